Background: an optimization exercise with open tools, aiming at small area and a short achievable clock period. Do not read the settings as production practice. Function was checked by simulation only, so behaviour that the tests miss may differ from the original. The runs stand in the order in which they began. Some may have run side by side, so a run need not build on the results above it, and the first need not be the original design. Not every run is shown, and edits may drop behaviour that the tests do not exercise. Power and IR drop assume default switching activity.

<file path="flow/design.v">
package bp_pkg;
  localparam int unsigned BP_DW      = 32;
  localparam int unsigned BP_ENTRIES = 16;
  localparam int unsigned BP_CTR_W   = 2;
  localparam int unsigned BP_IDX     = $clog2(BP_ENTRIES);
  typedef logic [BP_CTR_W-1:0] ctr_t;
  typedef struct packed {
    logic                      valid;
    logic [BP_DW-BP_IDX-3:0]   tag;
    logic [BP_DW-1:0]          target;
    ctr_t                      ctr;
  } btb_entry_t;
  function automatic logic [31:0] ctr_weak_t(input int unsigned w);
    ctr_weak_t = 32'd1 << (w - 1);
  endfunction
  function automatic logic [31:0] ctr_weak_nt(input int unsigned w);
    ctr_weak_nt = (32'd1 << (w - 1)) - 32'd1;
  endfunction
endpackage
module bp_sat_ctr #(
  parameter int unsigned W = 2
) (
  input  logic [W-1:0] ctr_i,
  input  logic         inc_i,
  input  logic         force_max_i,
  output logic [W-1:0] ctr_o
);
  localparam logic [W-1:0] MAX = '1;
  always_comb begin
    ctr_o = ctr_i;
    if (force_max_i)
      ctr_o = MAX;
    else if (inc_i) begin
      if (ctr_i != MAX) ctr_o = ctr_i + W'(1);
    end else if (ctr_i != '0)
      ctr_o = ctr_i - W'(1);
  end
endmodule
module branch_predictor #(
  parameter int unsigned DATA_WIDTH = bp_pkg::BP_DW,
  parameter int unsigned ENTRIES    = bp_pkg::BP_ENTRIES,
  parameter int unsigned CTR_WIDTH  = bp_pkg::BP_CTR_W
) (
  input  logic                  clk,
  input  logic                  rst,
  input  logic [DATA_WIDTH-1:0] PCF,
  output logic                  PredTakenF,
  output logic [DATA_WIDTH-1:0] PredTargetF,
  input  logic                  UpdateE,
  input  logic                  JumpE,
  input  logic [DATA_WIDTH-1:0] PCE,
  input  logic                  TakenE,
  input  logic [DATA_WIDTH-1:0] TargetE,
  input  logic                  PredTakenE,
  input  logic [DATA_WIDTH-1:0] PredTargetE,
  output logic                  MispredictE,
  output logic [DATA_WIDTH-1:0] RedirectPCE,
  output logic [31:0]           BranchCnt,
  output logic [31:0]           MissCnt
);
  localparam int unsigned IDX_BITS = $clog2(ENTRIES);
  localparam int unsigned TAG_BITS = DATA_WIDTH - IDX_BITS - 2;
  localparam int unsigned ENTRY_W  = 1 + TAG_BITS + DATA_WIDTH + CTR_WIDTH;
  typedef logic [CTR_WIDTH-1:0] lctr_t;
  typedef struct packed {
    logic                  valid;
    logic [TAG_BITS-1:0]   tag;
    logic [DATA_WIDTH-1:0] target;
    lctr_t                 ctr;
  } entry_t;
  localparam lctr_t  WEAK_T    = lctr_t'(bp_pkg::ctr_weak_t(CTR_WIDTH));
  localparam lctr_t  WEAK_NT   = lctr_t'(bp_pkg::ctr_weak_nt(CTR_WIDTH));
  localparam entry_t RST_ENTRY = {1'b0, {TAG_BITS{1'b0}}, {DATA_WIDTH{1'b0}}, WEAK_NT};
  logic [ENTRY_W-1:0] btb_q [ENTRIES];
  logic [IDX_BITS-1:0] idx_f;
  logic [TAG_BITS-1:0] tag_f;
  entry_t              ent_f;
  logic                hit_f;
  assign idx_f = PCF[IDX_BITS+1:2];
  assign tag_f = PCF[DATA_WIDTH-1:IDX_BITS+2];
  assign ent_f = btb_q[idx_f];
  assign hit_f = ent_f.valid && (ent_f.tag == tag_f);
  assign PredTakenF  = hit_f & ent_f.ctr[CTR_WIDTH-1];
  assign PredTargetF = hit_f ? ent_f.target : '0;
  logic [IDX_BITS-1:0] idx_e;
  logic [TAG_BITS-1:0] tag_e;
  entry_t              ent_e;
  entry_t              ent_d;
  logic                hit_e;
  logic                wr_en;
  lctr_t               ctr_nxt;
  assign idx_e = PCE[IDX_BITS+1:2];
  assign tag_e = PCE[DATA_WIDTH-1:IDX_BITS+2];
  assign ent_e = btb_q[idx_e];
  assign hit_e = ent_e.valid && (ent_e.tag == tag_e);
  bp_sat_ctr #(.W(CTR_WIDTH)) u_sat_ctr (
    .ctr_i       (ent_e.ctr),
    .inc_i       (TakenE),
    .force_max_i (JumpE),
    .ctr_o       (ctr_nxt)
  );
  assign MispredictE = UpdateE &
                       ((TakenE != PredTakenE) |
                        (TakenE & PredTakenE & (TargetE != PredTargetE)));
  assign RedirectPCE = TakenE ? TargetE : PCE + DATA_WIDTH'(4);
  always_comb begin
    wr_en = 1'b0;
    ent_d = ent_e;
    if (UpdateE) begin
      if (hit_e) begin
        wr_en     = 1'b1;
        ent_d.ctr = ctr_nxt;
        if (TakenE) ent_d.target = TargetE;
      end else if (TakenE) begin
        wr_en        = 1'b1;
        ent_d.valid  = 1'b1;
        ent_d.tag    = tag_e;
        ent_d.target = TargetE;
        ent_d.ctr    = JumpE ? '1 : WEAK_T;
      end
    end
  end
  always_ff @(posedge clk) begin
    if (rst) begin
      for (int i = 0; i < int'(ENTRIES); i++) btb_q[i] <= RST_ENTRY;
    end else if (wr_en) begin
      btb_q[idx_e] <= ent_d;
    end
  end
  logic [31:0] branch_cnt_q, branch_cnt_d;
  logic [31:0] miss_cnt_q, miss_cnt_d;
  always_comb begin
    branch_cnt_d = branch_cnt_q;
    miss_cnt_d   = miss_cnt_q;
    if (UpdateE && branch_cnt_q != '1)     branch_cnt_d = branch_cnt_q + 32'd1;
    if (MispredictE && miss_cnt_q != '1)   miss_cnt_d   = miss_cnt_q + 32'd1;
  end
  always_ff @(posedge clk) begin
    if (rst) begin
      branch_cnt_q <= '0;
      miss_cnt_q   <= '0;
    end else begin
      branch_cnt_q <= branch_cnt_d;
      miss_cnt_q   <= miss_cnt_d;
    end
  end
  assign BranchCnt = branch_cnt_q;
  assign MissCnt   = miss_cnt_q;
  logic unused_pc_lsb;
  assign unused_pc_lsb = ^{PCF[1:0], PCE[1:0]};
endmodule
</file>
<file path="flow/run.sh">
#!/bin/bash
# synth_recipe.tcl (not shown) runs the flow's synth.tcl, then flattens the netlist and writes it again
# the make line also repeats each setting of config.mk as NAME=value (left out here)
make -C /OpenROAD-flow-scripts/flow DESIGN_CONFIG=/design/flow/config.mk WORK_HOME=/design/flow/orfs CLKGATE_MAP_FILE= SYNTH_SCRIPT=/design/flow/synth_recipe.tcl finish
</file>
<file path="flow/config.mk">
export PLATFORM = sky130hd
export DESIGN_NAME = branch_predictor
export DESIGN_NICKNAME = branch_predictor
export VERILOG_FILES = /design/flow/design.v
export SDC_FILE = /design/flow/constraint.sdc
export NUM_CORES = 4
export LEC_CHECK = 0
export CAP_MARGIN = 20
export CORE_MARGIN = 2
export CORE_UTILIZATION = 40
export SLEW_MARGIN = 20
</file>
<file path="flow/constraint.sdc">
create_clock -name core_clock -period 7.0 [get_ports {clk}]
set_input_delay 1.4000 -clock core_clock [delete_from_list [all_inputs] [get_ports {clk}]]
set_output_delay 1.4000 -clock core_clock [all_outputs]
set_load 0.01 [all_outputs]
</file>
==> out/metrics.cfg, run 1 <==
[floorplan]
die_y_um=378
ioPinCount=264
initial_utilization=0.402
rows=137
core_mm2=0.139
die_area_mm2=0.143
die_width_um=378

[cts]
path_clk_slew_ps=60
clock_sinks=1040
clk_path_buf_depth=3
cts_tree=built
hold_buffers=0
ctsRootBufferMaster=clkbuf_16
clk_latency_ps=760
cts_made_buffers=115
cts_max_level=3

[logic_synthesis]
synthArstFlopShare=0
avgSynthCellArea_um2=14.1
synthCells=3979
synth-seq-cells=1040
synth-edff-count=976
seq_area_frac_synth=0.546
yosysWarningCount=2
synth_commonest_cells=edfxtp_1, nor2_1, mux4_2, a21oi_1, clkbuf_1
synthMostInstantiatedCell=edfxtp_1
yosys.area.top_type=edfxtp_1
synth-main-ff-cell=edfxtp_1
synth_cell_types=70
synth.top_cells.by_area=edfxtp_1, mux4_2, nor2_1
syn_area_mm2=0.0560
yosysTopAreaCellShare=0.523
syn_nets=4120

[layout]
syn2layout_area_growth_pct=16.6
layout.nets=4289
drive_gt1_frac=0.241
nFillCells=12300
final_util=0.469

[sta]
holdWs_ps=507
worstMarginPinSlew_ps=1090
fin_tns_setup_ps=0
period_share=0.968
fin_skew_ps=35.6
relSlewSlack=0.272
rsz0062_at_grt=no
hold_viol_final=0
timing.fmax_mhz=148
layout_min_cycle_time_ps=6770
report.final.slew_viol_count=0
setup_slack_ps=227
setup_viol=0

[hold_path]
hold_class=reg -> reg
min-delay-start=branch_cnt_q[23]

[critical_path]
startpoint=PCF[2]
crit_path_top_delay_cell=clkdlybuf4s50_1
cp_cell_sequence=buf_8 -> buf_4 -> mux4_2 -> mux4_2 -> xnor2_1 -> nand4_1 -> nor4_1 -> buf_4 -> nand4_1 -> buf_12 -> nor2b_1 -> clkdlybuf4s50_1
r2r_setup_slack_ps=2500
path_class=in -> out
worstPathRequired_ps=5600
worstRegToRegCells=9
start_kind=input pin
rr_startpoint=btb_q[6][38]
end_kind=primary output
r2r-end=btb_q[8][22]
max_stage_delay_ps=590
critical_path.max_fanout=34
crit_end=PredTargetF[4]
cp_data_arrival_time_ps=5370

[place]
dp_hpwl_mm=123
gp_congestion=0.974
numPortBuffers=261
pre_cts_slack_ps=115

[grt]
grt_pass1_wl_mm=294
overflow=0
first_global_vias=39300
grt_start_max_net_pins=71
antenna_found_initial=14
grt_use_total=0.290

[status]
status=finished clean

[power_and_ir_drop]
cellLeakagePower_nw=22.1
ir_worst_vdd_mv=0.193
p_per_area_mw_per_mm2=237

[routing]
wirelength_mm=209
drtIter0Drc=5736
first_pass_iters=6
drt-vias-per-instance=6.48
num_vias=39700
final_antenna_net_count=0
wl_per_cell_um=34.0
drc=0

[run]
cap_viol_max_count=0

-- per-stage QoR --
step	cells	cell area (µm²)	power, mW
final	6127	65300	15.5
after global routing	6125	65300	15.8
after CTS	6125	65300	15.5
after detailed placement	5907	61500	9.29
after global placement	5907	61500	9.27
after floorplan	3979	56000	8.46
-- kinds of logic after synthesis --
logic type,count (synthesis),synth area share
compound gates,600,0.0625
xor+xnor,157,0.0245
fa+ha+maj,7,0.00156
buf+inv,443,0.0363
flops,1040,0.546
mux,678,0.246
simple gates,1054,0.0830
-- report_power, final --
group / leakage [nW] / internal [mW] / total (mW) / switching, mW
clock network: 1.87 / 3.60 / 6.28 / 2.68
logic: 9.68 / 0.835 / 2.08 / 1.25
registers: 10.6 / 7.01 / 7.12 / 0.116
-- worst min path at each step --
stage / endpoint / slack, ps / cells past startpoint
after floorplan: branch_cnt_q[21] / 510 / 2
after global placement: branch_cnt_q[21] / 480 / 2
after detailed placement: branch_cnt_q[23] / 500 / 2
after CTS: branch_cnt_q[23] / 500 / 2
after global routing: branch_cnt_q[23] / 560 / 2
final: branch_cnt_q[23] / 510 / 2
-- registers in the layout, summed over array words and instances, names as in the netlist --
register,cells
btb_q,976
branch_cnt_q,32
miss_cnt_q,32
-- layout make-up --
cell class | instances | area (µm²) | area share
Sequential cell | 1040 | 30600 | 0.468
Multi-Input combinational cell | 2496 | 23700 | 0.362
Timing Repair Buffer | 448 | 4710 | 0.0721
Clock buffer | 130 | 2980 | 0.0456
Tap cell | 1876 | 2350 | 0.0359
Clock inverter | 88 | 862 | 0.0132
Inverter | 47 | 179 | 0.00274
Antenna cell | 2 | 5.00 | 0.0000766
-- placed cells by master (no fill, tap or decap), types with 24 or more instances in the layout --
| cell | instances |
|---|---|
| buf_4 | 136 |
| nand4_1 | 33 |
| mux4_2 | 558 |
| nor2_1 | 611 |
| nand3_1 | 64 |
| nor2b_1 | 52 |
| a21oi_1 | 397 |
| inv_1 | 44 |
| nand2_1 | 118 |
| clkdlybuf4s50_1 | 251 |
| and3_1 | 32 |
| clkinv_1 | 29 |
| o21ai_0 | 55 |
| nor4_1 | 24 |
| buf_12 | 55 |
| edfxtp_1 | 976 |
| mux2i_1 | 110 |
| clkbuf_16 | 117 |
| xor2_1 | 52 |
| xnor2_1 | 105 |
| nor3_1 | 60 |
| dfxtp_1 | 64 |
| clkinv_2 | 27 |
-- worst max-delay path: cells and delay by family --
family                 cells  cell delay, ps
buffers and inverters      5            1680
multiplexers               2            1050
AND/OR/NAND/NOR            4             970
XOR/XNOR                   1             180
-- repair_timing --
item | 4_1_cts | 5_1_grt
setup endpoints to repair | 0 | 1
setup buffers | 0 | 0
gates resized for setup | 0 | 1
-- per-layer routing --
metal | vias to the layer above | global-route usage | part of all wire
li1 | 15900 | - | -
met2 | 2905 | 0.443 | 0.45
met4 | 22 | 0.105 | 0.038
met3 | 473 | 0.0926 | 0.14
met5 | - | 0 | 0.00080
met1 | 20500 | 0.389 | 0.37
==> inputs of run 2 (changes only) <==
==> flow/design.v (replaced) <==
package bp_pkg;
  localparam int unsigned BP_DW      = 32;
  localparam int unsigned BP_ENTRIES = 16;
  localparam int unsigned BP_CTR_W   = 2;
  localparam int unsigned BP_IDX     = $clog2(BP_ENTRIES);
  typedef logic [BP_CTR_W-1:0] ctr_t;
  typedef struct packed {
    logic                      valid;
    logic [BP_DW-BP_IDX-3:0]   tag;
    logic [BP_DW-1:0]          target;
    ctr_t                      ctr;
  } btb_entry_t;
  function automatic logic [31:0] ctr_weak_t(input int unsigned w);
    ctr_weak_t = 32'd1 << (w - 1);
  endfunction
  function automatic logic [31:0] ctr_weak_nt(input int unsigned w);
    ctr_weak_nt = (32'd1 << (w - 1)) - 32'd1;
  endfunction
endpackage
module bp_sat_ctr #(
  parameter int unsigned W = 2
) (
  input  logic [W-1:0] ctr_i,
  input  logic         inc_i,
  input  logic         force_max_i,
  output logic [W-1:0] ctr_o
);
  localparam logic [W-1:0] MAX = '1;
  always_comb begin
    ctr_o = ctr_i;
    if (force_max_i)
      ctr_o = MAX;
    else if (inc_i) begin
      if (ctr_i != MAX) ctr_o = ctr_i + W'(1);
    end else if (ctr_i != '0)
      ctr_o = ctr_i - W'(1);
  end
endmodule
module branch_predictor #(
  parameter int unsigned DATA_WIDTH = bp_pkg::BP_DW,
  parameter int unsigned ENTRIES    = bp_pkg::BP_ENTRIES,
  parameter int unsigned CTR_WIDTH  = bp_pkg::BP_CTR_W
) (
  input  logic                  clk,
  input  logic                  rst,
  input  logic [DATA_WIDTH-1:0] PCF,
  output logic                  PredTakenF,
  output logic [DATA_WIDTH-1:0] PredTargetF,
  input  logic                  UpdateE,
  input  logic                  JumpE,
  input  logic [DATA_WIDTH-1:0] PCE,
  input  logic                  TakenE,
  input  logic [DATA_WIDTH-1:0] TargetE,
  input  logic                  PredTakenE,
  input  logic [DATA_WIDTH-1:0] PredTargetE,
  output logic                  MispredictE,
  output logic [DATA_WIDTH-1:0] RedirectPCE,
  output logic [31:0]           BranchCnt,
  output logic [31:0]           MissCnt
);
  localparam int unsigned IDX_BITS = $clog2(ENTRIES);
  localparam int unsigned TAG_BITS = DATA_WIDTH - IDX_BITS - 2;
  typedef logic [CTR_WIDTH-1:0] lctr_t;
  localparam lctr_t WEAK_T = lctr_t'(bp_pkg::ctr_weak_t(CTR_WIDTH));
  logic [ENTRIES-1:0]    valid_q;
  logic [TAG_BITS-1:0]   tag_q [ENTRIES];
  logic [DATA_WIDTH-1:0] tgt_q [ENTRIES];
  lctr_t                 ctr_q [ENTRIES];
  logic [IDX_BITS-1:0] idx_f;
  logic [TAG_BITS-1:0] tag_f;
  logic [ENTRIES-1:0]  hit_f;
  assign idx_f = PCF[IDX_BITS+1:2];
  assign tag_f = PCF[DATA_WIDTH-1:IDX_BITS+2];
  always_comb begin
    PredTakenF  = 1'b0;
    PredTargetF = '0;
    for (int i = 0; i < int'(ENTRIES); i++) begin
      hit_f[i]    = valid_q[i] && (idx_f == IDX_BITS'(i)) && (tag_q[i] == tag_f);
      PredTakenF  = PredTakenF | (hit_f[i] & ctr_q[i][CTR_WIDTH-1]);
      PredTargetF = PredTargetF | ({DATA_WIDTH{hit_f[i]}} & tgt_q[i]);
    end
  end
  logic [IDX_BITS-1:0] idx_e;
  logic [TAG_BITS-1:0] tag_e;
  lctr_t               ctr_e;
  logic                hit_e;
  lctr_t               ctr_nxt;
  lctr_t               ctr_d;
  logic                wr_e;
  logic                wr_ctr;
  assign idx_e = PCE[IDX_BITS+1:2];
  assign tag_e = PCE[DATA_WIDTH-1:IDX_BITS+2];
  assign ctr_e = ctr_q[idx_e];
  assign hit_e = valid_q[idx_e] && (tag_q[idx_e] == tag_e);
  bp_sat_ctr #(.W(CTR_WIDTH)) u_sat_ctr (
    .ctr_i       (ctr_e),
    .inc_i       (TakenE),
    .force_max_i (JumpE),
    .ctr_o       (ctr_nxt)
  );
  assign wr_e   = UpdateE & TakenE;
  assign wr_ctr = UpdateE & (TakenE | hit_e);
  assign ctr_d  = hit_e ? ctr_nxt : (JumpE ? '1 : WEAK_T);
  assign MispredictE = UpdateE &
                       ((TakenE != PredTakenE) |
                        (TakenE & PredTakenE & (TargetE != PredTargetE)));
  assign RedirectPCE = TakenE ? TargetE : PCE + DATA_WIDTH'(4);
  for (genvar i = 0; i < int'(ENTRIES); i++) begin : g_ent
    logic sel;
    assign sel = (idx_e == IDX_BITS'(i));
    always_ff @(posedge clk) begin
      if (rst)             valid_q[i] <= 1'b0;
      else if (wr_e & sel) valid_q[i] <= 1'b1;
    end
    always_ff @(posedge clk) begin
      if (wr_e & sel) begin
        tag_q[i] <= tag_e;
        tgt_q[i] <= TargetE;
      end
      if (wr_ctr & sel) ctr_q[i] <= ctr_d;
    end
  end
  logic [31:0] branch_cnt_q;
  logic [31:0] miss_cnt_q;
  always_ff @(posedge clk) begin
    if (rst) begin
      branch_cnt_q <= '0;
      miss_cnt_q   <= '0;
    end else begin
      if (UpdateE && branch_cnt_q != '1)   branch_cnt_q <= branch_cnt_q + 32'd1;
      if (MispredictE && miss_cnt_q != '1) miss_cnt_q   <= miss_cnt_q + 32'd1;
    end
  end
  assign BranchCnt = branch_cnt_q;
  assign MissCnt   = miss_cnt_q;
  logic unused_pc_lsb;
  assign unused_pc_lsb = ^{PCF[1:0], PCE[1:0]};
endmodule
==> run 2 against run 1 <==
Sequential power decreased by 3.2%. Cell area down 16%. Highest routed layer unchanged. Sequential cell count did not move. Largest power group unchanged. Wire length fell by 9.1%. Non-clock buffer count rose by 72. Total power shrank 11%. Utilization grew 2.1 points. Still clean on timing, DRC and antenna. Register-to-register slack improved by 460 ps.
==> out/metrics.cfg, run 2 <==
[status]
status=finished clean

[logic_synthesis]
syn_area_mm2=0.0452
seq_area_frac_synth=0.673
yosysWarningCount=5
syn_nets=3309
synth-edff-count=960
synthMostInstantiatedCell=edfxtp_1
synth-main-ff-cell=edfxtp_1
yosysTopAreaCellShare=0.638
synth_cell_types=68
synthArstFlopShare=0
avgSynthCellArea_um2=14.3
synthCells=3168
synth.top_cells.by_area=edfxtp_1, xnor2_1, dfxtp_1
yosys.area.top_type=edfxtp_1
synth_commonest_cells=edfxtp_1, xnor2_1, nor2_1, nand4_1, a221oi_1
synth-seq-cells=1040

[place]
placed_cells_incl_taps=4984
dp_hpwl_mm=129
pre_cts_slack_ps=245
numPortBuffers=261
gp_congestion=1.04
place_area_mm2=0.0516

[power_and_ir_drop]
ir_worst_vdd_mv=0.192
p_per_area_mw_per_mm2=251
switching_share=0.240
clockPowerShare=0.420
total_power_mw=13.9
p_switching_mw=3.33
p_seq_frac=0.497
p_comb_frac=0.083
power.internal_mw=10.5
cellLeakagePower_nw=17.2

[floorplan]
ioPinCount=264
die_width_um=340
die_y_um=340
initial_utilization=0.402
rows=123
core_mm2=0.112
die_area_mm2=0.116

[hold_path]
worst_hold_path.endpoint=miss_cnt_q[23]
hold_class=reg -> reg
min_path_cells=2
min-delay-start=miss_cnt_q[23]

[sta]
setup_viol=0
holdWs_ps=504
hold_viol_final=0
report.final.slew_viol_count=0
fin_tns_setup_ps=0
setup_slack_ps=76.1
worstMarginPinSlew_ps=1200
period_share=0.989
timing.fmax_mhz=144
rsz0062_at_grt=no
fin_skew_ps=35.3
layout_min_cycle_time_ps=6920
relSlewSlack=0.201

[cts]
cts_resized=0
cts_max_level=3
clk_path_buf_depth=3
path_clk_slew_ps=60
clock_sinks=1040
clk_latency_ps=720
hold_buffers=0
ctsRootBufferMaster=clkbuf_16
cts_tree=built
cts_setup_buffers=0
cts_made_buffers=106

[routing]
drt-vias-per-instance=6.33
wl_per_cell_um=36.6
wirelength_mm=189
drc=0
first_pass_iters=7
num_vias=32800
final_antenna_net_count=0
drtIter0Drc=5565

[layout]
top_regs=tgt_q (512), tag_q (416)
finalNonFillerCells=5181
syn2layout_area_growth_pct=21.9
regMostFlops=tgt_q
layout.nets=3733
stdcell_area_mm2=0.0551
final_util=0.491
final_common_cell=edfxtp_1
mostFrequentLayoutCells=edfxtp_1, xnor2_1, clkdlybuf4s50_1
drive_gt1_frac=0.136
largest_reg_flops=512

[critical_path]
end_kind=primary output
r2r_setup_slack_ps=2960
rr_startpoint=tag_q[0][17]
worstRegToRegCells=10
worstPathRequired_ps=5600
critical_path.max_fanout=21
path_class=in -> out
r2r-end=ctr_q[8][0]
start_kind=input pin
cp_data_arrival_time_ps=5520

[grt]
antenna_found_initial=11
first_global_vias=30700
grt_start_max_net_pins=83
overflow=0
grt_pass1_wl_mm=257
grt_use_total=0.321

[run]
cap_viol_max_count=0

## run 2: per-layer routing
layer	routed length [µm]	global-route usage
met5	78	0
met1	74700	0.451
met3	24300	0.0839
met2	81400	0.470
met4	8990	0.136
## run 2: area by class of cell
class	count	area, µm²
antenna	1	2.50
clock buffer	130	2840
clock inverter	66	703
fill	9752	57200
inverter	34	128
multi-input combinational	1890	14000
sequential	1040	30400
tap	1500	1880
timing repair buffer	520	5110
## run 2: kinds of logic (layout without fill, tap and decap cells)
| kind of cell | after synthesis | in the layout | synth area share |
|---|---|---|---|
| adders and majority gates | 9 | 9 | 0.00238 |
| DFF | 1040 | 1040 | 0.673 |
| muxes | 32 | 32 | 0.00941 |
| and+or+nand+nor | 686 | 686 | 0.0786 |
| AOI/OAI and AO/OA | 630 | 630 | 0.111 |
| buffers and inverters | 238 | 750 | 0.0229 |
| xor gates and xnor gates | 533 | 533 | 0.103 |
| other | 0 | 1 | 0 |
## run 2: power groups by stage
stage                     combinational, mW  sequential (mW)  clock (mW)
after floorplan                       0.456             7.01           0
after global placement                 1.10             7.02           0
after detailed placement               1.10             7.02           0
after CTS                              1.11             6.89        5.84
after global routing                   1.16             6.89        6.07
final                                  1.15             6.89        5.82
## run 2: critical path, cell delays in order
cell and delay [ps]:
clkdlybuf4s50_1 630, xnor2_1 420, nand4_1 300, nor4_1 480, nand4_1 380, nor4_2 520
buf_12 290, buf_12 190, a221oi_1 100, nand4_1 170, clkdlybuf4s50_1 600
## run 2: how the worst max path moves through the flow
stage	slack [ps]	startpoint	cells past startpoint	to
floorplan	1060	PCE[3]	9	tag_q[5][0]
global placement	200	PCF[15]	11	PredTargetF[6]
detailed placement	240	PCF[15]	12	PredTargetF[17]
CTS	210	PCF[15]	12	PredTargetF[24]
global route	70	PCF[15]	12	PredTargetF[24]
finish	80	PCF[15]	11	PredTargetF[12]
==> inputs of run 3 (changes only) <==
--- a/flow/design.v
+++ b/flow/design.v
@@ -63,9 +63,9 @@
   typedef logic [CTR_WIDTH-1:0] lctr_t;
   localparam lctr_t WEAK_T = lctr_t'(bp_pkg::ctr_weak_t(CTR_WIDTH));
   logic [ENTRIES-1:0]    valid_q;
-  logic [TAG_BITS-1:0]   tag_q [ENTRIES];
-  logic [DATA_WIDTH-1:0] tgt_q [ENTRIES];
-  lctr_t                 ctr_q [ENTRIES];
+  logic [ENTRIES-1:0][TAG_BITS-1:0]   tag_q;
+  logic [ENTRIES-1:0][DATA_WIDTH-1:0] tgt_q;
+  logic [ENTRIES-1:0][CTR_WIDTH-1:0]  ctr_q;
   logic [IDX_BITS-1:0] idx_f;
   logic [TAG_BITS-1:0] tag_f;
   logic [ENTRIES-1:0]  hit_f;
@@ -112,13 +112,23 @@
       if (rst)             valid_q[i] <= 1'b0;
       else if (wr_e & sel) valid_q[i] <= 1'b1;
     end
-    always_ff @(posedge clk) begin
-      if (wr_e & sel) begin
-        tag_q[i] <= tag_e;
-        tgt_q[i] <= TargetE;
-      end
-      if (wr_ctr & sel) ctr_q[i] <= ctr_d;
-    end
+    logic we_tt, we_c;
+    assign we_tt = wr_e & sel;
+    assign we_c  = wr_ctr & sel;
+    bp_hold_reg #(.W(TAG_BITS + DATA_WIDTH)) u_tt (
+      .clk  (clk),
+      .we   (we_tt),
+      .we_n (~we_tt),
+      .d    ({tag_e, TargetE}),
+      .q    ({tag_q[i], tgt_q[i]})
+    );
+    bp_hold_reg #(.W(CTR_WIDTH)) u_ctr (
+      .clk  (clk),
+      .we   (we_c),
+      .we_n (~we_c),
+      .d    (ctr_d),
+      .q    (ctr_q[i])
+    );
   end
   logic [31:0] branch_cnt_q;
   logic [31:0] miss_cnt_q;
@@ -136,3 +146,14 @@
   logic unused_pc_lsb;
   assign unused_pc_lsb = ^{PCF[1:0], PCE[1:0]};
 endmodule
+module bp_hold_reg #(
+  parameter int unsigned W = 1
+) (
+  input  logic         clk,
+  input  logic         we,
+  input  logic         we_n,
+  input  logic [W-1:0] d,
+  output logic [W-1:0] q
+);
+  always_ff @(posedge clk) q <= ({W{we}} & d) | ({W{we_n}} & q);
+endmodule
--- a/flow/config.mk
+++ b/flow/config.mk
@@ -9,3 +9,4 @@
 export CORE_MARGIN = 2
 export CORE_UTILIZATION = 40
 export SLEW_MARGIN = 20
+export SYNTH_HIERARCHICAL = 1
==> run 3 against run 2 <==
Non-clock buffer count down 44. Setup slack improved by 160 ps. Via count is 23% higher. First-iteration DRC count rose by 9.8%. Clock power is 6.4% higher. Sequential cell count stayed put. Fmax grew 2.3%. Cell count is 16% higher. Clock-buffer cell count is 23 higher. Synthesized cell count rose by 32%.
==> out/metrics.cfg, run 3 <==
[status]
status=finished clean

[hold_path]
hold_class=reg -> reg

[cts]
cts_tree=built
cts_resized=0
clk_path_buf_depth=3
path_clk_slew_ps=60
clock_sinks=1040
hold_buffers=0
cts_max_level=3
cts_made_buffers=109
clk_latency_ps=730
ctsRootBufferMaster=clkbuf_16
cts_setup_buffers=0

[place]
gp_congestion=1.05
numPortBuffers=261
dp_hpwl_mm=132

[critical_path]
cp_data_arrival_time_ps=5370
max_stage_delay_ps=780
cp_cell_sequence=clkdlybuf4s50_1 -> xnor2_1 -> nand4_1 -> nor4_1 -> buf_4 -> nand2_1 -> nor4_2 -> buf_12 -> a22o_1 -> a221oi_1 -> nand4_1 -> clkdlybuf4s50_1
end_kind=primary output
worstPathRequired_ps=5600
crit_end=PredTargetF[27]
critical_path.max_fanout=17
start_kind=input pin
startpoint=PCF[16]
cp_top_family=buffers and inverters
worstRegToRegCells=11
path_depth=12
r2r-end=g_ent[15].u_ctr.q[1]
r2r_setup_slack_ps=2270
rr_startpoint=g_ent[15].u_tt.q[47]
crit_path_top_delay_cell=clkdlybuf4s50_1
cp.buffers_inverters=4
path_class=in -> out

[routing]
num_vias=40200
drc=0
wirelength_mm=207
final_antenna_net_count=0
wl_per_cell_um=34.6
drtIter0Drc=6112
first_pass_iters=8
drt-vias-per-instance=6.71

[sta]
period_share=0.967
fin_skew_ps=37.8
relSlewSlack=0.175
layout_min_cycle_time_ps=6770
fin_tns_setup_ps=0
hold_viol_final=0
setup_viol=0
report.final.slew_viol_count=0
rsz0062_at_grt=no
timing.fmax_mhz=148
holdWs_ps=470
worstMarginPinSlew_ps=1240

[layout]
drive_gt1_frac=0.128
nFillCells=10500
layout.nets=4530
syn2layout_area_growth_pct=17.9
mostFrequentLayoutCells=a22o_1, dfxtp_1, xnor2_1
multiInputGateArea_mm2=0.0232
seqCellArea_mm2=0.0208
largest_reg_flops=928
regMostFlops=g_ent.u_tt.q
final_common_cell=a22o_1

[floorplan]
die_area_mm2=0.118
rows=124
die_y_um=344
core_mm2=0.115
initial_utilization=0.403
die_width_um=344
ioPinCount=264

[power_and_ir_drop]
cellLeakagePower_nw=21.3
p_per_area_mw_per_mm2=313
ir_worst_vdd_mv=0.214

[grt]
grt_start_max_net_pins=69
overflow=0
antenna_found_initial=12
grt_pass1_wl_mm=290
first_global_vias=37700
grt_use_total=0.340

[logic_synthesis]
yosys.area.top_type=dfxtp_1
syn_nets=4313
seq_area_frac_synth=0.451
synthMostInstantiatedCell=a22o_1
synthArstFlopShare=0
synth-edff-count=0
synthCells=4172
synth-main-ff-cell=dfxtp_1
synth_commonest_cells=a22o_1, dfxtp_1, xnor2_1, nand4_1, a221oi_1
synth.top_cells.by_area=dfxtp_1, a22o_1, xnor2_1
avgSynthCellArea_um2=11.1
yosysWarningCount=10
syn_area_mm2=0.0462
yosysTopAreaCellShare=0.451
synth_cell_types=66
synth-seq-cells=1040

[run]
cap_viol_max_count=0

## run 3: cell count changes after synthesis, moves of 28 or more
cell / before / now
a21oi_1: 50 / 22
a22o_1: 153 / 1101
a22oi_1: 66 / 6
buf_2: 61 / 111
buf_4: 11 / 45
buf_6: 3 / 70
dfxtp_1: 80 / 1040
edfxtp_1: 960 / 0
mux2i_1: 20 / 77
mux4_2: 8 / 103
nor2_1: 164 / 119
## run 3: routing by layer
metal	global-route usage	part of all wire	vias up
met5	0	0.00034	-
met4	0.161	0.052	12
met3	0.112	0.13	533
met2	0.481	0.41	2970
met1	0.463	0.40	20100
li1	-	-	16600
## run 3: worst register-to-register path, stage by stage (launching register included)
cell and delay [ps]:
dfxtp_1 370, mux4_2 480, a22oi_1 520, o2111ai_1 210, a2111oi_0 940, buf_4 280
a31oi_1 70, or4_1 570, o31a_1 270, buf_4 250, or3b_1 440, a22o_1 220
## run 3: cells by family (layout without fill, tap and decap cells)
logic type	Yosys count	count (layout)	synth area share
AO/OA/AOI/OAI	1362	1362	0.252
XOR/XNOR	547	547	0.104
other	0	1	0
AND/OR/NAND/NOR	619	619	0.0718
buffers and inverters	410	711	0.0514
flip-flops	1040	1040	0.451
adder cells (fa/ha/maj)	7	7	0.00190
multiplexers	187	187	0.0686
## run 3: cell type report
cell class,instances,share of cell area
Multi-Input combinational cell,2722,0.426
Sequential cell,1040,0.382
Timing Repair Buffer,476,0.0842
Clock buffer,153,0.0576
Tap cell,1512,0.0347
Clock inverter,42,0.0117
Inverter,40,0.00299
Antenna cell,1,0.0000460
## run 3: through the flow
step / instances / area, µm² / setup WS (ps) / utilization / total power, mW
final: 5986 / 54500 / 234 / 0.476 / 17.0
after detailed placement: 5790 / 50700 / 457 / 0.443 / 10.8
after global placement: 5790 / 50700 / 467 / 0.443 / 10.7
after global routing: 5986 / 54500 / 225 / 0.476 / 17.5
after floorplan: 4172 / 46200 / 1470 / - / 9.58
after CTS: 5985 / 54500 / 451 / 0.476 / 16.9
## run 3: worst min path at each step
stage	from	to	slack [ps]	cells after the start
after detailed placement	g_ent[3].u_tt.q[24]	g_ent[3].u_tt.q[24]	450	1
final	g_ent[14].u_tt.q[28]	g_ent[14].u_tt.q[28]	470	1
after global placement	g_ent[2].u_ctr.q[0]	g_ent[2].u_ctr.q[0]	450	1
after CTS	g_ent[6].u_tt.q[21]	g_ent[6].u_tt.q[21]	470	1
after global routing	g_ent[9].u_tt.q[23]	g_ent[9].u_tt.q[23]	480	1
after floorplan	g_ent[10].u_ctr.q[0]	g_ent[10].u_ctr.q[0]	430	1
## run 3: power breakdown
| group | switching, mW | internal (mW) | leakage (nW) | total, mW |
|---|---|---|---|---|
| Combinational | 1.45 | 1.51 | 10.8 | 2.96 |
| Sequential | 0.855 | 7.02 | 8.64 | 7.88 |
| Clock | 2.58 | 3.61 | 1.85 | 6.19 |
| Total | 4.89 | 12.1 | 21.3 | 17.0 |
==> inputs of run 4 (changes only) <==
--- a/flow/design.v
+++ b/flow/design.v
@@ -63,9 +63,9 @@
   typedef logic [CTR_WIDTH-1:0] lctr_t;
   localparam lctr_t WEAK_T = lctr_t'(bp_pkg::ctr_weak_t(CTR_WIDTH));
   logic [ENTRIES-1:0]    valid_q;
-  logic [ENTRIES-1:0][TAG_BITS-1:0]   tag_q;
-  logic [ENTRIES-1:0][DATA_WIDTH-1:0] tgt_q;
-  logic [ENTRIES-1:0][CTR_WIDTH-1:0]  ctr_q;
+  logic [TAG_BITS-1:0]   tag_q [ENTRIES];
+  logic [DATA_WIDTH-1:0] tgt_q [ENTRIES];
+  lctr_t                 ctr_q [ENTRIES];
   logic [IDX_BITS-1:0] idx_f;
   logic [TAG_BITS-1:0] tag_f;
   logic [ENTRIES-1:0]  hit_f;
@@ -112,23 +112,13 @@
       if (rst)             valid_q[i] <= 1'b0;
       else if (wr_e & sel) valid_q[i] <= 1'b1;
     end
-    logic we_tt, we_c;
-    assign we_tt = wr_e & sel;
-    assign we_c  = wr_ctr & sel;
-    bp_hold_reg #(.W(TAG_BITS + DATA_WIDTH)) u_tt (
-      .clk  (clk),
-      .we   (we_tt),
-      .we_n (~we_tt),
-      .d    ({tag_e, TargetE}),
-      .q    ({tag_q[i], tgt_q[i]})
-    );
-    bp_hold_reg #(.W(CTR_WIDTH)) u_ctr (
-      .clk  (clk),
-      .we   (we_c),
-      .we_n (~we_c),
-      .d    (ctr_d),
-      .q    (ctr_q[i])
-    );
+    always_ff @(posedge clk) begin
+      if (wr_e & sel) begin
+        tag_q[i] <= tag_e;
+        tgt_q[i] <= TargetE;
+      end
+      if (wr_ctr & sel) ctr_q[i] <= ctr_d;
+    end
   end
   logic [31:0] branch_cnt_q;
   logic [31:0] miss_cnt_q;
@@ -146,14 +136,3 @@
   logic unused_pc_lsb;
   assign unused_pc_lsb = ^{PCF[1:0], PCE[1:0]};
 endmodule
-module bp_hold_reg #(
-  parameter int unsigned W = 1
-) (
-  input  logic         clk,
-  input  logic         we,
-  input  logic         we_n,
-  input  logic [W-1:0] d,
-  output logic [W-1:0] q
-);
-  always_ff @(posedge clk) q <= ({W{we}} & d) | ({W{we_n}} & q);
-endmodule
--- a/flow/config.mk
+++ b/flow/config.mk
@@ -7,6 +7,7 @@
 export LEC_CHECK = 0
 export CAP_MARGIN = 20
 export CORE_MARGIN = 2
-export CORE_UTILIZATION = 40
+export CORE_UTILIZATION = 60
+export SETUP_SLACK_MARGIN = 3
 export SLEW_MARGIN = 20
-export SYNTH_HIERARCHICAL = 1
+export TNS_END_PERCENT = 0
==> run 4 against run 3 <==
Sequential cell count unchanged. Utilization increased by 29 points. Clock-buffer cell count decreased by 20. Cell area increased by 5.4%. Clock power decreased by 8.4%. Critical path depth increased by 1. Non-clock buffer count increased by 199. Worst hold slack improved by 35 ps. Total power decreased by 19%. Area after synthesis decreased by 2.1%. Sequential share of layout area increased by 15 points. Sequential power decreased by 12%. Critical path type unchanged.
==> out/metrics.cfg, run 4 <==
[status]
status=finished clean

[sta]
fin_tns_setup_ps=0
period_share=0.805
report.final.slew_viol_count=0
rsz0062_at_grt=yes
setup_viol=0
layout_min_cycle_time_ps=5630
worstMarginPinSlew_ps=966
timing.fmax_mhz=178
hold_viol_final=0
relSlewSlack=0.353
fin_skew_ps=29.1

[logic_synthesis]
seq_area_frac_synth=0.673
synth_cell_types=68
syn_area_mm2=0.0452
synth-seq-cells=1040
yosysTopAreaCellShare=0.638
yosys.area.top_type=edfxtp_1
synth-main-ff-cell=edfxtp_1
syn_nets=3309
synth_commonest_cells=edfxtp_1, xnor2_1, nor2_1, nand4_1, a221oi_1
synthCells=3168
synthArstFlopShare=0
avgSynthCellArea_um2=14.3
yosysWarningCount=5
synthMostInstantiatedCell=edfxtp_1
synth.top_cells.by_area=edfxtp_1, xnor2_1, dfxtp_1
synth-edff-count=960

[cts]
clock_sinks=1040
cts_max_level=3
clk_latency_ps=700
cts_made_buffers=102
path_clk_slew_ps=60
clk_path_buf_depth=3
ctsRootBufferMaster=clkbuf_16
cts_tree=built
hold_buffers=0

[place]
place_area_mm2=0.0510
dp_hpwl_mm=118
numPortBuffers=261
gp_congestion=1.08

[power_and_ir_drop]
cellLeakagePower_nw=19.1
p_per_area_mw_per_mm2=240
ir_worst_vdd_mv=0.200

[routing]
drtIter0Drc=7376
first_pass_iters=8
drt-vias-per-instance=7.52
wl_per_cell_um=41.1
drc=0
num_vias=36100
wirelength_mm=197
final_antenna_net_count=0

[critical_path]
worstPathRequired_ps=5600
cp_top_family=buffers and inverters
crit_path_top_delay_cell=xor2_1
cp_cell_sequence=buf_6 -> buf_12 -> buf_6 -> buf_4 -> xor2_1 -> nor4_1 -> nand4_1 -> nor4_4 -> buf_12 -> a22o_1 -> a221oi_1 -> nand4_1 -> buf_2
cp_data_arrival_time_ps=4230
critical_path.max_fanout=31
max_stage_delay_ps=510
end_kind=primary output
cp.buffers_inverters=6
path_class=in -> out
start_kind=input pin

[layout]
drive_gt1_frac=0.216
regMostFlops=tgt_q
top_regs=tgt_q (512), tag_q (416)
largest_reg_flops=512
mostFrequentLayoutCells=edfxtp_1, xnor2_1, buf_4
syn2layout_area_growth_pct=26.9
multiInputGateArea_mm2=0.0153
stdcell_area_mm2=0.0574
nFillCells=4209
layout.nets=3884
seqCellArea_mm2=0.0304
final_common_cell=edfxtp_1

[floorplan]
rows=100
die_area_mm2=0.0776
die_y_um=279
initial_utilization=0.606
ioPinCount=264
die_width_um=279
core_mm2=0.0746

[hold_path]
hold_class=reg -> reg

[grt]
first_global_vias=33700
grt_use_total=0.493
antenna_found_initial=8
grt_start_max_net_pins=81
overflow=0
grt_pass1_wl_mm=263

[run]
cap_viol_max_count=0

## run 4: cell types whose count changed after synthesis, moves of 17 or more
cell / change
dfxtp_1: -960
edfxtp_1: +960
a22o_1: -948
mux4_2: -95
buf_6: -67
a22oi_1: +60
mux2i_1: -57
buf_2: -50
nor2_1: +45
buf_4: -34
a21oi_1: +28
a222oi_1: +26
nand3_1: +22
clkbuf_1: -17
## run 4: cells by family after synthesis
family          synth area share
mux                      0.00941
flops                      0.673
xor+xnor                   0.103
simple gates              0.0786
fa+ha+maj                0.00238
buf+inv                   0.0229
compound gates             0.111
## run 4: cell type report
class                   count  area share
diodes                      2   0.0000872
clock inverters            54      0.0109
flip-flops and latches   1040       0.530
inverters                  34     0.00227
repair buffers            675       0.122
clock buffers             133      0.0475
well taps                 969      0.0211
multi-input cells        1890       0.266
## run 4: final timing paths
| kind | from | to | slack [ps] | cells after the start |
|---|---|---|---|---|
| worst max register to register | tag_q[0][17] | ctr_q[1][1] | 3170 | 10 |
| worst min-delay path | valid_q[3] | valid_q[3] | 510 | 2 |
| worst max-delay path | PCF[24] | PredTargetF[8] | 1370 | 13 |
| worst min register to register | valid_q[3] | valid_q[3] | 510 | 2 |
## run 4: power breakdown
part           internal (mW)  switching (mW)
clock                   3.14            2.54
combinational          0.434           0.796
sequential              6.85          0.0443
total                   10.4            3.38
## run 4: metal layers
layer | up-vias | GRT usage | routed length (µm)
li1 | 13600 | - | -
met1 | 17300 | 0.612 | 61800
met2 | 4059 | 0.718 | 83000
met3 | 1078 | 0.155 | 31200
met4 | 6 | 0.393 | 21100
met5 | - | 0 | 41
## run 4: timing repair
item / 4_1_cts / 5_1_grt
pin swaps: 85 / 52
resized for setup: 505 / 76
cloned: 19 / 3
setup endpoints to repair: 158 / 158
setup buffers: 108 / 34
## run 4: per-stage QoR
stage / utilization / hold WS [ps] / power (mW) / setup WS (ps) / instances
5_1_grt: 0.770 / 543 / 14.0 / 1440 / 4795
2_1_floorplan: - / 457 / 7.49 / 2370 / 3168
3_3_place_gp: 0.683 / 482 / 8.08 / 389 / 4444
6_report: 0.770 / 505 / 13.8 / 1370 / 4797
4_1_cts: 0.760 / 499 / 13.6 / 1560 / 4758
3_5_place_dp: 0.683 / 485 / 8.10 / 364 / 4444
## run 4: worst reg2reg max path, delay by kind of cell (launching register included)
kind | cells | cell delay (ps)
compound gates | 5 | 1280
flops | 1 | 560
simple gates | 3 | 1290
buf+inv | 2 | 410
==> inputs of run 5 (changes only) <==
--- a/flow/design.v
+++ b/flow/design.v
@@ -63,9 +63,9 @@
   typedef logic [CTR_WIDTH-1:0] lctr_t;
   localparam lctr_t WEAK_T = lctr_t'(bp_pkg::ctr_weak_t(CTR_WIDTH));
   logic [ENTRIES-1:0]    valid_q;
-  logic [TAG_BITS-1:0]   tag_q [ENTRIES];
-  logic [DATA_WIDTH-1:0] tgt_q [ENTRIES];
-  lctr_t                 ctr_q [ENTRIES];
+  logic [ENTRIES-1:0][TAG_BITS-1:0]   tag_q;
+  logic [ENTRIES-1:0][DATA_WIDTH-1:0] tgt_q;
+  logic [ENTRIES-1:0][CTR_WIDTH-1:0]  ctr_q;
   logic [IDX_BITS-1:0] idx_f;
   logic [TAG_BITS-1:0] tag_f;
   logic [ENTRIES-1:0]  hit_f;
@@ -112,13 +112,23 @@
       if (rst)             valid_q[i] <= 1'b0;
       else if (wr_e & sel) valid_q[i] <= 1'b1;
     end
-    always_ff @(posedge clk) begin
-      if (wr_e & sel) begin
-        tag_q[i] <= tag_e;
-        tgt_q[i] <= TargetE;
-      end
-      if (wr_ctr & sel) ctr_q[i] <= ctr_d;
-    end
+    logic we_tt, we_c;
+    assign we_tt = wr_e & sel;
+    assign we_c  = wr_ctr & sel;
+    bp_hold_reg #(.W(TAG_BITS + DATA_WIDTH)) u_tt (
+      .clk  (clk),
+      .we   (we_tt),
+      .we_n (~we_tt),
+      .d    ({tag_e, TargetE}),
+      .q    ({tag_q[i], tgt_q[i]})
+    );
+    bp_hold_reg #(.W(CTR_WIDTH)) u_ctr (
+      .clk  (clk),
+      .we   (we_c),
+      .we_n (~we_c),
+      .d    (ctr_d),
+      .q    (ctr_q[i])
+    );
   end
   logic [31:0] branch_cnt_q;
   logic [31:0] miss_cnt_q;
@@ -136,3 +146,14 @@
   logic unused_pc_lsb;
   assign unused_pc_lsb = ^{PCF[1:0], PCE[1:0]};
 endmodule
+module bp_hold_reg #(
+  parameter int unsigned W = 1
+) (
+  input  logic         clk,
+  input  logic         we,
+  input  logic         we_n,
+  input  logic [W-1:0] d,
+  output logic [W-1:0] q
+);
+  always_ff @(posedge clk) q <= ({W{we}} & d) | ({W{we_n}} & q);
+endmodule
--- a/flow/config.mk
+++ b/flow/config.mk
@@ -8,6 +8,8 @@
 export CAP_MARGIN = 20
 export CORE_MARGIN = 2
 export CORE_UTILIZATION = 60
+export CTS_BUF_LIST = sky130_fd_sc_hd__clkbuf_8
 export SETUP_SLACK_MARGIN = 3
 export SLEW_MARGIN = 20
+export SYNTH_HIERARCHICAL = 1
 export TNS_END_PERCENT = 0
==> run 5 against run 4 <==
Largest cell class is now multi-input combinational cells. Clock skew grew 26 ps. Cell area grew 0.85%. Via count grew 21%. Sequential cell count is the same. Clock-buffer cell count grew 91. Still clean. Synthesized cell count grew 32%. Critical endpoint is now RedirectPCE[7].
==> out/metrics.cfg, run 5 <==
[grt]
antenna_found_initial=20
first_global_vias=39700
grt_pass1_wl_mm=296
overflow=0
grt_use_total=0.523
grt_start_max_net_pins=68

[sta]
worstMarginPinSlew_ps=1280
relSlewSlack=0.145
period_share=0.779
fin_skew_ps=54.8
setup_viol=0
holdWs_ps=468
fin_tns_setup_ps=0
timing.fmax_mhz=183
layout_min_cycle_time_ps=5450
rsz0062_at_grt=yes
hold_viol_final=0
report.final.slew_viol_count=0

[logic_synthesis]
avgSynthCellArea_um2=11.1
synth-main-ff-cell=dfxtp_1
synth.top_cells.by_area=dfxtp_1, a22o_1, xnor2_1
synthArstFlopShare=0
yosysWarningCount=10
synthMostInstantiatedCell=a22o_1
yosysTopAreaCellShare=0.451
yosys.area.top_type=dfxtp_1
syn_nets=4313
synth-seq-cells=1040
synth_cell_types=66
synth-edff-count=0
syn_area_mm2=0.0462
synthCells=4172
synth_commonest_cells=a22o_1, dfxtp_1, xnor2_1, nand4_1, a221oi_1
seq_area_frac_synth=0.451

[layout]
regMostFlops=g_ent.u_tt.q
largest_reg_flops=928
syn2layout_area_growth_pct=25.3
final_common_cell=a22o_1
drive_gt1_frac=0.222
finalNonFillerCells=5802
layout.nets=4770
mostFrequentLayoutCells=a22o_1, dfxtp_1, xnor2_1

[critical_path]
max_stage_delay_ps=540
worstPathRequired_ps=5600
path_class=in -> out
cp_cell_sequence=buf_12 -> buf_16 -> buf_4 -> and2_1 -> nand3_1 -> xnor2_2 -> o21ai_0 -> clkdlybuf4s50_1
crit_path_top_delay_cell=and2_1
critical_path.max_fanout=24
start_kind=input pin
r2r_setup_slack_ps=2760
cp_data_arrival_time_ps=4050
end_kind=primary output
rr_startpoint=g_ent[10].u_tt.q[32]
worstRegToRegCells=9
r2r-end=g_ent[6].u_ctr.q[0]

[floorplan]
core_mm2=0.0761
die_y_um=281
rows=101
initial_utilization=0.607
die_width_um=281
die_area_mm2=0.0792
ioPinCount=264

[cts]
path_clk_slew_ps=70
cts_max_level=4
ctsRootBufferMaster=clkbuf_8
clk_latency_ps=880
cts_tree=built
hold_buffers=0
cts_made_buffers=168
clock_sinks=1040
clk_path_buf_depth=3

[place]
numPortBuffers=261
gp_congestion=1.08
dp_hpwl_mm=120
placed_cells_incl_taps=5275

[routing]
drc=0
num_vias=43600
first_pass_iters=11
wl_per_cell_um=37.1
final_antenna_net_count=0
drtIter0Drc=8232
drt-vias-per-instance=7.51
wirelength_mm=215

[hold_path]
min-delay-start=g_ent[10].u_ctr.q[0]
hold_class=reg -> reg
worst_hold_path.endpoint=g_ent[10].u_ctr.q[0]
min_path_cells=1

[power_and_ir_drop]
p_per_area_mw_per_mm2=291
cellLeakagePower_nw=24.0
ir_worst_vdd_mv=0.227
total_power_mw=16.9

[run]
cap_viol_max_count=0

[status]
status=finished clean

-- run 5: changes by cell type in the layout (fill, tap and decap cells not counted), sizes merged, moves of 57 or more --
cell | previous run | this run
mux4 | 8 | 103
a22oi | 66 | 6
edfxtp | 960 | 0
dfxtp | 80 | 1040
a22o | 153 | 1101
mux2i | 20 | 77
clkbuf | 144 | 236
-- run 5: kinds of logic (layout without fill, tap and decap cells) --
group | count (synthesis) | in the layout | synth area share
other | 0 | 9 | 0
flip-flops | 1040 | 1040 | 0.451
multiplexers | 187 | 187 | 0.0686
adder cells (fa/ha/maj) | 7 | 7 | 0.00190
buffers and inverters | 410 | 1001 | 0.0514
AND/OR/NAND/NOR | 619 | 619 | 0.0718
XOR/XNOR | 547 | 547 | 0.104
AO/OA/AOI/OAI | 1362 | 1362 | 0.252
-- run 5: per-stage QoR --
stage                     instance area (µm²)  utilization  setup slack [ps]
after floorplan                         46700            -              2270
after global placement                  49900        0.656               527
final                                   57900        0.761              1550
after detailed placement                49900        0.656               552
after CTS                               56900        0.748              1690
after global routing                    57900        0.761              1550
-- run 5: cell type report --
type | instances | area (µm²)
Clock buffer | 224 | 3080
Timing Repair Buffer | 657 | 7240
Antenna cell | 9 | 22.5
Sequential cell | 1040 | 20800
Fill cell | 5151 | 18200
Tap cell | 1030 | 1290
Multi-Input combinational cell | 2722 | 24700
Inverter | 40 | 165
Clock inverter | 80 | 531
-- run 5: critical path: cells and delay by family --
family | cells | cell delay (ps)
buf+inv | 4 | 1190
compound gates | 1 | 150
xor+xnor | 1 | 480
simple gates | 2 | 770
-- run 5: power breakdown --
part / leakage, nW / switching, mW / internal, mW
Sequential: 8.64 / 0.958 / 7.02
Clock: 2.03 / 2.69 / 2.97
Combinational: 13.3 / 1.56 / 1.66
Total: 24.0 / 5.21 / 11.7
-- run 5: how the worst max path moves through the flow --
| stage | endpoint | start | depth (start not counted) |
|---|---|---|---|
| detailed placement | PredTargetF[22] | PCF[8] | 11 |
| finish | RedirectPCE[7] | PCE[3] | 8 |
| CTS | PredTargetF[22] | PCF[9] | 15 |
| global placement | PredTargetF[22] | PCF[7] | 12 |
| floorplan | RedirectPCE[31] | PCE[3] | 12 |
| global route | RedirectPCE[25] | PCE[11] | 11 |
-- run 5: what timing repair did --
action,4_1_cts,5_1_grt
setup endpoints to repair,281,290
setup buffers,148,32
endpoints found under the hold margin,0,0
gates cloned,30,4
pin swaps,90,63
gates resized for setup,516,108
-- run 5: metal layers --
layer,wire (µm),vias up,track usage
li1,-,17100,-
met2,84200,4291,0.702
met3,37900,1116,0.267
met1,75000,21000,0.655
met5,585,-,0.00916
met4,17300,38,0.339
==> inputs of run 6 (changes only) <==
--- a/flow/design.v
+++ b/flow/design.v
@@ -66,20 +66,29 @@
   logic [ENTRIES-1:0][TAG_BITS-1:0]   tag_q;
   logic [ENTRIES-1:0][DATA_WIDTH-1:0] tgt_q;
   logic [ENTRIES-1:0][CTR_WIDTH-1:0]  ctr_q;
-  logic [IDX_BITS-1:0] idx_f;
-  logic [TAG_BITS-1:0] tag_f;
-  logic [ENTRIES-1:0]  hit_f;
+  logic [IDX_BITS-1:0]   idx_f;
+  logic [TAG_BITS-1:0]   tag_f;
+  logic [ENTRIES-1:0]    dec_f;
+  logic [ENTRIES-1:0]    match_f;
+  logic                  hit_f;
+  logic                  taken_f;
+  logic [DATA_WIDTH-1:0] tgt_f;
   assign idx_f = PCF[IDX_BITS+1:2];
   assign tag_f = PCF[DATA_WIDTH-1:IDX_BITS+2];
   always_comb begin
-    PredTakenF  = 1'b0;
-    PredTargetF = '0;
+    hit_f   = 1'b0;
+    taken_f = 1'b0;
+    tgt_f   = '0;
     for (int i = 0; i < int'(ENTRIES); i++) begin
-      hit_f[i]    = valid_q[i] && (idx_f == IDX_BITS'(i)) && (tag_q[i] == tag_f);
-      PredTakenF  = PredTakenF | (hit_f[i] & ctr_q[i][CTR_WIDTH-1]);
-      PredTargetF = PredTargetF | ({DATA_WIDTH{hit_f[i]}} & tgt_q[i]);
+      dec_f[i]   = (idx_f == IDX_BITS'(i));
+      match_f[i] = valid_q[i] && (tag_q[i] == tag_f);
+      hit_f      = hit_f | (dec_f[i] & match_f[i]);
+      taken_f    = taken_f | (dec_f[i] & ctr_q[i][CTR_WIDTH-1]);
+      tgt_f      = tgt_f | ({DATA_WIDTH{dec_f[i]}} & tgt_q[i]);
     end
   end
+  assign PredTakenF  = hit_f & taken_f;
+  assign PredTargetF = {DATA_WIDTH{hit_f}} & tgt_f;
   logic [IDX_BITS-1:0] idx_e;
   logic [TAG_BITS-1:0] tag_e;
   lctr_t               ctr_e;
==> flow/flow/run.sh (new file) <==
#!/bin/bash
# The standard layout, with two changes to how the resizer may work:
# - the input and output ports are buffered with plain buffers (buf_2)
#   rather than the delay-cell buffers buffer_ports picks by default, so
#   repair_timing can size them;
# - sizing may swap a cell for one with a different footprint.
# make's full output goes to make.log; ORFS keeps each step's log under orfs/logs.
set -euo pipefail
bash standard.sh "BUFFER_PORTS_ARGS=-buffer_cell sky130_fd_sc_hd__buf_2" MATCH_CELL_FOOTPRINT=0 finish > make.log 2>&1
==> flow/standard.sh (new file) <==
#!/bin/bash
# synth_recipe.tcl (not shown) runs the flow's synth.tcl, then flattens the netlist and writes it again
# the make line also repeats each setting of config.mk as NAME=value (left out here)
make -C /OpenROAD-flow-scripts/flow DESIGN_CONFIG=/design/flow/config.mk WORK_HOME=/design/flow/orfs CLKGATE_MAP_FILE= SYNTH_SCRIPT=/design/flow/synth_recipe.tcl "${@:-finish}"
--- a/flow/config.mk
+++ b/flow/config.mk
@@ -8,7 +8,6 @@
 export CAP_MARGIN = 20
 export CORE_MARGIN = 2
 export CORE_UTILIZATION = 60
-export CTS_BUF_LIST = sky130_fd_sc_hd__clkbuf_8
 export SETUP_SLACK_MARGIN = 3
 export SLEW_MARGIN = 20
 export SYNTH_HIERARCHICAL = 1
removed: flow/run.sh
==> run 6 against run 5 <==
Still clean on timing, DRC and antenna. Register-to-register slack about the same. Clock skew shrank 29 ps. Cell count decreased by 5.2%. Worst hold slack gained 1.8 ps. Combinational power fell by 4%. Non-clock buffer count shrank 213. Largest power group unchanged. Highest routed layer unchanged.
==> out/metrics.cfg, run 6 <==
[logic_synthesis]
syn_area_mm2=0.0462
synthMostInstantiatedCell=a22o_1
yosysTopAreaCellShare=0.451
seq_area_frac_synth=0.451
synth_cell_types=61
muxShareOfSynthArea=0.0686
synth-seq-cells=1040
synth.top_cells.by_area=dfxtp_1, a22o_1, xor2_1
synthArstFlopShare=0
synth_comb_area_leader=compound AO/OA/AOI/OAI gates
synth_commonest_cells=a22o_1, dfxtp_1, xor2_1, xnor2_1, clkbuf_1
yosys.area_share.simple=0.0714
synth_fa_ha_area_frac=0.00190
synthXorXnorAreaFrac=0.104
syn_nets=4338
yosysWarningCount=10
avgSynthCellArea_um2=11.0
synth-main-ff-cell=dfxtp_1
synth_compound_area_frac=0.253
yosys.area.top_type=dfxtp_1
synth-edff-count=0
synthCells=4197

[grt]
first_global_vias=37600
antenna_found_initial=9
overflow=0
grt_use_total=0.482
grt_pass1_wl_mm=275
grt_start_max_net_pins=86

[layout]
layout.nets=4515
regMostFlops=g_ent.u_tt.q
syn2layout_area_growth_pct=16.3
largest_reg_flops=928
mostFrequentLayoutCells=a22o_1, dfxtp_1, xor2_1
final_util=0.706
final_common_cell=a22o_1
drive_gt1_frac=0.208

[critical_path]
worstRegToRegCells=10
r2r-end=g_ent[13].u_ctr.q[1]
crit_path_top_delay_cell=nand4_1
path_class=in -> out
cp_common_cell=nand4_1
end_kind=primary output
startpoint=PCF[8]
critical_path.max_fanout=16
worstPathRequired_ps=5600
r2r_setup_slack_ps=2760
cp_data_arrival_time_ps=3970
start_kind=input pin
rr_startpoint=g_ent[7].u_tt.q[36]
cp_cell_sequence=buf_4 -> xnor2_1 -> nand4_1 -> nor4_2 -> nand4_1 -> nand4_1 -> nor4_2 -> clkbuf_8 -> buf_12 -> buf_16 -> a31oi_4 -> buf_6
max_stage_delay_ps=370

[cts]
cts_max_level=3
ctsRootBufferMaster=clkbuf_16
path_clk_slew_ps=60
cts_tree=built
cts_made_buffers=108
hold_buffers=0
clk_latency_ps=700
clk_path_buf_depth=3
clock_sinks=1040

[routing]
num_vias=41000
drt-vias-per-instance=7.46
drtIter0Drc=7252
final_antenna_net_count=0
wirelength_mm=197
wl_per_cell_um=35.8
drc=0
first_pass_iters=6

[sta]
rsz0062_at_grt=yes
report.final.slew_viol_count=0
setup_viol=0
layout_min_cycle_time_ps=5370
fin_tns_setup_ps=0
fin_skew_ps=26.0
setup_slack_ps=1630
period_share=0.768
relSlewSlack=0.182
worstMarginPinSlew_ps=1230
hold_viol_final=0
timing.fmax_mhz=186

[power_and_ir_drop]
ir_worst_vdd_mv=0.242
cellLeakagePower_nw=22.2
clockPowerShare=0.351
p_seq_frac=0.467
power.internal_mw=12.0
p_per_area_mw_per_mm2=316
p_switching_mw=5.01
switching_share=0.295
p_comb_frac=0.182

[hold_path]
min-delay-start=g_ent[9].u_tt.q[10]
hold_class=reg -> reg
min_path_cells=1
worst_hold_path.endpoint=g_ent[9].u_tt.q[10]

[place]
numPortBuffers=261
pre_cts_slack_ps=882
gp_congestion=1.07
dp_hpwl_mm=119

[floorplan]
die_y_um=281
initial_utilization=0.607
rows=101
ioPinCount=264
die_width_um=281
die_area_mm2=0.0792
core_mm2=0.0761

[status]
status=finished clean

[run]
cap_viol_max_count=0

[run 6: routing by layer]
layer | up-vias | track usage | routed length [µm]
met5 | - | 0.0128 | 196
met4 | 12 | 0.224 | 10600
met3 | 693 | 0.224 | 34200
met2 | 3708 | 0.650 | 78100
met1 | 20100 | 0.649 | 73900
li1 | 16600 | - | -
[run 6: worst max-delay path by stage]
stage	endpoint	slack (ps)	cells past startpoint
after floorplan	RedirectPCE[26]	2110	15
after global placement	g_ent[7].u_ctr.q[1]	940	12
after detailed placement	g_ent[6].u_ctr.q[1]	880	12
after CTS	PredTargetF[2]	1840	12
after global routing	PredTargetF[2]	1700	13
final	PredTargetF[2]	1630	12
[run 6: critical path, delay by kind of cell]
kind / cells / cell delay, ps
compound gates: 1 / 230
xor+xnor: 1 / 170
buf+inv: 5 / 930
simple gates: 5 / 1200
[run 6: repair_timing]
item / in CTS / in global routing
gates cloned: 4 / 0
hold endpoints to repair: 0 / 0
setup buffers: 34 / 15
endpoints found under the setup margin: 282 / 189
resized for setup: 297 / 32
pin swaps: 67 / 24
[run 6: cells by family (layout without fill, tap and decap cells)]
logic type | count (synthesis) | after routing
AO/OA/AOI/OAI | 1389 | 1389
XOR/XNOR | 546 | 546
adder cells (fa/ha/maj) | 7 | 7
buffers and inverters | 412 | 680
flip-flops | 1040 | 1040
multiplexers | 179 | 179
other | 0 | 4
AND/OR/NAND/NOR | 624 | 624
[run 6: cell type report]
cell class                      instances  area [µm²]
Antenna cell                            4        10.0
Clock buffer                          155        3100
Clock inverter                         46         558
Fill cell                            5621       22400
Inverter                               35         136
Multi-Input combinational cell       2745       24300
Sequential cell                      1040       20800
Tap cell                             1030        1290
Timing Repair Buffer                  444        3420
[run 6: power by group through the flow]
stage | clock, mW | sequential [mW] | combinational (mW)
6_report | 5.96 | 7.92 | 3.09
5_1_grt | 6.16 | 8.00 | 3.19
4_1_cts | 5.93 | 7.85 | 2.91
3_5_place_dp | 0 | 7.93 | 2.74
3_3_place_gp | 0 | 7.92 | 2.70
2_1_floorplan | 0 | 7.70 | 1.90
[run 6: per-stage QoR]
step | cell area (µm²) | power [mW] | instances | hold slack [ps]
floorplan | 46300 | 9.60 | 4197 | 434
global placement | 47900 | 10.6 | 5241 | 452
detailed placement | 47900 | 10.7 | 5241 | 452
CTS | 53300 | 16.7 | 5480 | 470
global route | 53700 | 17.3 | 5496 | 480
finish | 53700 | 17.0 | 5499 | 470
==> inputs of run 7 (changes only) <==
--- a/flow/design.v
+++ b/flow/design.v
@@ -113,7 +113,13 @@
   assign MispredictE = UpdateE &
                        ((TakenE != PredTakenE) |
                         (TakenE & PredTakenE & (TargetE != PredTargetE)));
-  assign RedirectPCE = TakenE ? TargetE : PCE + DATA_WIDTH'(4);
+  logic [DATA_WIDTH-1:0] pce_inc;
+  always_comb begin
+    pce_inc[1:0] = PCE[1:0];
+    for (int k = 2; k < int'(DATA_WIDTH); k++)
+      pce_inc[k] = PCE[k] ^ (&(PCE[DATA_WIDTH-1:2] | ((DATA_WIDTH-2)'('1) << (k - 2))));
+  end
+  assign RedirectPCE = TakenE ? TargetE : pce_inc;
   for (genvar i = 0; i < int'(ENTRIES); i++) begin : g_ent
     logic sel;
     assign sel = (idx_e == IDX_BITS'(i));
--- a/flow/config.mk
+++ b/flow/config.mk
@@ -8,6 +8,8 @@
 export CAP_MARGIN = 20
 export CORE_MARGIN = 2
 export CORE_UTILIZATION = 60
+export CTS_CLUSTER_DIAMETER = 80
+export CTS_CLUSTER_SIZE = 30
 export SETUP_SLACK_MARGIN = 3
 export SLEW_MARGIN = 20
 export SYNTH_HIERARCHICAL = 1
==> run 7 against run 6 <==
Combinational power shrank 2%. Register-to-register slack lost 200 ps. First-iteration DRC count down 2.8%. Sequential cell count unchanged. Worst hold slack improved by 9.5 ps. Cell count decreased by 1.2%. Wire length grew 1.4%. Non-clock buffer count decreased by 44. Clock power fell by 39%. Largest power group unchanged. Highest routed layer unchanged.
==> out/metrics.cfg, run 7 <==
[sta]
worstMarginPinSlew_ps=1190
fin_skew_ps=27.7
setup_slack_ps=1500
period_share=0.785
setup_viol=0
relSlewSlack=0.206
rsz0062_at_grt=yes
report.final.slew_viol_count=0
fin_tns_setup_ps=0
hold_viol_final=0
timing.fmax_mhz=182
holdWs_ps=479
layout_min_cycle_time_ps=5500

[routing]
num_vias=41300
final_antenna_net_count=0
dr_wl_met2_mm=78.9
wl_per_cell_um=36.8
m1WireLength_mm=75.9
drtIter0Drc=7047
first_pass_iters=7
drt-vias-per-instance=7.60
wirelength_mm=200
top_layer_used=met5
wl_met3_mm=33.2
drc=0

[cts]
cts_max_level=2
cts_made_buffers=49
ctsRootBufferMaster=clkbuf_16
clk_latency_ps=680
path_clk_slew_ps=110
cts_tree=built
clock_sinks=1040
clk_path_buf_depth=3

[layout]
largest_reg_flops=928
final_common_cell=a22o_1
syn2layout_area_growth_pct=9.22
mostFrequentLayoutCells=a22o_1, dfxtp_1, xor2_1
layout.nets=4504
regMostFlops=g_ent.u_tt.q
drive_gt1_frac=0.162

[floorplan]
ioPinCount=264
die_y_um=283
core_mm2=0.0772
die_area_mm2=0.0799
die_width_um=283
initial_utilization=0.603
rows=102

[logic_synthesis]
synthMostInstantiatedCell=a22o_1
synth-seq-cells=1040
syn_area_mm2=0.0466
yosysTopAreaCellShare=0.447
seq_area_frac_synth=0.447
synth_commonest_cells=a22o_1, dfxtp_1, xor2_1, xnor2_1, clkbuf_1
synth.top_cells.by_area=dfxtp_1, a22o_1, xor2_1
synthArstFlopShare=0
synth_compound_area_frac=0.259
synth-main-ff-cell=dfxtp_1
yosys.area.top_type=dfxtp_1
synth_cell_types=72
synth-edff-count=0
yosys.area_share.simple=0.0724
muxShareOfSynthArea=0.0647
synthXorXnorAreaFrac=0.0991
synthCells=4293
yosysWarningCount=10
synth_comb_area_leader=compound AO/OA/AOI/OAI gates
avgSynthCellArea_um2=10.9
syn_nets=4438
synth_fa_ha_area_frac=0.00295

[grt]
grt_pass1_wl_mm=279
overflow=0
grt_use_total=0.485
antenna_found_initial=10
grt_start_max_net_pins=101
first_global_vias=37600

[power_and_ir_drop]
p_seq_frac=0.542
ir_worst_vdd_mv=0.256
total_power_mw=14.6
cellLeakagePower_nw=21.1
p_switching_mw=4.68
switching_share=0.321
p_comb_frac=0.207
clockPowerShare=0.250
power.internal_mw=9.91
p_per_area_mw_per_mm2=287

[status]
status=finished clean

[critical_path]
cp_data_arrival_time_ps=6060
critical_path.max_fanout=100
end_kind=flop
worstPathRequired_ps=7560
start_kind=input pin
path_class=in -> reg

[run]
cap_viol_max_count=0

[hold_path]
hold_class=reg -> reg

[place]
numPortBuffers=261
pre_cts_slack_ps=1110
gp_congestion=1.10
dp_hpwl_mm=124

[run 7: cell families after synthesis]
| group | count (synthesis) |
|---|---|
| buffers and inverters | 442 |
| XOR/XNOR | 527 |
| AO/OA/AOI/OAI | 1444 |
| multiplexers | 199 |
| adder cells (fa/ha/maj) | 11 |
| flip-flops | 1040 |
| AND/OR/NAND/NOR | 630 |
[run 7: timing repair]
item                       4_1_cts  5_1_grt
hold buffers                     0        0
pin swaps                       48        6
setup buffers                   14        6
hold endpoints to repair         0        0
cloned                           2        0
setup endpoints to repair      333      313
resized for setup              176        8
[run 7: power by group through the flow]
stage,combinational [mW],sequential (mW),clock [mW]
detailed placement,2.79,7.95,0
global route,3.14,7.99,3.82
finish,3.03,7.91,3.65
floorplan,1.91,7.71,0
CTS,2.87,7.84,3.62
global placement,2.74,7.93,0
[run 7: worst paths after layout]
kind	startpoint	end	cells past startpoint	slack, ps
worst max-delay path	PCE[3]	g_ent[6].u_ctr.q[0]	10	1500
worst min-delay path	g_ent[9].u_tt.q[23]	g_ent[9].u_tt.q[23]	1	480
worst max register to register	g_ent[4].u_tt.q[57]	g_ent[6].u_ctr.q[0]	9	2560
worst min register to register	g_ent[9].u_tt.q[23]	g_ent[9].u_tt.q[23]	1	480
[run 7: stage by stage]
stage	std cells	area, µm²	utilization
after global placement	5326	48200	0.624
after floorplan	4293	46700	-
after CTS	5426	50800	0.658
final	5433	50900	0.659
after detailed placement	5326	48200	0.624
after global routing	5432	50900	0.659
[run 7: critical path, cell delays in order]
cell and delay [ps]:
buf_12 200, buf_12 540, mux4_2 490, a2111oi_0 980, a31o_2 220, a41o_1 290, nand4_1 360, o31a_1 730
or3_1 510, a22o_1 210
[run 7: area by class of cell]
| class | count | area, µm² |
|---|---|---|
| multi-input combinational | 2811 | 24100 |
| antenna | 1 | 2.50 |
| clock buffer | 57 | 1310 |
| timing repair buffer | 400 | 2820 |
| inverter | 57 | 215 |
| fill | 6241 | 26300 |
| tap | 1040 | 1300 |
| clock inverter | 27 | 334 |
| sequential | 1040 | 20800 |
[run 7: metal layers]
metal / global-route usage / up-vias
met2: 0.656 / 3613
met1: 0.661 / 20400
li1: - / 16600
met3: 0.208 / 660
met5: 0 / -
met4: 0.230 / 20
==> inputs of run 8 (changes only) <==
--- a/flow/design.v
+++ b/flow/design.v
@@ -99,8 +99,21 @@
   logic                wr_ctr;
   assign idx_e = PCE[IDX_BITS+1:2];
   assign tag_e = PCE[DATA_WIDTH-1:IDX_BITS+2];
-  assign ctr_e = ctr_q[idx_e];
-  assign hit_e = valid_q[idx_e] && (tag_q[idx_e] == tag_e);
+  logic [ENTRIES-1:0]  dec_e;
+  logic [TAG_BITS-1:0] tagr_e;
+  logic                valid_e;
+  always_comb begin
+    ctr_e   = '0;
+    tagr_e  = '0;
+    valid_e = 1'b0;
+    for (int i = 0; i < int'(ENTRIES); i++) begin
+      dec_e[i] = (idx_e == IDX_BITS'(i));
+      ctr_e    = ctr_e | ({CTR_WIDTH{dec_e[i]}} & ctr_q[i]);
+      tagr_e   = tagr_e | ({TAG_BITS{dec_e[i]}} & tag_q[i]);
+      valid_e  = valid_e | (dec_e[i] & valid_q[i]);
+    end
+  end
+  assign hit_e = valid_e && (tagr_e == tag_e);
   bp_sat_ctr #(.W(CTR_WIDTH)) u_sat_ctr (
     .ctr_i       (ctr_e),
     .inc_i       (TakenE),
@@ -122,7 +135,7 @@
   assign RedirectPCE = TakenE ? TargetE : pce_inc;
   for (genvar i = 0; i < int'(ENTRIES); i++) begin : g_ent
     logic sel;
-    assign sel = (idx_e == IDX_BITS'(i));
+    assign sel = dec_e[i];
     always_ff @(posedge clk) begin
       if (rst)             valid_q[i] <= 1'b0;
       else if (wr_e & sel) valid_q[i] <= 1'b1;
--- a/flow/config.mk
+++ b/flow/config.mk
@@ -9,8 +9,8 @@
 export CORE_MARGIN = 2
 export CORE_UTILIZATION = 60
 export CTS_CLUSTER_DIAMETER = 80
-export CTS_CLUSTER_SIZE = 30
-export SETUP_SLACK_MARGIN = 3
+export CTS_CLUSTER_SIZE = 25
+export SETUP_SLACK_MARGIN = 2
 export SLEW_MARGIN = 20
 export SYNTH_HIERARCHICAL = 1
-export TNS_END_PERCENT = 0
+export TNS_END_PERCENT = 100
==> run 8 against run 7 <==
Area after synthesis down 2.0%. Utilization up 1.7 points. Global-route usage up 3.0 points. Clock skew up 4.8 ps. Cell area up 0.40%. Sequential cell count unchanged. Register-to-register slack better by 450 ps. Highest routed layer unchanged. Setup slack worse by 70 ps. Wire length up 6.9%. Sequential share of layout area down 0.16 points.
==> out/metrics.cfg, run 8 <==
[status]
status=finished clean

[critical_path]
path_class=in -> out
end_kind=primary output
r2r_setup_slack_ps=3010
cp_data_arrival_time_ps=4170
worstPathRequired_ps=5600
start_kind=input pin
rr_startpoint=g_ent[8].u_tt.q[55]
critical_path.max_fanout=15
worstRegToRegCells=11
r2r-end=g_ent[8].u_ctr.q[1]

[logic_synthesis]
synth.top_cells.by_area=dfxtp_1, a22o_1, xor2_1
synthCells=4348
avgSynthCellArea_um2=10.5
synth-seq-cells=1040
synthMostInstantiatedCell=a22o_1
synth-main-ff-cell=dfxtp_1
yosysWarningCount=10
synth_commonest_cells=a22o_1, dfxtp_1, xor2_1, xnor2_1, a22oi_1
seq_area_frac_synth=0.456
yosys.area.top_type=dfxtp_1
synth-edff-count=0
syn_nets=4493
synthArstFlopShare=0
yosysTopAreaCellShare=0.456
syn_area_mm2=0.0456
synth_cell_types=70

[routing]
drt-vias-per-instance=7.93
wl_per_cell_um=39.1
num_vias=43400
drc=0
first_pass_iters=8
drtIter0Drc=9467
wirelength_mm=214
final_antenna_net_count=0

[floorplan]
die_area_mm2=0.0783
rows=101
ioPinCount=264
core_mm2=0.0756
initial_utilization=0.604
die_y_um=280
die_width_um=280

[cts]
clock_sinks=1040
cts_max_level=2
hold_buffers=0
ctsRootBufferMaster=clkbuf_16
cts_tree=built
path_clk_slew_ps=100
clk_path_buf_depth=3
clk_latency_ps=690
cts_made_buffers=50

[power_and_ir_drop]
total_power_mw=14.5
p_per_area_mw_per_mm2=283
cellLeakagePower_nw=20.8
ir_worst_vdd_mv=0.225

[run]
cap_viol_max_count=0

[layout]
syn2layout_area_growth_pct=12.0
drive_gt1_frac=0.168
final_util=0.676
stdcell_area_mm2=0.0511
regMostFlops=g_ent.u_tt.q
largest_reg_flops=928
layout.nets=4602
final_common_cell=a22o_1
mostFrequentLayoutCells=a22o_1, dfxtp_1, xor2_1

[sta]
setup_viol=0
timing.fmax_mhz=180
holdWs_ps=473
rsz0062_at_grt=yes
report.final.slew_viol_count=0
worstMarginPinSlew_ps=1340
relSlewSlack=0.107
hold_viol_final=0
period_share=0.795
fin_tns_setup_ps=0
layout_min_cycle_time_ps=5570
fin_skew_ps=32.4

[hold_path]
min_path_cells=2
hold_class=reg -> reg
min-delay-start=valid_q[9]
worst_hold_path.endpoint=valid_q[9]

[grt]
antenna_found_initial=15
overflow=0
grt_pass1_wl_mm=290
grt_start_max_net_pins=105
grt_use_total=0.515
first_global_vias=38200

[place]
dp_hpwl_mm=128
place_area_mm2=0.0474
numPortBuffers=261
gp_congestion=1.09

==> run 8: changes by cell type after synthesis, moves of 15 or more <==
cell / previous run / this run
xnor2_1: 241 / 200
nand4_1: 114 / 99
nand3_1: 42 / 66
mux4_2: 80 / 1
xor2_1: 286 / 345
a21oi_1: 37 / 55
a22oi_1: 108 / 158
inv_1: 56 / 37
a222oi_1: 2 / 35
a221oi_1: 92 / 121
mux2i_1: 103 / 24
==> run 8: area by class of cell <==
type | instances | area, µm²
antenna | 14 | 35.0
clock buffer | 56 | 1330
clock inverter | 14 | 153
fill | 5995 | 24500
inverter | 39 | 168
multi-input combinational | 2868 | 23900
sequential | 1040 | 20800
tap | 978 | 1220
timing repair buffer | 458 | 3510
==> run 8: worst max-delay path by stage <==
stage               slack (ps)  cells after the start    start               to
finish                    1430                     12   PCF[9]   PredTargetF[4]
floorplan                 2000                     10  PCF[14]  PredTargetF[14]
detailed placement         800                     11   PCE[4]  RedirectPCE[31]
global route              1560                     13   PCF[8]   PredTargetF[4]
CTS                       1730                     13   PCF[8]  PredTargetF[29]
global placement           890                     11   PCE[4]  RedirectPCE[31]
==> run 8: layer usage <==
metal / track usage / vias up / part of all wire
met5: 0.0169 / - / 0.0021
met4: 0.248 / 12 / 0.061
met3: 0.270 / 831 / 0.19
met2: 0.674 / 4362 / 0.38
met1: 0.685 / 21200 / 0.37
li1: - / 17000 / -
==> run 8: report_power, final <==
| group | internal [mW] | total (mW) | leakage, nW | switching, mW |
|---|---|---|---|---|
| Clock | 1.42 | 3.50 | 0.734 | 2.08 |
| Sequential | 7.01 | 7.93 | 8.64 | 0.924 |
| Combinational | 1.34 | 3.02 | 11.5 | 1.68 |
| Total | 9.77 | 14.5 | 20.8 | 4.69 |
==> run 8: repair_timing <==
action / 4_1_cts / 5_1_grt
cloned: 2 / 2
pin swaps: 47 / 37
setup endpoints to repair: 86 / 77
setup buffers: 22 / 23
resized for setup: 207 / 138
==> run 8: worst max-delay path, stage by stage <==
cell and delay [ps]:
buf_2 150, buf_4 290, xnor2_1 180, nand4_1 380
nor4_2 440, nand4_1 250, nand4_1 240, nor4_4 80
buf_6 150, clkbuf_16 200, a31oi_4 240, buf_6 150
==> run 8: cell families after synthesis <==
family	synth area share
xor gates and xnor gates	0.105
AOI/OAI and AO/OA	0.292
muxes	0.0122
DFF	0.456
adders and majority gates	0.00302
buffers and inverters	0.0551
and+or+nand+nor	0.0768
==> run 8: metrics by stage <==
| step | setup WS (ps) | std cells |
|---|---|---|
| after floorplan | 2000 | 4348 |
| after global placement | 886 | 5333 |
| after detailed placement | 803 | 5334 |
| after CTS | 1730 | 5428 |
| after global routing | 1560 | 5458 |
| final | 1430 | 5467 |
==> inputs of run 9 (changes only) <==
--- a/flow/design.v
+++ b/flow/design.v
@@ -127,11 +127,7 @@
                        ((TakenE != PredTakenE) |
                         (TakenE & PredTakenE & (TargetE != PredTargetE)));
   logic [DATA_WIDTH-1:0] pce_inc;
-  always_comb begin
-    pce_inc[1:0] = PCE[1:0];
-    for (int k = 2; k < int'(DATA_WIDTH); k++)
-      pce_inc[k] = PCE[k] ^ (&(PCE[DATA_WIDTH-1:2] | ((DATA_WIDTH-2)'('1) << (k - 2))));
-  end
+  bp_pc_inc4 #(.W(DATA_WIDTH)) u_pc_inc4 (.pc(PCE), .pc4(pce_inc));
   assign RedirectPCE = TakenE ? TargetE : pce_inc;
   for (genvar i = 0; i < int'(ENTRIES); i++) begin : g_ent
     logic sel;
@@ -185,3 +181,15 @@
 );
   always_ff @(posedge clk) q <= ({W{we}} & d) | ({W{we_n}} & q);
 endmodule
+module bp_pc_inc4 #(
+  parameter int unsigned W = 32
+) (
+  input  logic [W-1:0] pc,
+  output logic [W-1:0] pc4
+);
+  always_comb begin
+    pc4[1:0] = pc[1:0];
+    for (int k = 2; k < int'(W); k++)
+      pc4[k] = pc[k] ^ (&(pc[W-1:2] | ((W-2)'('1) << (k - 2))));
+  end
+endmodule
==> flow/flow/run.sh (replaced) <==
#!/bin/bash
# The standard layout, with two changes to how the resizer may work:
# - the input and output ports are buffered with plain buffers (buf_1)
#   rather than the delay-cell buffers buffer_ports picks by default, so
#   repair_timing can size them;
# - sizing may swap a cell for one with a different footprint.
# make's full output goes to make.log; ORFS keeps each step's log under orfs/logs.
set -euo pipefail
bash standard.sh "BUFFER_PORTS_ARGS=-buffer_cell sky130_fd_sc_hd__buf_1" MATCH_CELL_FOOTPRINT=0 finish > make.log 2>&1
--- a/flow/config.mk
+++ b/flow/config.mk
@@ -10,7 +10,7 @@
 export CORE_UTILIZATION = 60
 export CTS_CLUSTER_DIAMETER = 80
 export CTS_CLUSTER_SIZE = 25
-export SETUP_SLACK_MARGIN = 2
+export SETUP_SLACK_MARGIN = 3
 export SLEW_MARGIN = 20
 export SYNTH_HIERARCHICAL = 1
-export TNS_END_PERCENT = 100
+export TNS_END_PERCENT = 0
==> run 9 against run 8 <==
Still clean on timing, DRC and antenna. Sequential share of layout area fell by 0.80 points. Global-route usage rose by 4.8 points. Utilization fell by 0.23 points. Register-to-register slack got worse by 300 ps. Worst hold slack improved by 5.9 ps. Critical path type is now in -> reg. Largest cell class unchanged. Largest power group unchanged.
==> out/metrics.cfg, run 9 <==
[cts]
clk_path_buf_depth=3
cts_made_buffers=52
ctsRootBufferMaster=clkbuf_16
path_clk_slew_ps=90
cts_tree=built
hold_buffers=0
clock_sinks=1040
cts_max_level=2
clk_latency_ps=700

[layout]
syn2layout_area_growth_pct=11.4
finalNonFillerCells=5733
drive_gt1_frac=0.130
mostFrequentLayoutCells=a22o_1, dfxtp_1, xor2_1
nFillCells=6183
regMostFlops=g_ent.u_tt.q
final_common_cell=a22o_1
largest_reg_flops=928
layout.nets=4801

[power_and_ir_drop]
ir_worst_vdd_mv=0.249
p_per_area_mw_per_mm2=282
cellLeakagePower_nw=20.9

[routing]
drtIter0Drc=9321
num_vias=45600
drc=0
final_antenna_net_count=0
first_pass_iters=9
wirelength_mm=237
wl_per_cell_um=41.3
drt-vias-per-instance=7.96

[floorplan]
ioPinCount=264
initial_utilization=0.605
core_mm2=0.0773
die_area_mm2=0.0802
die_y_um=283
rows=102
die_width_um=283

[critical_path]
end_kind=flop
worstPathRequired_ps=7560
cp_data_arrival_time_ps=6180
critical_path.max_fanout=34
startpoint=PCE[4]
start_kind=input pin
path_class=in -> reg
rr_startpoint=g_ent[8].u_tt.q[56]

[grt]
grt_start_max_net_pins=60
first_global_vias=41500
overflow=0
grt_use_total=0.563
antenna_found_initial=19
grt_pass1_wl_mm=324

[logic_synthesis]
yosysWarningCount=11
synth_commonest_cells=a22o_1, dfxtp_1, xor2_1, xnor2_1, buf_2
avgSynthCellArea_um2=10.4
yosys.area.top_type=dfxtp_1
synthArstFlopShare=0
syn_area_mm2=0.0468
synth-main-ff-cell=dfxtp_1
syn_nets=4620
synth.top_cells.by_area=dfxtp_1, a22o_1, xor2_1
yosysTopAreaCellShare=0.445
synth-seq-cells=1040
synthCells=4478
synth-edff-count=0
synth_cell_types=81
seq_area_frac_synth=0.445
synthMostInstantiatedCell=a22o_1

[sta]
fin_tns_setup_ps=0
rsz0062_at_grt=yes
holdWs_ps=479
hold_viol_final=0
layout_min_cycle_time_ps=5620
worstMarginPinSlew_ps=1320
fin_skew_ps=34.8
relSlewSlack=0.122
setup_viol=0
period_share=0.803
report.final.slew_viol_count=0
timing.fmax_mhz=178

[status]
status=finished clean

[place]
numPortBuffers=261
dp_hpwl_mm=148
placed_cells_incl_taps=5613
gp_congestion=1.21

[run]
cap_viol_max_count=0

[hold_path]
hold_class=reg -> reg
min-delay-start=g_ent[5].u_tt.q[21]

-- run 9: cell type report --
| class | instances | area [µm²] | area share |
|---|---|---|---|
| clock inverter | 18 | 235 | 0.00451 |
| timing repair buffer | 539 | 3560 | 0.0684 |
| clock buffer | 54 | 1310 | 0.0251 |
| multi-input combinational | 2986 | 24700 | 0.474 |
| tap | 1040 | 1300 | 0.0250 |
| antenna | 16 | 40.0 | 0.000768 |
| sequential | 1040 | 20800 | 0.400 |
| inverter | 40 | 163 | 0.00312 |
-- run 9: worst paths after layout --
check	slack, ps	end	cells after the start
max	1380	g_ent[8].u_ctr.q[0]	12
min	480	g_ent[5].u_tt.q[21]	1
max reg2reg	2710	g_ent[8].u_ctr.q[0]	10
min reg2reg	480	g_ent[5].u_tt.q[21]	1
-- run 9: kinds of logic after synthesis --
group / share of synthesized area
flops: 0.445
buf+inv: 0.0542
xor+xnor: 0.0981
mux: 0.0284
compound gates: 0.275
simple gates: 0.0969
fa+ha+maj: 0.00214
-- run 9: metal layers --
| layer | track usage | vias to the layer above | part of all wire |
|---|---|---|---|
| li1 | - | 17600 | - |
| met1 | 0.685 | 22100 | 0.34 |
| met2 | 0.753 | 4639 | 0.38 |
| met3 | 0.274 | 1309 | 0.17 |
| met4 | 0.437 | 18 | 0.10 |
| met5 | 0.0119 | - | 0.0010 |
-- run 9: critical path, cell delays in order --
cell and delay (ps):
clkbuf_4 570, buf_12 260, nor2b_1 640, a22o_1 590
a211oi_1 250, and3_1 220, nor4_1 480, nand4_1 380
nor4_2 460, buf_4 200, mux2_4 410, a22o_1 280
-- run 9: timing repair --
item	CTS	global route
resized for setup	122	58
setup endpoints to repair	349	546
pin swaps	23	25
setup buffers	24	5
cloned	2	0
-- run 9: per-stage QoR --
| stage | total power [mW] | util | cell area, µm² | setup WS, ps |
|---|---|---|---|---|
| floorplan | 9.54 | - | 47700 | 2640 |
| global placement | 10.7 | 0.640 | 49500 | 1080 |
| detailed placement | 10.8 | 0.640 | 49500 | 996 |
| CTS | 14.3 | 0.668 | 51700 | 1640 |
| global route | 14.9 | 0.673 | 52100 | 1550 |
| finish | 14.7 | 0.674 | 52100 | 1380 |
-- run 9: power breakdown --
group          internal (mW)  total [mW]  switching [mW]
Clock                   1.44        3.58            2.14
Combinational           1.38        3.08            1.70
Sequential              7.01        8.03            1.02
==> inputs of run 10 (changes only) <==
--- a/flow/design.v
+++ b/flow/design.v
@@ -127,7 +127,11 @@
                        ((TakenE != PredTakenE) |
                         (TakenE & PredTakenE & (TargetE != PredTargetE)));
   logic [DATA_WIDTH-1:0] pce_inc;
-  bp_pc_inc4 #(.W(DATA_WIDTH)) u_pc_inc4 (.pc(PCE), .pc4(pce_inc));
+  always_comb begin
+    pce_inc[1:0] = PCE[1:0];
+    for (int k = 2; k < int'(DATA_WIDTH); k++)
+      pce_inc[k] = PCE[k] ^ (&(PCE[DATA_WIDTH-1:2] | ((DATA_WIDTH-2)'('1) << (k - 2))));
+  end
   assign RedirectPCE = TakenE ? TargetE : pce_inc;
   for (genvar i = 0; i < int'(ENTRIES); i++) begin : g_ent
     logic sel;
@@ -181,15 +185,3 @@
 );
   always_ff @(posedge clk) q <= ({W{we}} & d) | ({W{we_n}} & q);
 endmodule
-module bp_pc_inc4 #(
-  parameter int unsigned W = 32
-) (
-  input  logic [W-1:0] pc,
-  output logic [W-1:0] pc4
-);
-  always_comb begin
-    pc4[1:0] = pc[1:0];
-    for (int k = 2; k < int'(W); k++)
-      pc4[k] = pc[k] ^ (&(pc[W-1:2] | ((W-2)'('1) << (k - 2))));
-  end
-endmodule
--- a/flow/config.mk
+++ b/flow/config.mk
@@ -11,6 +11,6 @@
 export CTS_CLUSTER_DIAMETER = 80
 export CTS_CLUSTER_SIZE = 25
 export SETUP_SLACK_MARGIN = 3
-export SLEW_MARGIN = 20
+export SLEW_MARGIN = 60
 export SYNTH_HIERARCHICAL = 1
 export TNS_END_PERCENT = 0
==> run 10 against run 9 <==
Still clean on timing, DRC and antenna. Register-to-register slack gained 370 ps. Non-clock buffer count shrank 45. Fmax shrank 2.1%. Sequential power shrank 1%. Setup slack lost 120 ps. Synthesized cell count shrank 2.9%. Critical path depth is the same. Global-route usage shrank 4.5 points. Sequential cell count is the same. Die area shrank 2.4%. Critical path type is now in -> out. Largest cell class unchanged. Highest routed layer unchanged.
==> out/metrics.cfg, run 10 <==
[routing]
drt-vias-per-instance=7.81
first_pass_iters=12
final_antenna_net_count=0
wirelength_mm=211
num_vias=43000
wl_met3_mm=39.3
drtIter0Drc=9212
drc=0
top_layer_used=met5
wl_per_cell_um=38.4
dr_wl_met2_mm=80.5
m1WireLength_mm=77.6

[sta]
relSlewSlack=0.517
hold_viol_final=0
timing.fmax_mhz=174
setup_viol=0
holdWs_ps=478
rsz0062_at_grt=yes
fin_tns_setup_ps=0
period_share=0.820
report.final.slew_viol_count=0
layout_min_cycle_time_ps=5740
fin_skew_ps=21.1
worstMarginPinSlew_ps=718

[layout]
finalNonFillerCells=5504
drive_gt1_frac=0.125
mostFrequentLayoutCells=a22o_1, dfxtp_1, xor2_1
regMostFlops=g_ent.u_tt.q
layout.nets=4638
syn2layout_area_growth_pct=11.4
largest_reg_flops=928
final_common_cell=a22o_1
nFillCells=6032

[critical_path]
end_kind=primary output
critical_path.max_fanout=33
cp_cell_sequence=buf_1 -> xor2_1 -> nor4_4 -> nand4_1 -> nor4_1 -> buf_4 -> nand4_1 -> nand4_1 -> nor4_2 -> buf_12 -> a31oi_4 -> clkbuf_2
worstPathRequired_ps=5600
startpoint=PCF[8]
rr_startpoint=g_ent[0].u_tt.q[45]
crit_path_top_delay_cell=nor4_4
path_class=in -> out
cp_data_arrival_time_ps=4340
max_stage_delay_ps=550
start_kind=input pin
cp_common_cell=nand4_1

[place]
dp_hpwl_mm=134
placed_cells_incl_taps=5399
gp_congestion=1.18
numPortBuffers=261

[floorplan]
die_y_um=280
rows=101
core_mm2=0.0756
initial_utilization=0.604
die_width_um=280
die_area_mm2=0.0783
ioPinCount=264

[logic_synthesis]
syn_area_mm2=0.0456
synth_comb_area_leader=compound AO/OA/AOI/OAI gates
yosysWarningCount=10
synthArstFlopShare=0
synth_fa_ha_area_frac=0.00302
avgSynthCellArea_um2=10.5
synth-edff-count=0
yosys.area.top_type=dfxtp_1
yosys.area_share.simple=0.0768
muxShareOfSynthArea=0.0122
synth_cell_types=70
synthXorXnorAreaFrac=0.105
synth-main-ff-cell=dfxtp_1
synth.top_cells.by_area=dfxtp_1, a22o_1, xor2_1
syn_nets=4493
synth_commonest_cells=a22o_1, dfxtp_1, xor2_1, xnor2_1, a22oi_1
synthCells=4348
synth-seq-cells=1040
seq_area_frac_synth=0.456
synthMostInstantiatedCell=a22o_1
synth_compound_area_frac=0.292
yosysTopAreaCellShare=0.456

[status]
status=finished clean

[power_and_ir_drop]
cellLeakagePower_nw=20.3
total_power_mw=14.5
ir_worst_vdd_mv=0.277
p_per_area_mw_per_mm2=284

[cts]
cts_tree=built
clk_path_buf_depth=3
cts_max_level=2
clock_sinks=1040
path_clk_slew_ps=100
cts_made_buffers=50
clk_latency_ps=680
ctsRootBufferMaster=clkbuf_16

[grt]
overflow=0
grt_use_total=0.518
antenna_found_initial=14
grt_pass1_wl_mm=291
first_global_vias=38100
grt_start_max_net_pins=67

[run]
cap_viol_max_count=0

[hold_path]
min-delay-start=valid_q[4]
hold_class=reg -> reg

==> run 10: worst paths after layout <==
| kind | endpoint | slack [ps] | depth (start not counted) |
|---|---|---|---|
| setup / recovery | PredTargetF[4] | 1260 | 12 |
| hold / removal | valid_q[4] | 480 | 2 |
| setup reg to reg | g_ent[5].u_ctr.q[0] | 3080 | 10 |
| hold reg to reg | valid_q[4] | 480 | 2 |
==> run 10: what timing repair did <==
action,CTS,global route
pin swaps,18,15
endpoints found under the hold margin,0,0
hold buffers,0,0
setup buffers,7,11
setup endpoints to repair,132,248
gates resized for setup,92,47
==> run 10: layer usage <==
metal	up-vias	global-route usage
met4	18	0.252
met1	20800	0.692
li1	17000	-
met3	833	0.255
met5	-	0.0507
met2	4305	0.681
==> run 10: through the flow <==
step                      setup slack (ps)   util  area [µm²]
after floorplan                       2160      -       45800
after global placement                 864  0.628       47500
after detailed placement               994  0.640       48400
after CTS                             1650  0.666       50400
after global routing                  1490  0.673       50800
final                                 1260  0.673       50900
==> run 10: critical path, delay by kind of cell <==
family	cells	cell delay [ps]
xor+xnor	1	200
buf+inv	4	710
compound gates	1	300
simple gates	6	1590
==> run 10: layout make-up <==
class                           count  area (µm²)  share of cell area
Inverter                           39         195             0.00384
Clock inverter                     15         186             0.00367
Multi-Input combinational cell   2868       23600               0.465
Clock buffer                       58        1300              0.0256
Antenna cell                       12        30.0            0.000590
Tap cell                          978        1220              0.0241
Sequential cell                  1040       20800               0.409
Timing Repair Buffer              494        3460              0.0679
==> run 10: cell families after synthesis <==
kind of cell             count (synthesis)
flip-flops                            1040
XOR/XNOR                               545
AO/OA/AOI/OAI                         1600
AND/OR/NAND/NOR                        661
adder cells (fa/ha/maj)                 11
buffers and inverters                  440
multiplexers                            51
==> run 10: where the power goes <==
part	switching (mW)	leakage, nW	internal (mW)
registers	0.912	8.64	7.01
clock network	2.07	0.728	1.43
logic	1.71	10.9	1.33
==> inputs of run 11 (changes only) <==
--- a/flow/design.v
+++ b/flow/design.v
@@ -99,21 +99,8 @@
   logic                wr_ctr;
   assign idx_e = PCE[IDX_BITS+1:2];
   assign tag_e = PCE[DATA_WIDTH-1:IDX_BITS+2];
-  logic [ENTRIES-1:0]  dec_e;
-  logic [TAG_BITS-1:0] tagr_e;
-  logic                valid_e;
-  always_comb begin
-    ctr_e   = '0;
-    tagr_e  = '0;
-    valid_e = 1'b0;
-    for (int i = 0; i < int'(ENTRIES); i++) begin
-      dec_e[i] = (idx_e == IDX_BITS'(i));
-      ctr_e    = ctr_e | ({CTR_WIDTH{dec_e[i]}} & ctr_q[i]);
-      tagr_e   = tagr_e | ({TAG_BITS{dec_e[i]}} & tag_q[i]);
-      valid_e  = valid_e | (dec_e[i] & valid_q[i]);
-    end
-  end
-  assign hit_e = valid_e && (tagr_e == tag_e);
+  assign ctr_e = ctr_q[idx_e];
+  assign hit_e = valid_q[idx_e] && (tag_q[idx_e] == tag_e);
   bp_sat_ctr #(.W(CTR_WIDTH)) u_sat_ctr (
     .ctr_i       (ctr_e),
     .inc_i       (TakenE),
@@ -135,7 +122,7 @@
   assign RedirectPCE = TakenE ? TargetE : pce_inc;
   for (genvar i = 0; i < int'(ENTRIES); i++) begin : g_ent
     logic sel;
-    assign sel = dec_e[i];
+    assign sel = (idx_e == IDX_BITS'(i));
     always_ff @(posedge clk) begin
       if (rst)             valid_q[i] <= 1'b0;
       else if (wr_e & sel) valid_q[i] <= 1'b1;
==> flow/flow/run.sh (replaced) <==
#!/bin/bash
# The standard layout, with two changes to how the resizer may work:
# - the input and output ports are buffered with plain buffers (buf_2)
#   rather than the delay-cell buffers buffer_ports picks by default, so
#   repair_timing can size them;
# - sizing may swap a cell for one with a different footprint.
# make's full output goes to make.log; ORFS keeps each step's log under orfs/logs.
set -euo pipefail
bash standard.sh "BUFFER_PORTS_ARGS=-buffer_cell sky130_fd_sc_hd__buf_2" MATCH_CELL_FOOTPRINT=0 finish > make.log 2>&1
--- a/flow/config.mk
+++ b/flow/config.mk
@@ -9,8 +9,9 @@
 export CORE_MARGIN = 2
 export CORE_UTILIZATION = 60
 export CTS_CLUSTER_DIAMETER = 80
-export CTS_CLUSTER_SIZE = 25
+export CTS_CLUSTER_SIZE = 28
+export PLACE_DENSITY = 0.7
 export SETUP_SLACK_MARGIN = 3
-export SLEW_MARGIN = 60
+export SLEW_MARGIN = 20
 export SYNTH_HIERARCHICAL = 1
 export TNS_END_PERCENT = 0
==> run 11 against run 10 <==
Critical endpoint is now PredTargetF[0]. Sequential power hardly changed. Fmax grew 4.9%. First-iteration DRC count shrank 24%. Largest cell class unchanged. Utilization shrank 0.88 points.
==> out/metrics.cfg, run 11 <==
[status]
status=finished clean

[logic_synthesis]
synthXorXnorAreaFrac=0.0991
yosysWarningCount=10
synth-seq-cells=1040
synthMostInstantiatedCell=a22o_1
synth_commonest_cells=a22o_1, dfxtp_1, xor2_1, xnor2_1, clkbuf_1
synth_fa_ha_area_frac=0.00295
syn_nets=4438
synth_compound_area_frac=0.259
yosysTopAreaCellShare=0.447
synth-edff-count=0
synth_cell_types=72
yosys.area_share.simple=0.0724
synthArstFlopShare=0
synth_comb_area_leader=compound AO/OA/AOI/OAI gates
yosys.area.top_type=dfxtp_1
synth.top_cells.by_area=dfxtp_1, a22o_1, xor2_1
avgSynthCellArea_um2=10.9
seq_area_frac_synth=0.447
muxShareOfSynthArea=0.0647
syn_area_mm2=0.0466
synthCells=4293
synth-main-ff-cell=dfxtp_1

[floorplan]
rows=102
die_width_um=283
ioPinCount=264
die_area_mm2=0.0799
die_y_um=283
core_mm2=0.0772
initial_utilization=0.603

[routing]
drt-vias-per-instance=7.60
wirelength_mm=197
first_pass_iters=6
drc=0
num_vias=41400
drtIter0Drc=6990
wl_per_cell_um=36.1
final_antenna_net_count=0

[hold_path]
hold_class=reg -> reg

[sta]
timing.fmax_mhz=183
layout_min_cycle_time_ps=5470
worstMarginPinSlew_ps=1300
hold_viol_final=0
setup_viol=0
fin_skew_ps=35.5
rsz0062_at_grt=yes
period_share=0.782
fin_tns_setup_ps=0
report.final.slew_viol_count=0
relSlewSlack=0.133

[place]
dp_hpwl_mm=121
numPortBuffers=261
gp_congestion=1.09

[layout]
largest_reg_flops=928
regMostFlops=g_ent.u_tt.q
drive_gt1_frac=0.165
nFillCells=6070
layout.nets=4522
mostFrequentLayoutCells=a22o_1, dfxtp_1, xor2_1
final_common_cell=a22o_1
syn2layout_area_growth_pct=10.1

[cts]
ctsRootBufferMaster=clkbuf_16
path_clk_slew_ps=100
clk_path_buf_depth=3
clock_sinks=1040
hold_buffers=0
cts_max_level=2
cts_tree=built
clk_latency_ps=670
cts_made_buffers=47

[critical_path]
cp_top_family=simple AND/OR/NAND/NOR gates
crit_end=PredTargetF[0]
worstRegToRegCells=11
end_kind=primary output
r2r-end=g_ent[12].u_ctr.q[0]
path_class=in -> out
cp_data_arrival_time_ps=4070
rr_startpoint=g_ent[7].u_tt.q[35]
max_stage_delay_ps=930
path_depth=11
cp.buffers_inverters=5
critical_path.max_fanout=11
r2r_setup_slack_ps=3120
start_kind=input pin
startpoint=PCF[26]
crit_path_top_delay_cell=nor4_1
cp_cell_sequence=buf_6 -> buf_12 -> xor2_1 -> nor4_1 -> nand4_1 -> nand4_1 -> nor4_4 -> buf_8 -> buf_12 -> a31oi_1 -> buf_2
worstPathRequired_ps=5600

[power_and_ir_drop]
p_per_area_mw_per_mm2=282
cellLeakagePower_nw=21.3
total_power_mw=14.5
ir_worst_vdd_mv=0.224

[grt]
antenna_found_initial=12
grt_use_total=0.478
first_global_vias=37600
grt_pass1_wl_mm=275
grt_start_max_net_pins=82
overflow=0

[run]
cap_viol_max_count=0

run 11: how the worst min path moves through the flow:
stage | start | end | slack [ps] | cells after the start
after CTS | g_ent[4].u_ctr.q[0] | g_ent[4].u_ctr.q[0] | 480 | 1
after detailed placement | g_ent[5].u_tt.q[24] | g_ent[5].u_tt.q[24] | 450 | 1
final | g_ent[3].u_tt.q[5] | g_ent[3].u_tt.q[5] | 480 | 1
after global routing | g_ent[15].u_tt.q[29] | g_ent[15].u_tt.q[29] | 490 | 1
after floorplan | g_ent[10].u_ctr.q[0] | g_ent[10].u_ctr.q[0] | 430 | 1
after global placement | g_ent[2].u_ctr.q[0] | g_ent[2].u_ctr.q[0] | 450 | 1
run 11: report_power, final:
part           leakage, nW  internal (mW)  switching [mW]
Sequential            8.64           7.01           0.935
Clock                0.741           1.44            2.09
Combinational         12.0           1.47            1.52
run 11: layout make-up:
type                            instances  area, µm²  area share
Antenna cell                            3       7.51    0.000146
Tap cell                             1040       1300      0.0254
Sequential cell                      1040      20800       0.406
Inverter                               57        214     0.00417
Multi-Input combinational cell       2811      24300       0.473
Timing Repair Buffer                  420       3170      0.0619
Clock buffer                           55       1290      0.0251
Clock inverter                         19        230     0.00449
run 11: timing repair:
action	4_1_cts	5_1_grt
hold endpoints to repair	0	0
resized for setup	218	25
setup endpoints to repair	365	487
setup buffers	30	3
pin swaps	46	8
run 11: layer usage:
metal | GRT usage | share of wire | up-vias | wire length (µm)
li1 | - | - | 16600 | -
met1 | 0.644 | 0.38 | 20300 | 74300
met2 | 0.643 | 0.39 | 3697 | 77400
met3 | 0.210 | 0.17 | 731 | 32900
met4 | 0.242 | 0.061 | 12 | 12100
met5 | 0 | 0.00041 | - | 81
run 11: kinds of logic (layout without fill, tap and decap cells):
logic type | after synthesis | count (layout)
AO/OA/AOI/OAI | 1444 | 1444
flip-flops | 1040 | 1040
AND/OR/NAND/NOR | 630 | 630
XOR/XNOR | 527 | 527
buffers and inverters | 442 | 551
multiplexers | 199 | 199
adder cells (fa/ha/maj) | 11 | 11
other | 0 | 3
run 11: stage by stage:
| step | instance area, µm² | hold slack [ps] | util | setup slack [ps] | cells |
|---|---|---|---|---|---|
| final | 51300 | 481 | 0.664 | 1530 | 5445 |
| after global routing | 51300 | 490 | 0.664 | 1650 | 5442 |
| after CTS | 51100 | 480 | 0.662 | 1790 | 5438 |
| after detailed placement | 48300 | 452 | 0.625 | 851 | 5334 |
| after global placement | 48300 | 450 | 0.625 | 862 | 5334 |
| after floorplan | 46700 | 434 | - | 2380 | 4293 |
==> inputs of run 12 (changes only) <==
--- a/flow/design.v
+++ b/flow/design.v
@@ -99,8 +99,21 @@
   logic                wr_ctr;
   assign idx_e = PCE[IDX_BITS+1:2];
   assign tag_e = PCE[DATA_WIDTH-1:IDX_BITS+2];
-  assign ctr_e = ctr_q[idx_e];
-  assign hit_e = valid_q[idx_e] && (tag_q[idx_e] == tag_e);
+  logic [ENTRIES-1:0]  dec_e;
+  logic [TAG_BITS-1:0] tagr_e;
+  logic                valid_e;
+  always_comb begin
+    ctr_e   = '0;
+    tagr_e  = '0;
+    valid_e = 1'b0;
+    for (int i = 0; i < int'(ENTRIES); i++) begin
+      dec_e[i] = (idx_e == IDX_BITS'(i));
+      ctr_e    = ctr_e | ({CTR_WIDTH{dec_e[i]}} & ctr_q[i]);
+      tagr_e   = tagr_e | ({TAG_BITS{dec_e[i]}} & tag_q[i]);
+      valid_e  = valid_e | (dec_e[i] & valid_q[i]);
+    end
+  end
+  assign hit_e = valid_e && (tagr_e == tag_e);
   bp_sat_ctr #(.W(CTR_WIDTH)) u_sat_ctr (
     .ctr_i       (ctr_e),
     .inc_i       (TakenE),
@@ -122,7 +135,7 @@
   assign RedirectPCE = TakenE ? TargetE : pce_inc;
   for (genvar i = 0; i < int'(ENTRIES); i++) begin : g_ent
     logic sel;
-    assign sel = (idx_e == IDX_BITS'(i));
+    assign sel = dec_e[i];
     always_ff @(posedge clk) begin
       if (rst)             valid_q[i] <= 1'b0;
       else if (wr_e & sel) valid_q[i] <= 1'b1;
==> run 12 against run 11 <==
Largest cell class unchanged. Highest routed layer unchanged. Still clean. Clock power grew 7.4%. Utilization grew 0.23 points. Combinational power grew 1%. Cell area shrank 1.8%. Critical endpoint is now g_ent[8].u_ctr.q[0].
==> out/metrics.cfg, run 12 <==
[sta]
setup_viol=0
rsz0062_at_grt=yes
relSlewSlack=0.142
report.final.slew_viol_count=0
hold_viol_final=0
fin_skew_ps=50.7
period_share=0.794
layout_min_cycle_time_ps=5560
worstMarginPinSlew_ps=1280
timing.fmax_mhz=180
fin_tns_setup_ps=0

[cts]
cts_made_buffers=49
cts_tree=built
hold_buffers=0
clk_latency_ps=690
cts_max_level=2
clock_sinks=1040
clk_path_buf_depth=3
ctsRootBufferMaster=clkbuf_16
path_clk_slew_ps=110

[logic_synthesis]
avgSynthCellArea_um2=10.5
synth_fa_ha_area_frac=0.00302
yosys.area.top_type=dfxtp_1
yosys.area_share.simple=0.0768
synth-main-ff-cell=dfxtp_1
seq_area_frac_synth=0.456
synth-seq-cells=1040
synthXorXnorAreaFrac=0.105
synthCells=4348
syn_nets=4493
synthArstFlopShare=0
synth_commonest_cells=a22o_1, dfxtp_1, xor2_1, xnor2_1, a22oi_1
yosysWarningCount=10
synthMostInstantiatedCell=a22o_1
synth_cell_types=70
synth-edff-count=0
synth.top_cells.by_area=dfxtp_1, a22o_1, xor2_1
yosysTopAreaCellShare=0.456
syn_area_mm2=0.0456
muxShareOfSynthArea=0.0122
synth_compound_area_frac=0.292
synth_comb_area_leader=compound AO/OA/AOI/OAI gates

[critical_path]
worstPathRequired_ps=7550
r2r_setup_slack_ps=2640
critical_path.max_fanout=24
worstRegToRegCells=10
start_kind=input pin
end_kind=flop
cp_data_arrival_time_ps=6110
path_class=in -> reg

[grt]
overflow=0
antenna_found_initial=27
grt_pass1_wl_mm=296
grt_use_total=0.528
first_global_vias=38800
grt_start_max_net_pins=105

[layout]
stdcell_area_mm2=0.0504
syn2layout_area_growth_pct=10.4
finalNonFillerCells=5464
mostFrequentLayoutCells=a22o_1, dfxtp_1, xor2_1
layout.nets=4582
largest_reg_flops=928
final_common_cell=a22o_1
final_util=0.667
drive_gt1_frac=0.153
nFillCells=6083
multiInputGateArea_mm2=0.0233
regMostFlops=g_ent.u_tt.q
seqCellArea_mm2=0.0208

[floorplan]
ioPinCount=264
initial_utilization=0.604
die_width_um=280
core_mm2=0.0756
die_area_mm2=0.0783
rows=101
die_y_um=280

[routing]
drc=0
drtIter0Drc=8940
wirelength_mm=216
final_antenna_net_count=0
drt-vias-per-instance=7.96
num_vias=43500
first_pass_iters=10
wl_per_cell_um=39.5

[place]
placed_cells_incl_taps=5339
gp_congestion=1.17
numPortBuffers=261
place_area_mm2=0.0474
dp_hpwl_mm=133

[hold_path]
min_path_cells=1
hold_class=reg -> reg

[power_and_ir_drop]
ir_worst_vdd_mv=0.314
cellLeakagePower_nw=20.7
p_per_area_mw_per_mm2=293

[run]
cap_viol_max_count=0

[status]
status=finished clean

## run 12: changes by cell type after synthesis, moves of 18 or more
cell,change
inv_1,-19
xnor2_1,-41
nand3_1,+24
xor2_1,+59
mux4_2,-79
a221oi_1,+29
a22oi_1,+50
mux2i_1,-79
a222oi_1,+33
a21oi_1,+18
## run 12: critical path, stage by stage
cell,delay [ps]
buf_8,80
buf_4,120
inv_1,90
ha_4,360
buf_12,270
a222oi_1,940
nand2_1,130
a211oi_1,330
xor2_1,310
nor4bb_1,350
nand4bb_1,180
nor4_2,520
buf_4,210
mux2_2,500
a22o_1,300
## run 12: layout make-up
| cell class | count | area share |
|---|---|---|
| Multi-Input combinational cell | 2868 | 0.463 |
| Clock inverter | 23 | 0.00800 |
| Clock buffer | 54 | 0.0260 |
| Antenna cell | 23 | 0.00114 |
| Sequential cell | 1040 | 0.413 |
| Inverter | 39 | 0.00330 |
| Timing Repair Buffer | 439 | 0.0611 |
| Tap cell | 978 | 0.0243 |
## run 12: worst paths after layout
check,end,start
worst min-delay path,g_ent[0].u_tt.q[10],g_ent[0].u_tt.q[10]
worst max-delay path,g_ent[8].u_ctr.q[0],PCE[3]
worst max register to register,g_ent[8].u_ctr.q[0],g_ent[2].u_tt.q[55]
worst min register to register,g_ent[0].u_tt.q[10],g_ent[0].u_tt.q[10]
## run 12: stage by stage
stage | setup slack [ps] | power [mW] | hold slack [ps]
after floorplan | 2160 | 9.44 | 434
after global placement | 653 | 10.6 | 452
after detailed placement | 635 | 10.6 | 453
after CTS | 1780 | 14.4 | 477
after global routing | 1530 | 15.0 | 490
final | 1440 | 14.8 | 482
## run 12: per-layer routing
metal	global-route usage	up-vias	share of wire	routed length, µm
li1	-	16900	-	-
met1	0.690	21100	0.37	79100
met2	0.701	4488	0.38	82400
met3	0.266	925	0.18	39600
met4	0.273	30	0.066	14200
met5	0.0475	-	0.0029	620
## run 12: cells by family (layout without fill, tap and decap cells)
| family | Yosys count | count (layout) |
|---|---|---|
| other | 0 | 23 |
| buffers and inverters | 440 | 555 |
| AND/OR/NAND/NOR | 661 | 661 |
| AO/OA/AOI/OAI | 1600 | 1600 |
| multiplexers | 51 | 51 |
| flip-flops | 1040 | 1040 |
| XOR/XNOR | 545 | 545 |
| adder cells (fa/ha/maj) | 11 | 11 |
## run 12: repair_timing
item / in CTS / in global routing
cloned: 1 / 0
setup buffers: 23 / 1
resized for setup: 198 / 4
endpoints found under the setup margin: 537 / 580
pin swaps: 53 / 3
## run 12: report_power, final
part	leakage, nW	switching [mW]	internal (mW)
Combinational	11.3	1.71	1.32
Clock	0.831	2.15	1.63
Sequential	8.64	0.937	7.01
Total	20.7	4.80	9.96
==> inputs of run 13 (changes only) <==
--- a/flow/design.v
+++ b/flow/design.v
@@ -99,21 +99,8 @@
   logic                wr_ctr;
   assign idx_e = PCE[IDX_BITS+1:2];
   assign tag_e = PCE[DATA_WIDTH-1:IDX_BITS+2];
-  logic [ENTRIES-1:0]  dec_e;
-  logic [TAG_BITS-1:0] tagr_e;
-  logic                valid_e;
-  always_comb begin
-    ctr_e   = '0;
-    tagr_e  = '0;
-    valid_e = 1'b0;
-    for (int i = 0; i < int'(ENTRIES); i++) begin
-      dec_e[i] = (idx_e == IDX_BITS'(i));
-      ctr_e    = ctr_e | ({CTR_WIDTH{dec_e[i]}} & ctr_q[i]);
-      tagr_e   = tagr_e | ({TAG_BITS{dec_e[i]}} & tag_q[i]);
-      valid_e  = valid_e | (dec_e[i] & valid_q[i]);
-    end
-  end
-  assign hit_e = valid_e && (tagr_e == tag_e);
+  assign ctr_e = ctr_q[idx_e];
+  assign hit_e = valid_q[idx_e] && (tag_q[idx_e] == tag_e);
   bp_sat_ctr #(.W(CTR_WIDTH)) u_sat_ctr (
     .ctr_i       (ctr_e),
     .inc_i       (TakenE),
@@ -135,7 +122,7 @@
   assign RedirectPCE = TakenE ? TargetE : pce_inc;
   for (genvar i = 0; i < int'(ENTRIES); i++) begin : g_ent
     logic sel;
-    assign sel = dec_e[i];
+    assign sel = (idx_e == IDX_BITS'(i));
     always_ff @(posedge clk) begin
       if (rst)             valid_q[i] <= 1'b0;
       else if (wr_e & sel) valid_q[i] <= 1'b1;
--- a/flow/config.mk
+++ b/flow/config.mk
@@ -5,13 +5,13 @@
 export SDC_FILE = /design/flow/constraint.sdc
 export NUM_CORES = 4
 export LEC_CHECK = 0
-export CAP_MARGIN = 20
+export CAP_MARGIN = 40
 export CORE_MARGIN = 2
 export CORE_UTILIZATION = 60
 export CTS_CLUSTER_DIAMETER = 80
 export CTS_CLUSTER_SIZE = 28
 export PLACE_DENSITY = 0.7
 export SETUP_SLACK_MARGIN = 3
-export SLEW_MARGIN = 20
+export SLEW_MARGIN = 40
 export SYNTH_HIERARCHICAL = 1
 export TNS_END_PERCENT = 0
==> run 13 against run 12 <==
Global-route usage decreased by 5.2 points. Critical endpoint is now PredTargetF[9]. Die area increased by 2.1%. Still clean. Register-to-register slack better by 580 ps. Via count shrank 5.3%. Highest routed layer unchanged. Total power is 2.0% lower. First-iteration DRC count shrank 26%. Clock-buffer cell count grew 2. Utilization shrank 1.1 points. Cell area increased by 0.54%. Clock skew fell by 20 ps. Sequential share of layout area down 0.22 points.
==> out/metrics.cfg, run 13 <==
[status]
status=finished clean

[sta]
fin_tns_setup_ps=0
fin_skew_ps=30.4
report.final.slew_viol_count=0
timing.fmax_mhz=181
relSlewSlack=0.324
rsz0062_at_grt=yes
hold_viol_final=0
period_share=0.790
layout_min_cycle_time_ps=5530
worstMarginPinSlew_ps=1000
setup_viol=0

[layout]
stdcell_area_mm2=0.0506
final_common_cell=a22o_1
mostFrequentLayoutCells=a22o_1, dfxtp_1, xor2_1
seqCellArea_mm2=0.0208
syn2layout_area_growth_pct=8.71
largest_reg_flops=928
nFillCells=6253
multiInputGateArea_mm2=0.0240
final_util=0.656
drive_gt1_frac=0.156
regMostFlops=g_ent.u_tt.q
layout.nets=4501

[logic_synthesis]
synth_cell_types=72
synth-main-ff-cell=dfxtp_1
synthMostInstantiatedCell=a22o_1
synthCells=4293
yosysTopAreaCellShare=0.447
avgSynthCellArea_um2=10.9
synth-edff-count=0
syn_area_mm2=0.0466
yosysWarningCount=10
synth.top_cells.by_area=dfxtp_1, a22o_1, xor2_1
synth_commonest_cells=a22o_1, dfxtp_1, xor2_1, xnor2_1, clkbuf_1
yosys.area.top_type=dfxtp_1
seq_area_frac_synth=0.447
synthArstFlopShare=0
syn_nets=4438
synth-seq-cells=1040

[critical_path]
cp_cell_sequence=buf_4 -> xor2_1 -> nor4_2 -> nand4_1 -> nand4_1 -> nor4_4 -> buf_12 -> a31oi_2 -> buf_4 -> buf_2
max_stage_delay_ps=640
worstPathRequired_ps=5600
cp_data_arrival_time_ps=4130
crit_path_top_delay_cell=nor4_4
path_class=in -> out
start_kind=input pin
critical_path.max_fanout=16
end_kind=primary output

[cts]
clk_path_buf_depth=3
cts_max_level=2
clock_sinks=1040
cts_tree=built
ctsRootBufferMaster=clkbuf_16
cts_made_buffers=48
hold_buffers=0
clk_latency_ps=680
path_clk_slew_ps=100

[grt]
grt_use_total=0.476
first_global_vias=37300
grt_start_max_net_pins=82
overflow=0
antenna_found_initial=13
grt_pass1_wl_mm=274

[floorplan]
core_mm2=0.0772
ioPinCount=264
die_area_mm2=0.0799
initial_utilization=0.603
die_width_um=283
rows=102
die_y_um=283

[power_and_ir_drop]
cellLeakagePower_nw=21.1
p_per_area_mw_per_mm2=286
total_power_mw=14.5
ir_worst_vdd_mv=0.177

[run]
cap_viol_max_count=0

[routing]
first_pass_iters=6
drt-vias-per-instance=7.59
drtIter0Drc=6656
drc=0
final_antenna_net_count=0
num_vias=41200
wirelength_mm=196
wl_per_cell_um=36.2

[place]
dp_hpwl_mm=122
numPortBuffers=261
place_area_mm2=0.0483
gp_congestion=1.09

[hold_path]
hold_class=reg -> reg

==> run 13: cell count changes in the layout (fill, tap and decap cells not counted), moves of 15 or more <==
cell      delta
a21oi_1     -18
a221oi_1    -29
a222oi_1    -33
a22oi_1     -50
buf_4       -42
diode_2     -20
inv_1       +20
mux2i_1     +79
mux4_2      +79
nand2_1     -21
nand3_1     -17
nand4_1     +15
xnor2_1     +51
xor2_1      -56
==> run 13: path summary, 6_finish.rpt <==
kind	startpoint	end	slack, ps	cells after the start
worst max register to register	g_ent[7].u_tt.q[35]	g_ent[10].u_ctr.q[0]	3220	11
worst max-delay path	PCF[22]	PredTargetF[9]	1470	10
worst min register to register	g_ent[14].u_ctr.q[0]	g_ent[14].u_ctr.q[0]	480	1
worst min-delay path	g_ent[14].u_ctr.q[0]	g_ent[14].u_ctr.q[0]	480	1
==> run 13: final cells by class <==
| type | instances | share of cell area |
|---|---|---|
| Clock inverter | 22 | 0.00529 |
| Timing Repair Buffer | 398 | 0.0541 |
| Multi-Input combinational cell | 2811 | 0.473 |
| Inverter | 57 | 0.00432 |
| Antenna cell | 3 | 0.000148 |
| Sequential cell | 1040 | 0.411 |
| Tap cell | 1040 | 0.0257 |
| Clock buffer | 56 | 0.0259 |
==> run 13: power breakdown <==
part	switching, mW	internal, mW
Clock	2.12	1.47
Combinational	1.51	1.43
Sequential	0.930	7.01
==> run 13: repair_timing <==
| item | 4_1_cts | 5_1_grt |
|---|---|---|
| cloned | 0 | 0 |
| resized for setup | 129 | 17 |
| setup buffers | 9 | 2 |
| setup endpoints to repair | 266 | 358 |
| pin swaps | 41 | 9 |
==> run 13: through the flow <==
stage / instances / setup slack (ps) / hold slack (ps)
floorplan: 4293 / 2380 / 434
global placement: 5334 / 862 / 450
detailed placement: 5335 / 861 / 453
CTS: 5422 / 1740 / 480
global route: 5424 / 1550 / 489
finish: 5427 / 1470 / 480
==> run 13: worst max-delay path, delay by kind of cell <==
family          cells  cell delay [ps]
compound gates      1               60
xor+xnor            1              380
buf+inv             4              960
simple gates        4             1300
==> run 13: per-layer routing <==
layer  track usage  part of all wire  up-vias
met5       0.00305           0.00087        -
met4         0.239             0.061       18
met1         0.641              0.37    20200
met2         0.644              0.39     3659
met3         0.207              0.17      681
li1              -                 -    16600
==> run 13: cell families (layout without fill, tap and decap cells) <==
kind of cell               Yosys count  count (layout)  share of synthesized area
and+or+nand+nor                    630             630                     0.0724
adders and majority gates           11              11                    0.00295
muxes                              199             199                     0.0647
xor gates and xnor gates           527             527                     0.0991
AOI/OAI and AO/OA                 1444            1444                      0.259
other                                0               3                          0
DFF                               1040            1040                      0.447
buffers and inverters              442             533                     0.0548
==> inputs of run 14 (changes only) <==
==> flow/config.mk (replaced) <==
export PLATFORM = sky130hd
export DESIGN_NAME = branch_predictor
export DESIGN_NICKNAME = branch_predictor
export VERILOG_FILES = /design/flow/design.v
export SDC_FILE = /design/flow/constraint.sdc
export NUM_CORES = 4
export LEC_CHECK = 0
export CAP_MARGIN = 20
export CORE_MARGIN = 2
export CORE_UTILIZATION = 60
export CTS_CLUSTER_DIAMETER = 80
export CTS_CLUSTER_SIZE = 28
export PLACE_DENSITY = 0.7
export SETUP_SLACK_MARGIN = 2.5
export SLEW_MARGIN = 20
export SYNTH_HIERARCHICAL = 1
export TNS_END_PERCENT = 100
==> run 14 against run 13 <==
Area after synthesis did not move. Combinational power rose by 6%. Total power rose by 1.1%. Global-route usage rose by 0.65 points. Setup slack improved by 120 ps. Wire length rose by 2.5%. Sequential power barely moved. Utilization rose by 2.8 points. Critical endpoint is now PredTargetF[14].
==> out/metrics.cfg, run 14 <==
[logic_synthesis]
synthMostInstantiatedCell=a22o_1
seq_area_frac_synth=0.447
muxShareOfSynthArea=0.0647
synth.top_cells.by_area=dfxtp_1, a22o_1, xor2_1
synthCells=4293
syn_nets=4438
synth-seq-cells=1040
syn_area_mm2=0.0466
synth_fa_ha_area_frac=0.00295
yosys.area.top_type=dfxtp_1
synth_comb_area_leader=compound AO/OA/AOI/OAI gates
yosysWarningCount=10
synthXorXnorAreaFrac=0.0991
synthArstFlopShare=0
yosys.area_share.simple=0.0724
yosysTopAreaCellShare=0.447
synth_compound_area_frac=0.259
synth-edff-count=0
synth_commonest_cells=a22o_1, dfxtp_1, xor2_1, xnor2_1, clkbuf_1
synth-main-ff-cell=dfxtp_1
synth_cell_types=72
avgSynthCellArea_um2=10.9

[place]
dp_hpwl_mm=121
pre_cts_slack_ps=1050
gp_congestion=1.13
place_area_mm2=0.0486
numPortBuffers=261
placed_cells_incl_taps=5327

[status]
status=finished clean

[critical_path]
startpoint=PCF[3]
rr_startpoint=g_ent[6].u_tt.q[57]
start_kind=input pin
cp_top_family=simple AND/OR/NAND/NOR gates
cp_data_arrival_time_ps=4010
critical_path.max_fanout=7
cp_common_cell=nand4_1
cp.buffers_inverters=4
crit_path_top_delay_cell=nand4_1
end_kind=primary output
cp_cell_sequence=buf_8 -> nand2_8 -> nor3_4 -> nand4_1 -> nor4_2 -> nand4_1 -> nand4_1 -> nor4_4 -> buf_12 -> buf_16 -> a31oi_4 -> buf_6
worstPathRequired_ps=5600
path_class=in -> out
path_depth=12
worstRegToRegCells=10
max_stage_delay_ps=360

[layout]
mostFrequentLayoutCells=a22o_1, dfxtp_1, xor2_1
drive_gt1_frac=0.186
finalNonFillerCells=5481
stdcell_area_mm2=0.0528
layout.nets=4552
final_common_cell=a22o_1
regMostFlops=g_ent.u_tt.q
largest_reg_flops=928
syn2layout_area_growth_pct=13.3
final_util=0.684

[cts]
clk_latency_ps=660
clock_sinks=1040
ctsRootBufferMaster=clkbuf_16
cts_max_level=2
clk_path_buf_depth=3
hold_buffers=0
path_clk_slew_ps=100
cts_made_buffers=50
cts_tree=built

[routing]
wirelength_mm=201
wl_per_cell_um=36.7
num_vias=42100
drt-vias-per-instance=7.68
final_antenna_net_count=0
drc=0
drtIter0Drc=7862
first_pass_iters=9

[floorplan]
ioPinCount=264
die_area_mm2=0.0799
rows=102
die_width_um=283
die_y_um=283
core_mm2=0.0772
initial_utilization=0.603

[sta]
holdWs_ps=481
fin_skew_ps=19.0
fin_tns_setup_ps=0
timing.fmax_mhz=185
hold_viol_final=0
report.final.slew_viol_count=0
rsz0062_at_grt=yes
setup_viol=0
layout_min_cycle_time_ps=5410
relSlewSlack=0.161
period_share=0.773
setup_slack_ps=1590
worstMarginPinSlew_ps=1260

[hold_path]
hold_class=reg -> reg
min_path_cells=1
min-delay-start=g_ent[4].u_tt.q[31]

[power_and_ir_drop]
ir_worst_vdd_mv=0.209
total_power_mw=14.6
p_per_area_mw_per_mm2=277
cellLeakagePower_nw=21.8

[grt]
overflow=0
gr-usage-met1=0.642
busiest_layer=met2
gr-usage-met3=0.215
grt_start_max_net_pins=69
grt_pass1_wl_mm=279
first_global_vias=38100
antenna_found_initial=9
grt_use_total=0.483
met2_usage=0.664

[run]
cap_viol_max_count=0

-- run 14: worst reg2reg max path, stage by stage (launching register included) --
cell and delay (ps):
dfxtp_1 420, mux4_2 500, xnor2_1 140, a2111oi_1 560
a31o_2 230, a41o_1 290, nand4_1 110, buf_4 190
nor3_4 290, mux2_4 440, a22o_1 270
-- run 14: path summary, 6_finish.rpt --
kind                                        endpoint  slack, ps
worst max-delay path                 PredTargetF[14]       1590
worst min-delay path             g_ent[4].u_tt.q[31]        480
worst max register to register  g_ent[15].u_ctr.q[0]       3460
worst min register to register   g_ent[4].u_tt.q[31]        480
-- run 14: area by class of cell --
class | count | area (µm²)
tap | 1040 | 1300
inverter | 57 | 225
multi-input combinational | 2812 | 24900
sequential | 1040 | 20800
fill | 5889 | 24400
clock inverter | 27 | 307
timing repair buffer | 446 | 3890
antenna | 5 | 12.5
clock buffer | 54 | 1300
-- run 14: power breakdown --
part / switching, mW / total, mW / leakage (nW) / internal [mW]
Sequential: 0.912 / 7.92 / 8.64 / 7.01
Clock: 2.15 / 3.61 / 0.775 / 1.45
Combinational: 1.61 / 3.11 / 12.3 / 1.50
-- run 14: logic make-up after synthesis --
group           Yosys count
fa+ha+maj                11
flops                  1040
xor+xnor                527
buf+inv                 442
simple gates            630
compound gates         1444
mux                     199
-- run 14: repair_timing --
| action | in CTS | in global routing |
|---|---|---|
| endpoints found under the hold margin | 0 | 0 |
| gates resized for setup | 312 | 87 |
| setup buffers | 41 | 13 |
| gates cloned | 7 | 5 |
| setup endpoints to repair | 94 | 86 |
| pin swaps | 76 | 28 |
-- run 14: per-layer routing --
metal / share of wire / vias up / wire length [µm]
li1: - / 16800 / -
met1: 0.37 / 20600 / 73900
met2: 0.40 / 3991 / 80400
met3: 0.17 / 768 / 34700
met4: 0.060 / 14 / 12100
met5: 0.0010 / - / 207
==> inputs of run 15 (changes only) <==
--- a/flow/design.v
+++ b/flow/design.v
@@ -99,8 +99,21 @@
   logic                wr_ctr;
   assign idx_e = PCE[IDX_BITS+1:2];
   assign tag_e = PCE[DATA_WIDTH-1:IDX_BITS+2];
-  assign ctr_e = ctr_q[idx_e];
-  assign hit_e = valid_q[idx_e] && (tag_q[idx_e] == tag_e);
+  logic [ENTRIES-1:0]  dec_e;
+  logic [TAG_BITS-1:0] tagr_e;
+  logic                valid_e;
+  always_comb begin
+    ctr_e   = '0;
+    tagr_e  = '0;
+    valid_e = 1'b0;
+    for (int i = 0; i < int'(ENTRIES); i++) begin
+      dec_e[i] = (idx_e == IDX_BITS'(i));
+      ctr_e    = ctr_e | ({CTR_WIDTH{dec_e[i]}} & ctr_q[i]);
+      tagr_e   = tagr_e | ({TAG_BITS{dec_e[i]}} & tag_q[i]);
+      valid_e  = valid_e | (dec_e[i] & valid_q[i]);
+    end
+  end
+  assign hit_e = valid_e && (tagr_e == tag_e);
   bp_sat_ctr #(.W(CTR_WIDTH)) u_sat_ctr (
     .ctr_i       (ctr_e),
     .inc_i       (TakenE),
@@ -122,7 +135,7 @@
   assign RedirectPCE = TakenE ? TargetE : pce_inc;
   for (genvar i = 0; i < int'(ENTRIES); i++) begin : g_ent
     logic sel;
-    assign sel = (idx_e == IDX_BITS'(i));
+    assign sel = dec_e[i];
     always_ff @(posedge clk) begin
       if (rst)             valid_q[i] <= 1'b0;
       else if (wr_e & sel) valid_q[i] <= 1'b1;
==> flow/config.mk (replaced) <==
export PLATFORM = sky130hd
export DESIGN_NAME = branch_predictor
export DESIGN_NICKNAME = branch_predictor
export VERILOG_FILES = /design/flow/design.v
export SDC_FILE = /design/flow/constraint.sdc
export NUM_CORES = 4
export LEC_CHECK = 0
export CAP_MARGIN = 40
export CORE_MARGIN = 2
export CORE_UTILIZATION = 60
export CTS_CLUSTER_DIAMETER = 80
export CTS_CLUSTER_SIZE = 28
export PLACE_DENSITY = 0.7
export SETUP_SLACK_MARGIN = 3
export SLEW_MARGIN = 40
export SYNTH_HIERARCHICAL = 1
export TNS_END_PERCENT = 0
==> run 15 against run 14 <==
First-iteration DRC count is 21% higher. Setup slack worse by 260 ps. Area after synthesis fell by 2.0%. Clock-buffer cell count is 1 lower. Utilization shrank 1.5 points. Clock skew grew 20 ps. Critical path type unchanged.
==> out/metrics.cfg, run 15 <==
[status]
status=finished clean

[sta]
hold_viol_final=0
setup_viol=0
rsz0062_at_grt=yes
period_share=0.810
holdWs_ps=481
relSlewSlack=0.224
timing.fmax_mhz=176
fin_skew_ps=39.2
report.final.slew_viol_count=0
worstMarginPinSlew_ps=1150
fin_tns_setup_ps=0
layout_min_cycle_time_ps=5670

[critical_path]
crit_path_top_delay_cell=xor2_1
end_kind=primary output
rr_startpoint=g_ent[0].u_tt.q[35]
cp_data_arrival_time_ps=4270
cp.buffers_inverters=4
path_class=in -> out
cp_top_family=simple AND/OR/NAND/NOR gates
worstRegToRegCells=11
worstPathRequired_ps=5600
start_kind=input pin
r2r-end=g_ent[6].u_ctr.q[0]
cp_cell_sequence=buf_12 -> xor2_1 -> nor4_2 -> nand4_1 -> nand4_1 -> nor4_4 -> buf_6 -> a31oi_1 -> buf_4 -> buf_6
max_stage_delay_ps=810
critical_path.max_fanout=9
r2r_setup_slack_ps=2850

[layout]
regMostFlops=g_ent.u_tt.q
layout.nets=4585
largest_reg_flops=928
final_common_cell=a22o_1
mostFrequentLayoutCells=a22o_1, dfxtp_1, xor2_1
syn2layout_area_growth_pct=10.7
drive_gt1_frac=0.159

[floorplan]
core_mm2=0.0756
rows=101
die_area_mm2=0.0783
ioPinCount=264
initial_utilization=0.604
die_y_um=280
die_width_um=280

[hold_path]
min_path_cells=1
hold_class=reg -> reg
min-delay-start=g_ent[1].u_tt.q[30]
worst_hold_path.endpoint=g_ent[1].u_tt.q[30]

[routing]
final_antenna_net_count=0
drtIter0Drc=9532
drc=0
wl_per_cell_um=39.5
wirelength_mm=215
num_vias=43500
drt-vias-per-instance=7.96
first_pass_iters=8

[logic_synthesis]
synth-edff-count=0
synth-seq-cells=1040
seq_area_frac_synth=0.456
yosysTopAreaCellShare=0.456
synth_commonest_cells=a22o_1, dfxtp_1, xor2_1, xnor2_1, a22oi_1
synth.top_cells.by_area=dfxtp_1, a22o_1, xor2_1
avgSynthCellArea_um2=10.5
synth_cell_types=70
synthMostInstantiatedCell=a22o_1
yosys.area.top_type=dfxtp_1
yosysWarningCount=10
syn_nets=4493
syn_area_mm2=0.0456
synth-main-ff-cell=dfxtp_1
synthArstFlopShare=0
synthCells=4348

[run]
cap_viol_max_count=0

[grt]
first_global_vias=38600
grt_pass1_wl_mm=297
grt_start_max_net_pins=105
antenna_found_initial=18
grt_use_total=0.529
overflow=0

[power_and_ir_drop]
p_per_area_mw_per_mm2=290
ir_worst_vdd_mv=0.292
cellLeakagePower_nw=20.7
total_power_mw=14.7

[cts]
cts_max_level=2
path_clk_slew_ps=100
cts_tree=built
hold_buffers=0
clk_latency_ps=700
ctsRootBufferMaster=clkbuf_16
clock_sinks=1040
cts_made_buffers=50
clk_path_buf_depth=3

[place]
dp_hpwl_mm=133
gp_congestion=1.17
numPortBuffers=261

[run 15: changes by cell type in the layout (fill, tap and decap cells not counted), moves of 29 or more]
| cell | change |
|---|---|
| buf_2 | +45 |
| a222oi_1 | +33 |
| a31oi_1 | +29 |
| mux2i_1 | -78 |
| mux4_2 | -79 |
| xor2_2 | +36 |
| a22oi_1 | +50 |
| a221oi_1 | +29 |
| buf_6 | -35 |
[run 15: how the worst max path moves through the flow]
stage / start / to / slack, ps / cells after the start
final: PCF[8] / PredTargetF[4] / 1330 / 10
after global routing: PCE[2] / RedirectPCE[31] / 1520 / 13
after CTS: PCF[22] / PredTargetF[4] / 1760 / 15
after detailed placement: PCE[5] / g_ent[7].u_ctr.q[0] / 730 / 13
after global placement: PCE[5] / g_ent[6].u_ctr.q[0] / 650 / 13
after floorplan: PCE[5] / RedirectPCE[31] / 2160 / 13
[run 15: logic make-up (layout without fill, tap and decap cells)]
family	count (synthesis)	after routing	synth area share
compound gates	1600	1600	0.292
flops	1040	1040	0.456
simple gates	661	661	0.0768
xor+xnor	545	545	0.105
buf+inv	440	560	0.0551
mux	51	51	0.0122
fa+ha+maj	11	11	0.00302
other cells	0	13	0
[run 15: final cells by class]
class                      count  area [µm²]
antenna                       13        32.5
clock buffer                  53        1270
fill                        6134       25100
clock inverter                27         357
tap                          978        1220
timing repair buffer         441        3190
inverter                      39         171
sequential                  1040       20800
multi-input combinational   2868       23400
[run 15: per-stage QoR]
step / util / setup WS (ps) / std cells / cell area, µm²
after global routing: 0.668 / 1520 / 5450 / 50500
after detailed placement: 0.628 / 733 / 5339 / 47500
final: 0.668 / 1330 / 5459 / 50500
after floorplan: - / 2160 / 4348 / 45800
after global placement: 0.627 / 653 / 5339 / 47400
after CTS: 0.667 / 1760 / 5443 / 50400
[run 15: layer usage]
metal | part of all wire | vias up | track usage | wire, µm
met1 | 0.36 | 21100 | 0.695 | 78200
met3 | 0.19 | 932 | 0.279 | 40500
met2 | 0.38 | 4490 | 0.697 | 82000
met5 | 0.0020 | - | 0.0231 | 428
li1 | - | 16900 | - | -
met4 | 0.066 | 20 | 0.262 | 14300
[run 15: report_power, final]
| part | switching, mW | internal, mW | total [mW] | leakage (nW) |
|---|---|---|---|---|
| registers | 0.950 | 7.01 | 7.96 | 8.64 |
| clock network | 2.20 | 1.47 | 3.68 | 0.796 |
| logic | 1.70 | 1.33 | 3.03 | 11.3 |
| total | 4.85 | 9.82 | 14.7 | 20.7 |
[run 15: timing repair]
action | CTS | global route
gates cloned | 1 | 0
pin swaps | 34 | 2
endpoints found under the setup margin | 427 | 473
gates resized for setup | 229 | 3
setup buffers | 23 | 1
[run 15: worst reg2reg max path, stage by stage (launching register included)]
cell and delay, ps:
dfxtp_1 370, a222oi_1 360, nor2_1 120, a2111oi_0 600, a31oi_1 160, xnor2_1 370
nor4bb_1 340, nand4bb_1 140, nor4_2 540, buf_4 220, mux2_2 500, a22o_1 300

==> port drivers added, routing unchanged <==
The flow's constraints put no driver on any port. The routed layouts listed below were extracted and timed again, unchanged, in two steps. Step 1 assumes that a clkbuf_16 drives the clock port and a buf_2 every other input. Step 2 times the ports against the registers' clock, not the clock port: input delays grow and output delays shrink by t, the midpoint of the rising clock arrivals with the driver on. Three values: ideal, step 1, step 2; two values: the first two.
run	t, ns	setup WS [ns]	worst data-port slew with drivers (ns)
run 1	0.824	0.227 / 0.169 / 0.169	0.11
run 2	0.774	0.076 / 0.041 / 0.041	0.10
run 3	0.790	0.234 / 0.212 / 0.212	0.16
run 4	0.769	1.367 / 1.335 / 1.085	0.09
run 5	0.930	1.545 / 1.479 / 0.741	0.12
run 6	0.758	1.625 / 1.551 / 1.012	0.28
run 7	0.734	1.504 / 1.452 / 0.718	0.18
run 8	0.748	1.434 / 1.292 / 1.017	0.15
run 9	0.758	1.380 / 1.353 / 0.663	0.09
run 10	0.743	1.258 / 1.196 / 0.978	0.10
run 11	0.734	1.527 / 1.494 / 1.290	0.14
run 12	0.738	1.439 / 1.343 / 0.711	0.21
run 13	0.730	1.469 / 1.431 / 1.219	0.14
run 14	0.730	1.592 / 1.449 / 1.449	0.33
run 15	0.747	1.328 / 1.256 / 0.775	0.21
After both steps setup and hold are still met in every run listed. The setup slack of run 5, which loses most, moves by -0.066 ns with the drivers and by -0.804 ns with both steps.
